Context: an optimization exercise on an open-source flow, tuned for small area. The choices shown serve that exercise and are no tape-out recipe. Only simulation tests tie the RTL to the original design; equivalence was not proved. Order is by start time. A run may have started before the one above it ended, and the first run may already hold edits. The series may have gaps, and a smaller design here may also do less where the tests do not look. No activity file was given, so power comes from the tool's default toggle rates.

==> design/flow/run.sh <==
#!/bin/bash
# synth_recipe.tcl (not shown) runs the flow's synth.tcl, then flattens the netlist and writes it again
# the make line also repeats each setting of config.mk as NAME=value (left out here)
make -C /OpenROAD-flow-scripts/flow DESIGN_CONFIG=/design/flow/config.mk WORK_HOME=/design/flow/orfs CLKGATE_MAP_FILE= SYNTH_SCRIPT=/design/flow/synth_recipe.tcl finish
==> design/flow/config.mk <==
export PLATFORM = sky130hd
export DESIGN_NAME = register_file
export DESIGN_NICKNAME = register_file
export VERILOG_FILES = /design/flow/design.v
export SDC_FILE = /design/flow/constraint.sdc
export NUM_CORES = 4
export LEC_CHECK = 0
export CAP_MARGIN = 20
export CORE_MARGIN = 2
export CORE_UTILIZATION = 40
export SLEW_MARGIN = 20
==> design/flow/constraint.sdc <==
create_clock -name core_clock -period 8.0 [get_ports {clk}]
set_input_delay 1.6000 -clock core_clock [delete_from_list [all_inputs] [get_ports {clk}]]
set_output_delay 1.6000 -clock core_clock [all_outputs]
set_load 0.01 [all_outputs]
==> design/flow/design.v <==
module register_file #(
    parameter int DATA_WIDTH = 32,
    parameter int ADDR_WIDTH = 5
) (
    input  logic                  clk,
    input  logic                  reset,
    input  logic [ADDR_WIDTH-1:0] addr_1,
    input  logic [ADDR_WIDTH-1:0] addr_2,
    input  logic [ADDR_WIDTH-1:0] wb_addr,
    input  logic [DATA_WIDTH-1:0] wb_data,
    input  logic                  write,
    output logic [DATA_WIDTH-1:0] data_1,
    output logic [DATA_WIDTH-1:0] data_2
);
    localparam int DEPTH = 2 ** ADDR_WIDTH;
    logic [DATA_WIDTH-1:0] regs [DEPTH];
    logic                  wb_en;
    logic                  bypass_1;
    logic                  bypass_2;
    assign wb_en = reset && write && (wb_addr != '0);
    always_ff @(posedge clk or negedge reset) begin
        if (!reset) begin
            for (int i = 0; i < DEPTH; i++) begin
                regs[i] <= '0;
            end
        end else if (wb_en) begin
            regs[wb_addr] <= wb_data;
        end
    end
    assign bypass_1 = wb_en && (wb_addr == addr_1);
    assign bypass_2 = wb_en && (wb_addr == addr_2);
    assign data_1 = bypass_1           ? wb_data :
                    (addr_1 == '0)     ? '0      : regs[addr_1];
    assign data_2 = bypass_2           ? wb_data :
                    (addr_2 == '0)     ? '0      : regs[addr_2];
endmodule
==> results of run 1 <==
[critical path, stage by stage]
cell and delay [ns]:
sky130_fd_sc_hd__buf_2 0.73, sky130_fd_sc_hd__buf_4 0.44, sky130_fd_sc_hd__nand3b_2 0.27, sky130_fd_sc_hd__nor2_4 0.95, sky130_fd_sc_hd__buf_4 0.45, sky130_fd_sc_hd__a22oi_1 0.11, sky130_fd_sc_hd__nand2_1 0.08, sky130_fd_sc_hd__nor4_1 0.08
sky130_fd_sc_hd__a221oi_2 0.40, sky130_fd_sc_hd__clkdlybuf4s50_1 0.62
[area by class of cell]
class,instances,area (µm²)
Sequential cell,992,24800
Inverter,6,22.5
Clock inverter,70,937
Clock buffer,138,3060
Timing Repair Buffer,364,3230
Fill cell,11900,69300
Multi-Input combinational cell,3067,25500
Tap cell,1742,2180
Antenna cell,32,80.1
[path summary, 6_finish.rpt]
check	to	slack [ns]	depth (start not counted)	startpoint
max	data_1[10]	0.55	10	addr_1[0]
min	regs[3][4]	0.52	1	regs[3][4]
max reg2reg	regs[20][21]	7.07	1	regs[20][21]
min reg2reg	regs[3][4]	0.52	1	regs[3][4]
max in group asynchronous	regs[17][13]	3.44	5	reset
min in group asynchronous	regs[26][27]	0.72	1	reset
[routing by layer]
metal / vias up / share of wire (%)
li1: 17500 / -
met1: 24300 / 36
met2: 5289 / 39
met3: 1733 / 16
met4: 12 / 9.1
met5: - / 0.060
[synth_stat cells (18+ instances only)]
cell / count / area, µm²
sky130_fd_sc_hd__a2111oi_0: 92 / 806
sky130_fd_sc_hd__a21oi_1: 86 / 430
sky130_fd_sc_hd__a221oi_1: 37 / 324
sky130_fd_sc_hd__a22oi_1: 569 / 4270
sky130_fd_sc_hd__a32oi_1: 18 / 158
sky130_fd_sc_hd__and3_1: 332 / 2080
sky130_fd_sc_hd__buf_2: 195 / 976
sky130_fd_sc_hd__buf_4: 29 / 218
sky130_fd_sc_hd__clkbuf_1: 217 / 815
sky130_fd_sc_hd__dfrtp_1: 992 / 24800
sky130_fd_sc_hd__mux2_2: 991 / 11200
sky130_fd_sc_hd__nand2_1: 170 / 638
sky130_fd_sc_hd__nand3_1: 134 / 671
sky130_fd_sc_hd__nand4_1: 113 / 707
sky130_fd_sc_hd__nor2_1: 72 / 270
sky130_fd_sc_hd__nor2_2: 22 / 138
sky130_fd_sc_hd__nor4_1: 65 / 407
sky130_fd_sc_hd__o21ai_0: 54 / 270
sky130_fd_sc_hd__o21ai_1: 22 / 110
sky130_fd_sc_hd__o31ai_1: 34 / 255
[logic make-up (layout without fill, tap and decap cells)]
group                  count (synthesis)  in the layout
buffers and inverters                469            578
AO/OA/AOI/OAI                       1002           1002
multiplexers                        1007           1007
other                                  0             32
XOR/XNOR                              10             10
AND/OR/NAND/NOR                     1048           1048
flip-flops                           992            992
[power by group through the flow]
| stage | Sequential [mW] | Combinational (mW) | Clock [mW] |
|---|---|---|---|
| after floorplan | 6.10 | 1.01 | 0 |
| after global placement | 6.42 | 1.66 | 0 |
| after detailed placement | 6.42 | 1.70 | 0 |
| after CTS | 6.34 | 1.71 | 5.68 |
| after global routing | 6.43 | 1.84 | 5.89 |
| final | 6.41 | 1.77 | 5.68 |
==> metrics.log, run 1 <==
[metrics] run status: no timing/DRC/antenna violations
[metrics] busiest layer in global routing: met2
[metrics] max FFs per register: 992
[metrics] layout-stage area growth over the synthesis result: 15.3%
[metrics] total global-route track usage: 41.8%
[metrics] share of total power in sequential cells: 46.2%
[metrics] Layout Cell Area excl Fill: 59900 µm²
[metrics] setup-violating endpoint count in the final report: 0
[metrics] Setup TNS Final: 0 ns
[metrics] share of cell area taken by muxes after synthesis: 21.8%
[metrics] M1 GR Usage: 52.9%
[metrics] number of max-capacitance violations reported: 0
[metrics] internal power component: 9.81 mW
[metrics] count of input and output buffers: 113
[metrics] met3 capacity usage during global routing: 19.5%
[metrics] number of unique standard cell types used by synthesis: 81
[metrics] Worst Setup Slack post-DPL: 0.950 ns
[metrics] number of enable-type register cells in the synthesized netlist: 0
[metrics] vertical die dimension: 364 µm
[metrics] ratio of final minimum period to clock period: 93.1%
[metrics] part of the Yosys area used for sequential elements: 47.8%
[metrics] area fraction in and, or, nand and nor cells after synthesis: 11.6%
[metrics] count of nets left with antenna violations after detail routing: 0
[metrics] CTS clk-pin slew, worst paths: 0.06 ns
[metrics] largest registers: regs (992)
[metrics] sum of net half-perimeters after detailed placement: 174000 µm
[metrics] transition time at the pin with the least slew margin: 1.27 ns
[metrics] 1st-pass router iterations: 9
[metrics] power density over the cells: 231 nW/µm²
[metrics] global-route wire length before repair: 383000 µm
[metrics] max frequency: 134 MHz
[metrics] Overflow after GRT: 0
[metrics] most used cells in the layout excluding fill and tap cells: 992 x sky130_fd_sc_hd__dfrtp_1, 991 x sky130_fd_sc_hd__mux2_2, 569 x sky130_fd_sc_hd__a22oi_1, 331 x sky130_fd_sc_hd__and3_1, 231 x sky130_fd_sc_hd__buf_4
[metrics] arrival time worst endpoint: 5.85 ns
[metrics] share of the synthesized area in compound gates (AO/OA/AOI/OAI): 14.3%
[metrics] mean instance size in the synthesized netlist: 11.5 µm²
[metrics] count of warnings emitted by yosys: 2
[metrics] number of DRC markers in iteration 0: 10.3k
[metrics] utilization of the core after routing: 46.4%
[metrics] maximum fanout encountered on the critical timing path: 34
[metrics] drt via density: 7.61
[metrics] post-CTS setup buffer count: 0
[metrics] flops & latches, synth: 992
[metrics] number of buffers created by CTS: 111
[metrics] met2 track demand over resource: 55.6%
[metrics] top-level I/O count: 114
[metrics] required time worst endpoint: 6.40 ns
[metrics] peak supply drop: 0.000231 V
[metrics] clock latency reported for the late side of the worst-skew pair: 0.75 ns
[metrics] Sinks on Clock Net: 992
[metrics] routed wire length: 283000 µm
[metrics] CTS tree: built
[metrics] Routed wire per std cell: 44.1 µm
[metrics] static power due to leakage: 27.1 nW
[metrics] initial core utilization: 40.2%
[metrics] level count of the clock H-tree: 3
[metrics] largest family of logic cells by synthesized area: multiplexers
[metrics] setup repair after global routing missed its margin: false
[metrics] share of total power in the clock network: 41.0%
[metrics] switching portion of total power: 29.3%
[metrics] share of flip-flops with an asynchronous set or reset: 100%
[metrics] Min-Delay Path Class: flop to flop
[metrics] Final Hold Violating Endpoints: 0
[metrics] Cell Count Post-Placement: 6164
[metrics] Core Region: 129000 µm²
[metrics] share of the synthesized netlist area taken by xor and xnor gates: 0.169%
[metrics] post-cts sizing count: 0
[metrics] fraction of the mapped netlist area in adder cells: 0%
[metrics] std cell rows: 132
[metrics] fin worst setup slack: 0.552 ns
[metrics] class of the most critical setup path: input port to primary output
[metrics] residual DRC count: 0
[metrics] endpoint class of the critical path: primary output
[metrics] width of the die: 364 µm
[metrics] Final min period: 7.45 ns
[metrics] Pwr Total: 13.9 mW
[metrics] worst rel slew slack: 14.9%
[metrics] Net Sw Power: 4.05 mW
[metrics] die area: 133000 µm²
[metrics] Synth Net Count: 4578
[metrics] antenna violations before repair: 24
[metrics] worst setup skew after layout: 0 ns
[metrics] mapped cell area: 51900 µm²
[metrics] worst-case hold slack: 0.519 ns
[metrics] cell at the root of the clock tree: sky130_fd_sc_hd__clkbuf_16
[metrics] combinational fraction of design power: 12.8%
[metrics] largest net degree at the start of global routing: 172
[metrics] final-report max-slew violation count: 0
[metrics] placed standard-cell area: 55700 µm²
[metrics] most common cell after layout, fill and taps aside: sky130_fd_sc_hd__dfrtp_1
[metrics] Bufs on Longest Clock Path: 3
[metrics] predominant post-synthesis flop cell: sky130_fd_sc_hd__dfrtp_1
[metrics] count of mapped cells out of synthesis: 4528
[metrics] count of nets after finishing: 4592
[metrics] via count of the first global-routing pass: 45.5k
[metrics] last weighted congestion value of the routability-driven placer: 1.04
[metrics] register with the most flip-flops: regs
[metrics] non-filler instance count after layout: 6411
[metrics] crit path launch type: input port
[metrics] Post-CTS Hold Fix Bufs: 0
[metrics] fraction of layout cells with a size suffix above 1: 34.9%
[metrics] total via count after detailed routing: 48.8k
==> run 2: changes to the inputs <==
==> design/flow/design.v (replaced) <==
module register_file #(
    parameter int DATA_WIDTH = 32,
    parameter int ADDR_WIDTH = 5
) (
    input  logic                  clk,
    input  logic                  reset,
    input  logic [ADDR_WIDTH-1:0] addr_1,
    input  logic [ADDR_WIDTH-1:0] addr_2,
    input  logic [ADDR_WIDTH-1:0] wb_addr,
    input  logic [DATA_WIDTH-1:0] wb_data,
    input  logic                  write,
    output logic [DATA_WIDTH-1:0] data_1,
    output logic [DATA_WIDTH-1:0] data_2
);
    localparam int DEPTH  = 2 ** ADDR_WIDTH;
    localparam int NTERM  = DEPTH;                
    localparam int NGROUP3 = (NTERM - 2) / 3;          
    localparam int NGROUP  = NGROUP3 + 1;
    logic [DATA_WIDTH-1:0] regs [1:DEPTH-1];
    logic [DEPTH-1:1]      valid;
    logic [DEPTH-1:1]      we;
    logic                  byp_1;
    logic                  byp_2;
    logic [NTERM-1:0]      sel_1;
    logic [NTERM-1:0]      sel_2;
    always_comb begin
        for (int i = 1; i < DEPTH; i++) begin
            we[i] = write && (wb_addr == i);
        end
    end
    for (genvar i = 1; i < DEPTH; i++) begin : g_reg
        logic                  we_n;
        logic [DATA_WIDTH-1:0] d;
        assign we_n = ~we[i];
        for (genvar b = 0; b < DATA_WIDTH; b++) begin : g_bit
            rf_ao22 u_mux (.a1(we[i]), .a2(wb_data[b]), .b1(we_n), .b2(regs[i][b]), .y(d[b]));
        end
        rf_row #(.W(DATA_WIDTH)) u_row (.clk(clk), .d(d), .q(regs[i]));
    end
    always_ff @(posedge clk or negedge reset) begin
        if (!reset) begin
            valid <= '0;
        end else begin
            valid <= valid | we;
        end
    end
    assign byp_1 = reset && write && (wb_addr == addr_1) && (addr_1 != '0);
    assign byp_2 = reset && write && (wb_addr == addr_2) && (addr_2 != '0);
    always_comb begin
        for (int i = 1; i < DEPTH; i++) begin
            sel_1[i-1] = valid[i] && (addr_1 == i) && !byp_1;
            sel_2[i-1] = valid[i] && (addr_2 == i) && !byp_2;
        end
        sel_1[NTERM-1] = byp_1;
        sel_2[NTERM-1] = byp_2;
    end
    for (genvar b = 0; b < DATA_WIDTH; b++) begin : g_bit
        logic [NTERM-1:0]  d;
        logic [NGROUP-1:0] t1, t2;
        for (genvar i = 1; i < DEPTH; i++) begin : g_d
            assign d[i-1] = regs[i][b];
        end
        assign d[NTERM-1] = wb_data[b];
        for (genvar g = 0; g < NGROUP3; g++) begin : g_grp
            rf_aoi222 u_1 (.a1(sel_1[3*g]), .a2(d[3*g]), .b1(sel_1[3*g+1]), .b2(d[3*g+1]),
                           .c1(sel_1[3*g+2]), .c2(d[3*g+2]), .y(t1[g]));
            rf_aoi222 u_2 (.a1(sel_2[3*g]), .a2(d[3*g]), .b1(sel_2[3*g+1]), .b2(d[3*g+1]),
                           .c1(sel_2[3*g+2]), .c2(d[3*g+2]), .y(t2[g]));
        end
        rf_aoi22 u_1 (.a1(sel_1[NTERM-2]), .a2(d[NTERM-2]), .b1(sel_1[NTERM-1]), .b2(d[NTERM-1]),
                      .y(t1[NGROUP-1]));
        rf_aoi22 u_2 (.a1(sel_2[NTERM-2]), .a2(d[NTERM-2]), .b1(sel_2[NTERM-1]), .b2(d[NTERM-1]),
                      .y(t2[NGROUP-1]));
        assign data_1[b] = ~&t1;
        assign data_2[b] = ~&t2;
    end
endmodule
module rf_aoi222 (
    input  logic a1, a2, b1, b2, c1, c2,
    output logic y
);
    assign y = ~((a1 & a2) | (b1 & b2) | (c1 & c2));
endmodule
module rf_row #(
    parameter int W = 32
) (
    input  logic         clk,
    input  logic [W-1:0] d,
    output logic [W-1:0] q
);
    always_ff @(posedge clk) q <= d;
endmodule
module rf_aoi22 (
    input  logic a1, a2, b1, b2,
    output logic y
);
    assign y = ~((a1 & a2) | (b1 & b2));
endmodule
module rf_ao22 (
    input  logic a1, a2, b1, b2,
    output logic y
);
    assign y = (a1 & a2) | (b1 & b2);
endmodule
==> design/flow/flow/run.sh (new file) <==
#!/bin/bash
# Own layout flow: the standard flow (standard synthesis unchanged), with
# smaller port buffers and a clock tree of smaller buffers without dummy loads.
set -euo pipefail
export BUFFER_PORTS_ARGS="-buffer_cell sky130_fd_sc_hd__buf_1"
export CTS_ARGS="$(cat flow/cts_args)"
bash standard.sh synth > synth.log 2>&1
bash standard.sh floorplan > floorplan.log 2>&1
bash standard.sh place > place.log 2>&1
bash standard.sh cts > cts.log 2>&1
bash standard.sh finish > finish.log 2>&1
==> design/flow/flow/cts_args (new file) <==
-sink_clustering_enable -repair_clock_nets -buf_list {sky130_fd_sc_hd__clkbuf_4 sky130_fd_sc_hd__clkbuf_8} -dont_use_dummy_load
==> design/flow/standard.sh (new file) <==
#!/bin/bash
# synth_recipe.tcl (not shown) runs the flow's synth.tcl, then flattens the netlist and writes it again
# the make line also repeats each setting of config.mk as NAME=value (left out here)
make -C /OpenROAD-flow-scripts/flow DESIGN_CONFIG=/design/flow/config.mk WORK_HOME=/design/flow/orfs CLKGATE_MAP_FILE= SYNTH_SCRIPT=/design/flow/synth_recipe.tcl "${@:-finish}"
--- a/design/flow/config.mk
+++ b/design/flow/config.mk
@@ -9,3 +9,4 @@
 export CORE_MARGIN = 2
-export CORE_UTILIZATION = 40
+export CORE_UTILIZATION = 50
 export SLEW_MARGIN = 20
+export SYNTH_HIERARCHICAL = 1
removed: design/flow/run.sh
==> run 2 against run 1 <==
Effect of this change:
- largest cell class is now flip-flops and latches
- critical path type unchanged
- maximum frequency grew 4.7%
- register-to-register slack improved by 0.11 ns
- utilization is 11 points higher
- clock power decreased by 34%
- largest power group unchanged
- still clean on timing, DRC and antenna
- final cell count down 26%
- final area decreased by 25%
==> metrics.log, run 2 <==
[metrics] run status: no timing/DRC/antenna violations (unchanged)
[metrics] critical register-to-register path endpoint: valid[27] (was regs[20][21])
[metrics] crit path launch type: input port (unchanged)
[metrics] Min-Delay Path Class: flop to flop (unchanged)
[metrics] setup-violating endpoint count in the final report: 0 (unchanged)
[metrics] sum of net half-perimeters after detailed placement: 120000 µm (was 174000 µm)
[metrics] endpoint class of the critical path: primary output (unchanged)
[metrics] number of max-capacitance violations reported: 0 (unchanged)
[metrics] post-CTS setup buffer count: 0 (unchanged)
[metrics] max FFs per register: 992 (unchanged)
[metrics] share of the synthesized netlist area taken by xor and xnor gates: 0.196% (was 0.169%)
[metrics] number of buffers created by CTS: 167 (was 111)
[metrics] library cell with the largest summed area after synthesis: sky130_fd_sc_hd__dfxtp_1 (was sky130_fd_sc_hd__dfrtp_1)
[metrics] maximum fanout encountered on the critical timing path: 16 (was 34)
[metrics] Routed wire per std cell: 42.9 µm (was 44.1 µm)
[metrics] largest family of logic cells by synthesized area: compound AO/OA/AOI/OAI gates (was multiplexers)
[metrics] utilization of the core after routing: 57.1% (was 46.4%)
[metrics] power density over the cells: 276 nW/µm² (was 231 nW/µm²)
[metrics] total via count after detailed routing: 41.1k (was 48.8k)
[metrics] cell at the root of the clock tree: sky130_fd_sc_hd__clkbuf_8 (was sky130_fd_sc_hd__clkbuf_16)
[metrics] Core Region: 78600 µm² (was 129000 µm²)
[metrics] mapped cell area: 39500 µm² (was 51900 µm²)
[metrics] number of unique standard cell types used by synthesis: 36 (was 81)
[metrics] total global-route track usage: 47.5% (was 41.8%)
[metrics] residual DRC count: 0 (unchanged)
[metrics] Final min period: 7.11 ns (was 7.45 ns)
[metrics] worst reg-to-reg path cell count: 1 (unchanged)
[metrics] arrival time worst endpoint: 5.51 ns (was 5.85 ns)
[metrics] share of cell area taken by muxes after synthesis: 0% (was 21.8%)
[metrics] Post-CTS Hold Fix Bufs: 0 (unchanged)
[metrics] flops & latches, synth: 1023 (was 992)
[metrics] largest registers: g.u_row.q (992), valid (31) (was regs (992))
[metrics] part of the Yosys area used for sequential elements: 52.2% (was 47.8%)
[metrics] cell types with the highest counts after synthesis: 992 x sky130_fd_sc_hd__a22o_1, 992 x sky130_fd_sc_hd__dfxtp_1, 640 x sky130_fd_sc_hd__a222oi_1 (was 992 x sky130_fd_sc_hd__dfrtp_1, 991 x sky130_fd_sc_hd__mux2_2, 569 x sky130_fd_sc_hd__a22oi_1)
[metrics] layout-stage area growth over the synthesis result: 13.7% (was 15.3%)
[metrics] number of enable-type register cells in the synthesized netlist: 0 (unchanged)
[metrics] max incr delay on CP: 0.63 ns (was 0.95 ns)
[metrics] fraction of the mapped netlist area in adder cells: 0% (unchanged)
[metrics] CTS tree: built (unchanged)
[metrics] worst rel slew slack: 20.7% (was 14.9%)
[metrics] launch point of the worst path: wb_addr[4] (was addr_1[0])
[metrics] cell-by-cell trace of the critical path: buf_1, nor2b_1, nor3_1, nand3_1, buf_4, and4_1, buf_4, a222oi_1, nand4_1, nor2_1, nand4_1, buf_1 (was buf_2, buf_4, nand3b_2, nor2_4, buf_4, a22oi_1, nand2_1, nor4_1, a221oi_2, clkdlybuf4s50_1)
[metrics] max frequency: 141 MHz (was 134 MHz)
[metrics] width of the die: 285 µm (was 364 µm)
[metrics] vertical die dimension: 285 µm (was 364 µm)
[metrics] std cell rows: 103 (was 132)
[metrics] clock latency reported for the late side of the worst-skew pair: 0.78 ns (was 0.75 ns)
[metrics] worst-case hold slack: 0.492 ns (was 0.519 ns)
[metrics] worst setup skew after layout: 0 ns (unchanged)
[metrics] mean instance size in the synthesized netlist: 12.2 µm² (was 11.5 µm²)
[metrics] via count of the first global-routing pass: 39.1k (was 45.5k)
[metrics] Crit Reg-Reg Startpoint: valid[27] (was regs[20][21])
[metrics] family with the most delay on the worst path: simple AND/OR/NAND/NOR gates (was buffers and inverters)
[metrics] Hold Crit Depth: 1 (unchanged)
[metrics] Sinks on Clock Net: 1023 (was 992)
[metrics] register with the most flip-flops: g.u_row.q (was regs)
[metrics] top-level I/O count: 114 (unchanged)
[metrics] area share of the largest cell type after synthesis: 50.3% (was 47.8%)
[metrics] predominant post-synthesis flop cell: sky130_fd_sc_hd__dfxtp_1 (was sky130_fd_sc_hd__dfrtp_1)
[metrics] Final Hold Violating Endpoints: 0 (unchanged)
[metrics] fin worst setup slack: 0.886 ns (was 0.552 ns)
[metrics] Area contributors post-synth: sky130_fd_sc_hd__dfxtp_1 50%, sky130_fd_sc_hd__a22o_1 22%, sky130_fd_sc_hd__a222oi_1 16%, sky130_fd_sc_hd__nand4_1 3.1%, sky130_fd_sc_hd__a22oi_2 2.0% (was sky130_fd_sc_hd__dfrtp_1 48%, sky130_fd_sc_hd__mux2_2 21%, sky130_fd_sc_hd__a22oi_1 8.2%, sky130_fd_sc_hd__and3_1 4.0%, sky130_fd_sc_hd__buf_2 1.9%)
[metrics] post-cts sizing count: 0 (unchanged)
[metrics] most used cells in the layout excluding fill and tap cells: 992 x sky130_fd_sc_hd__a22o_1, 992 x sky130_fd_sc_hd__dfxtp_1, 640 x sky130_fd_sc_hd__a222oi_1, 193 x sky130_fd_sc_hd__nand4_1, 167 x sky130_fd_sc_hd__clkbuf_8 (was 992 x sky130_fd_sc_hd__dfrtp_1, 991 x sky130_fd_sc_hd__mux2_2, 569 x sky130_fd_sc_hd__a22oi_1, 331 x sky130_fd_sc_hd__and3_1, 231 x sky130_fd_sc_hd__buf_4)
[metrics] setup repair after global routing missed its margin: false (unchanged)
[metrics] 1st-pass router iterations: 14 (was 9)
[metrics] static power due to leakage: 17.8 nW (was 27.1 nW)
[metrics] level count of the clock H-tree: 4 (was 3)
[metrics] required time worst endpoint: 6.40 ns (about the same)
[metrics] share of the synthesized area in compound gates (AO/OA/AOI/OAI): 40.4% (was 14.3%)
[metrics] initial core utilization: 50.3% (was 40.2%)
[metrics] count of mapped cells out of synthesis: 3247 (was 4528)
[metrics] count of warnings emitted by yosys: 9 (was 2)
[metrics] count of nets after finishing: 3716 (was 4592)
[metrics] Bufs on Longest Clock Path: 3 (unchanged)
[metrics] ratio of final minimum period to clock period: 88.9% (was 93.1%)
[metrics] Synth Net Count: 3297 (was 4578)
[metrics] die area: 81300 µm² (was 133000 µm²)
[metrics] class of the most critical setup path: input port to primary output (unchanged)
[metrics] number of DRC markers in iteration 0: 9214 (was 10.3k)
[metrics] non-filler instance count after layout: 4717 (was 6411)
[metrics] area fraction in and, or, nand and nor cells after synthesis: 6.64% (was 11.6%)
[metrics] number of buffers and inverters on the critical path: 4 (unchanged)
[metrics] global-route wire length before repair: 282000 µm (was 383000 µm)
[metrics] Overflow after GRT: 0 (unchanged)
[metrics] Setup TNS Final: 0 ns (unchanged)
[metrics] share of flip-flops with an asynchronous set or reset: 3.03% (was 100%)
[metrics] Cell Count Post-Placement: 4547 (was 6164)
[metrics] transition time at the pin with the least slew margin: 1.19 ns (was 1.27 ns)
[metrics] final-report max-slew violation count: 0 (unchanged)
[metrics] Hold Path Origin: valid[22] (was regs[3][4])
[metrics] last weighted congestion value of the routability-driven placer: 1.07 (was 1.04)
[metrics] peak supply drop: 0.000145 V (was 0.000231 V)
[metrics] largest net degree at the start of global routing: 35 (was 172)
[metrics] Worst Setup Slack post-DPL: 1.17 ns (was 0.950 ns)
[metrics] standard cell with the maximum stage delay on the critical path: sky130_fd_sc_hd__nor2_1 (was sky130_fd_sc_hd__nor2_4)
[metrics] drt via density: 8.71 (was 7.61)
[metrics] antenna violations before repair: 4 (was 24)
[metrics] count of input and output buffers: 113 (unchanged)
[metrics] count of nets left with antenna violations after detail routing: 0 (unchanged)
[metrics] routed wire length: 203000 µm (was 283000 µm)
[metrics] worst-case hold path end point: valid[22] (was regs[3][4])
[metrics] Layout fillers: 6670 (was 11.9k)
[metrics] worst-case register-to-register setup slack: 7.18 ns (was 7.07 ns)
[metrics] fraction of layout cells with a size suffix above 1: 13.0% (was 34.9%)
[metrics] CTS clk-pin slew, worst paths: 0.04 ns (was 0.06 ns)
-- run 2: final cells by class --
type / count / area (µm²) / area share, %
repair buffers: 266 / 1610 / 3.59
clock buffers: 167 / 2300 / 5.12
inverters: 32 / 120 / 0.267
multi-input cells: 2176 / 18900 / 42.1
well taps: 1050 / 1310 / 2.92
diodes: 3 / 7.51 / 0.0167
flip-flops and latches: 1023 / 20600 / 45.9
-- run 2: routing by layer --
layer	up-vias	track usage (%)	share of wire, %
met2	4226	67.1	40
met3	1033	18.9	17
met4	0	33.7	8.5
li1	15800	-	-
met5	-	0.291	0
met1	20000	58.9	35
-- run 2: cells by family (layout without fill, tap and decap cells) --
family	Yosys count	after routing
AO/OA/AOI/OAI	1705	1705
flip-flops	1023	1023
AND/OR/NAND/NOR	463	463
buffers and inverters	48	465
XOR/XNOR	8	8
other	0	3
-- run 2: worst max-delay path by stage --
stage / to / slack, ns / cells after the start
floorplan: data_2[0] / 1.04 / 9
detailed placement: data_1[20] / 1.17 / 12
global placement: data_1[28] / 1.13 / 12
global route: data_1[20] / 0.84 / 12
CTS: data_1[20] / 1.16 / 12
finish: data_1[20] / 0.89 / 12
-- run 2: per-module statistics from Yosys, one instance, submodules excluded, excerpt --
module         flops+latches  times used
rf_aoi22                   0          64
register_file             31           1
rf_aoi222                  0         640
rf_ao22                    0         992
-- run 2: stage by stage --
| step | power, mW | area [µm²] |
|---|---|---|
| after floorplan | 7.80 | 39500 |
| after global placement | 8.48 | 42600 |
| after detailed placement | 8.58 | 42600 |
| after CTS | 12.3 | 44900 |
| after global routing | 12.8 | 44900 |
| final | 12.4 | 44900 |
-- run 2: where the power goes --
part | leakage, nW | switching, mW | internal, mW
sequential | 8.61 | 0.878 | 6.13
combinational | 8.01 | 0.830 | 0.798
clock | 1.20 | 1.94 | 1.83
total | 17.8 | 3.65 | 8.76
==> run 3: changes to the inputs <==
==> design/flow/flow/cts_args (replaced) <==
-sink_clustering_enable -repair_clock_nets -dont_use_dummy_load -buf_list {sky130_fd_sc_hd__clkbuf_4} -sink_clustering_size 8 -sink_clustering_max_diameter 40
==> run 3 against run 2 <==
Effect of this change:
- final cell count is essentially flat
- via count is essentially flat
- still clean
- global-route usage is essentially flat
- critical endpoint unchanged
- worst setup slack lost 0.096 ns
- first-iteration DRC count grew 0.90%
- highest routed layer is now met5
- largest cell class unchanged
- area after synthesis is the same
- worst hold slack gained 0.00068 ns
- final area shrank 2.4%
==> metrics.log, run 3 <==
[metrics] library cell with the largest summed area after synthesis: sky130_fd_sc_hd__dfxtp_1 (unchanged)
[metrics] number of unique standard cell types used by synthesis: 36 (unchanged)
[metrics] largest registers: g.u_row.q (992), valid (31) (unchanged)
[metrics] max incr delay on CP: 0.63 ns (about the same)
[metrics] most used cells in the layout excluding fill and tap cells: 992 x sky130_fd_sc_hd__a22o_1, 992 x sky130_fd_sc_hd__dfxtp_1, 640 x sky130_fd_sc_hd__a222oi_1, 193 x sky130_fd_sc_hd__nand4_1, 160 x sky130_fd_sc_hd__clkbuf_4 (was 992 x sky130_fd_sc_hd__a22o_1, 992 x sky130_fd_sc_hd__dfxtp_1, 640 x sky130_fd_sc_hd__a222oi_1, 193 x sky130_fd_sc_hd__nand4_1, 167 x sky130_fd_sc_hd__clkbuf_8)
[metrics] Setup TNS Final: 0 ns (unchanged)
[metrics] share of flip-flops with an asynchronous set or reset: 3.03% (unchanged)
[metrics] cell at the root of the clock tree: sky130_fd_sc_hd__clkbuf_4 (was sky130_fd_sc_hd__clkbuf_8)
[metrics] top-level I/O count: 114 (unchanged)
[metrics] count of nets left with antenna violations after detail routing: 0 (unchanged)
[metrics] Net Sw Power: 3.49 mW (was 3.65 mW)
[metrics] Synth Net Count: 3297 (unchanged)
[metrics] footprint of the flip-flops and latches: 20600 µm² (unchanged)
[metrics] area used by multi-input combinational logic: 18900 µm² (unchanged)
[metrics] Cell Count Post-Placement: 4547 (unchanged)
[metrics] worst setup skew after layout: 0 ns (unchanged)
[metrics] count of nets after finishing: 3709 (was 3716)
[metrics] Layout fillers: 6816 (was 6670)
[metrics] part of the Yosys area used for sequential elements: 52.2% (unchanged)
[metrics] cell-by-cell trace of the critical path: buf_1, nor2b_1, nor3_1, nand3_1, buf_4, and4_1, buf_4, a222oi_1, nand4_1, nor2_1, nand4_1, buf_1 (unchanged)
[metrics] power density over the cells: 258 nW/µm² (was 276 nW/µm²)
[metrics] width of the die: 285 µm (unchanged)
[metrics] Post-CTS Hold Fix Bufs: 0 (unchanged)
[metrics] flops & latches, synth: 1023 (unchanged)
[metrics] Bufs on Longest Clock Path: 3 (unchanged)
[metrics] Min-Delay Path Class: flop to flop (unchanged)
[metrics] peak supply drop: 0.000159 V (was 0.000145 V)
[metrics] setup repair after global routing missed its margin: false (unchanged)
[metrics] antenna violations before repair: 8 (was 4)
[metrics] mapped cell area: 39500 µm² (unchanged)
[metrics] last weighted congestion value of the routability-driven placer: 1.07 (unchanged)
[metrics] count of mapped cells out of synthesis: 3247 (unchanged)
[metrics] total global-route track usage: 47.5% (about the same)
[metrics] total via count after detailed routing: 41.1k (about the same)
[metrics] number of buffers created by CTS: 160 (was 167)
[metrics] final-report max-slew violation count: 0 (unchanged)
[metrics] sum of net half-perimeters after detailed placement: 120000 µm (unchanged)
[metrics] standard cell with the maximum stage delay on the critical path: sky130_fd_sc_hd__nor2_1 (unchanged)
[metrics] share of total power in the clock network: 23.8% (was 30.4%)
[metrics] crit path launch type: input port (unchanged)
[metrics] 1st-pass router iterations: 14 (unchanged)
[metrics] largest net degree at the start of global routing: 35 (unchanged)
[metrics] setup-violating endpoint count in the final report: 0 (unchanged)
[metrics] worst rel slew slack: 20.9% (was 20.7%)
[metrics] predominant post-synthesis flop cell: sky130_fd_sc_hd__dfxtp_1 (unchanged)
[metrics] Final min period: 7.21 ns (was 7.11 ns)
[metrics] fraction of layout cells with a size suffix above 1: 12.9% (was 13.0%)
[metrics] cell types with the highest counts after synthesis: 992 x sky130_fd_sc_hd__a22o_1, 992 x sky130_fd_sc_hd__dfxtp_1, 640 x sky130_fd_sc_hd__a222oi_1 (unchanged)
[metrics] utilization of the core after routing: 55.8% (was 57.1%)
[metrics] Sinks on Clock Net: 1023 (unchanged)
[metrics] level count of the clock H-tree: 4 (unchanged)
[metrics] routed wire length: 202000 µm (was 203000 µm)
[metrics] die area: 81300 µm² (unchanged)
[metrics] Routed wire per std cell: 42.8 µm (was 42.9 µm)
[metrics] ratio of final minimum period to clock period: 90.1% (was 88.9%)
[metrics] class of the most critical setup path: input port to primary output (unchanged)
[metrics] switching portion of total power: 30.8% (was 29.4%)
[metrics] vertical die dimension: 285 µm (unchanged)
[metrics] maximum fanout encountered on the critical timing path: 16 (unchanged)
[metrics] CTS tree: built (unchanged)
[metrics] non-filler instance count after layout: 4716 (was 4717)
[metrics] transition time at the pin with the least slew margin: 1.18 ns (was 1.19 ns)
[metrics] worst-case register-to-register setup slack: 7.17 ns (was 7.18 ns)
[metrics] run status: no timing/DRC/antenna violations (unchanged)
[metrics] share of total power in sequential cells: 61.8% (was 56.5%)
[metrics] internal power component: 7.83 mW (was 8.76 mW)
[metrics] number of enable-type register cells in the synthesized netlist: 0 (unchanged)
[metrics] layout-stage area growth over the synthesis result: 10.9% (was 13.7%)
[metrics] register with the most flip-flops: g.u_row.q (unchanged)
[metrics] required time worst endpoint: 6.40 ns (about the same)
[metrics] arrival time worst endpoint: 5.61 ns (was 5.51 ns)
[metrics] initial core utilization: 50.3% (unchanged)
[metrics] post-CTS setup buffer count: 0 (unchanged)
[metrics] Area contributors post-synth: sky130_fd_sc_hd__dfxtp_1 50%, sky130_fd_sc_hd__a22o_1 22%, sky130_fd_sc_hd__a222oi_1 16%, sky130_fd_sc_hd__nand4_1 3.1%, sky130_fd_sc_hd__a22oi_2 2.0% (unchanged)
[metrics] post-cts sizing count: 0 (unchanged)
[metrics] number of max-capacitance violations reported: 0 (unchanged)
[metrics] CTS clk-pin slew, worst paths: 0.04 ns (about the same)
[metrics] endpoint class of the critical path: primary output (unchanged)
[metrics] Core Region: 78600 µm² (unchanged)
[metrics] static power due to leakage: 17.4 nW (was 17.8 nW)
[metrics] mean instance size in the synthesized netlist: 12.2 µm² (unchanged)
[metrics] area share of the largest cell type after synthesis: 50.3% (unchanged)
[metrics] via count of the first global-routing pass: 39.1k (about the same)
[metrics] count of input and output buffers: 113 (unchanged)
[metrics] clock latency reported for the late side of the worst-skew pair: 0.97 ns (was 0.78 ns)
[metrics] residual DRC count: 0 (unchanged)
[metrics] std cell rows: 103 (unchanged)
[metrics] count of warnings emitted by yosys: 9 (unchanged)
[metrics] number of DRC markers in iteration 0: 9297 (was 9214)
[metrics] combinational fraction of design power: 14.4% (was 13.1%)
[metrics] max FFs per register: 992 (unchanged)
[metrics] max frequency: 139 MHz (was 141 MHz)
[metrics] Final Hold Violating Endpoints: 0 (unchanged)
[metrics] global-route wire length before repair: 282000 µm (about the same)
[metrics] Overflow after GRT: 0 (unchanged)
[metrics] drt via density: 8.72 (was 8.71)
## run 3: cell counts after synthesis
No cell type changed its count.
## run 3: critical path, delay by kind of cell
| family | cells | cell delay [ns] |
|---|---|---|
| buf+inv | 4 | 1.01 |
| simple gates | 7 | 2.36 |
| compound gates | 1 | 0.60 |
## run 3: layer usage
metal	vias up	routed length (µm)	track usage, %
met3	1007	32000	17.6
met2	4290	82200	67.7
met1	20000	71300	59.8
met5	-	13	0
li1	15900	-	-
met4	2	16600	32.3
## run 3: kinds of logic (layout without fill, tap and decap cells)
group                     count (synthesis)  in the layout  share of synthesized area [%]
xor gates and xnor gates                  8              8                          0.196
other                                     0              9                              0
AOI/OAI and AO/OA                      1705           1705                           40.4
buffers and inverters                    48            458                          0.513
and+or+nand+nor                         463            463                           6.64
DFF                                    1023           1023                           52.2
## run 3: layout make-up
class	instances	share of cell area (%)
repair buffers	266	3.68
well taps	1050	3.00
inverters	32	0.274
clock buffers	160	2.74
flip-flops and latches	1023	47.1
multi-input cells	2176	43.2
diodes	9	0.0514
## run 3: worst paths after layout
check	from	depth (start not counted)	to
min	valid[30]	1	valid[30]
max reg2reg	valid[27]	1	valid[27]
min in group asynchronous	reset	2	valid[2]
max in group asynchronous	reset	2	valid[7]
min reg2reg	valid[30]	1	valid[30]
max	wb_addr[4]	12	data_1[20]
## run 3: modules after synthesis, one instance, submodules excluded, a selection
| module | flip-flops and latches | area (µm²) | times used |
|---|---|---|---|
| rf_ao22 | 0 | 8.76 | 992 |
| rf_aoi22 | 0 | 12.5 | 64 |
| register_file | 31 | 3760 | 1 |
| rf_aoi222 | 0 | 10.0 | 640 |
## run 3: power by group through the flow
stage          Clock (mW)  Sequential [mW]  Combinational (mW)
5_1_grt              2.91             7.08                1.70
4_1_cts              2.70             6.93                1.56
3_5_place_dp            0             7.03                1.56
3_3_place_gp            0             6.98                1.50
2_1_floorplan           0             6.78                1.02
6_report             2.70             6.99                1.62
## run 3: through the flow
step	worst slack, ns	hold slack (ns)	instance area, µm²	power [mW]
after floorplan	1.04	0.441	39500	7.80
after global placement	1.13	0.467	42600	8.48
after detailed placement	1.17	0.469	42600	8.58
after CTS	1.16	0.485	43800	11.2
after global routing	0.860	0.501	43800	11.7
final	0.790	0.492	43800	11.3
==> run 4: changes to the inputs <==
==> design/flow/flow/run.sh (replaced) <==
#!/bin/bash
# Own layout flow: the standard flow, except
#  - synthesis is synth_recipe.tcl unchanged but for the final ABC mapping,
#    which uses an area-oriented script (flow/abc.script, via flow/mysynth.tcl);
#    registers, their names and cell types are those of the standard synthesis;
#  - smaller port buffers (buf_1);
#  - a clock tree of clkbuf_4 without dummy loads (flow/cts_args).
set -euo pipefail
W=$(pwd)
export FLOW_SYNTH_TCL=$W/synth_recipe.tcl
export MY_ABC_SCRIPT=$W/flow/abc.script
export BUFFER_PORTS_ARGS="-buffer_cell sky130_fd_sc_hd__buf_1"
export CTS_ARGS="$(cat flow/cts_args)"
sed -E "s#SYNTH_SCRIPT=[^ ]+#SYNTH_SCRIPT=$W/flow/mysynth.tcl#" standard.sh > my_standard.sh
bash my_standard.sh synth > synth.log 2>&1
bash my_standard.sh floorplan > floorplan.log 2>&1
bash my_standard.sh place > place.log 2>&1
bash my_standard.sh cts > cts.log 2>&1
bash my_standard.sh finish > finish.log 2>&1
==> design/flow/flow/abc.script (new file) <==
&get -n; &st; &dch -f; &nf -a -R 1000; &put; topo
==> design/flow/flow/mysynth.tcl (new file) <==
# The standard flow's synthesis script unchanged, except that the final ABC mapping uses an
# area-oriented script (flow/abc.script) in place of ORFS's delay-oriented one.
proc abc {args} {
  set i [lsearch -exact $args -script]
  if {$i >= 0} { set args [lreplace $args $i [expr {$i + 1}] -script $::env(MY_ABC_SCRIPT)] }
  yosys abc {*}$args
}
source $::env(FLOW_SYNTH_TCL)
==> run 4 against run 3 <==
Effect of this change:
- register-to-register slack better by 0.08 ns
- wire length down 3.4%
- area after synthesis down 1.1%
- utilization up 0.63 points
- power down 0.35%
- die area down 1.1%
- final area down 0.34%
- final cell count about the same
- flip-flop and latch count unchanged
- highest routed layer unchanged
==> metrics.log, run 4 <==
[metrics] footprint of the flip-flops and latches: 20600 µm² (unchanged)
[metrics] count of input and output buffers: 113 (unchanged)
[metrics] predominant post-synthesis flop cell: sky130_fd_sc_hd__dfxtp_1 (unchanged)
[metrics] maximum fanout encountered on the critical timing path: 63 (was 16)
[metrics] max frequency: 129 MHz (was 139 MHz)
[metrics] mapped cell area: 39100 µm² (was 39500 µm²)
[metrics] register with the most flip-flops: g.u_row.q (unchanged)
[metrics] routed wire length: 195000 µm (was 202000 µm)
[metrics] Hold Crit Depth: 1 (unchanged)
[metrics] transition time at the pin with the least slew margin: 1.18 ns (about the same)
[metrics] cell at the root of the clock tree: sky130_fd_sc_hd__clkbuf_4 (unchanged)
[metrics] worst rel slew slack: 21.1% (was 20.9%)
[metrics] class of the most critical setup path: input port to primary output (unchanged)
[metrics] Synth Net Count: 3300 (was 3297)
[metrics] initial core utilization: 50.5% (was 50.3%)
[metrics] required time worst endpoint: 6.40 ns (about the same)
[metrics] Overflow after GRT: 0 (unchanged)
[metrics] setup repair after global routing missed its margin: false (unchanged)
[metrics] vertical die dimension: 284 µm (was 285 µm)
[metrics] share of flip-flops with an asynchronous set or reset: 3.03% (unchanged)
[metrics] Setup TNS Final: 0 ns (unchanged)
[metrics] power density over the cells: 258 nW/µm² (about the same)
[metrics] destination of the critical timing path: data_2[7] (was data_1[20])
[metrics] Routed wire per std cell: 41.3 µm (was 42.8 µm)
[metrics] Min-Delay Path Class: flop to flop (unchanged)
[metrics] count of nets after finishing: 3728 (was 3709)
[metrics] most used cells in the layout excluding fill and tap cells: 992 x sky130_fd_sc_hd__a22o_1, 992 x sky130_fd_sc_hd__dfxtp_1, 640 x sky130_fd_sc_hd__a222oi_1, 197 x sky130_fd_sc_hd__nand4_1, 156 x sky130_fd_sc_hd__clkbuf_4 (was 992 x sky130_fd_sc_hd__a22o_1, 992 x sky130_fd_sc_hd__dfxtp_1, 640 x sky130_fd_sc_hd__a222oi_1, 193 x sky130_fd_sc_hd__nand4_1, 160 x sky130_fd_sc_hd__clkbuf_4)
[metrics] Post-CTS Hold Fix Bufs: 0 (unchanged)
[metrics] antenna violations before repair: 7 (was 8)
[metrics] Sinks on Clock Net: 1023 (unchanged)
[metrics] max FFs per register: 992 (unchanged)
[metrics] share of the synthesized area in compound gates (AO/OA/AOI/OAI): 39.9% (was 40.4%)
[metrics] share of cell area taken by muxes after synthesis: 0% (unchanged)
[metrics] crit path launch type: input port (unchanged)
[metrics] number of buffers and inverters on the critical path: 4 (unchanged)
[metrics] peak supply drop: 0.000150 V (was 0.000159 V)
[metrics] arrival time worst endpoint: 6.12 ns (was 5.61 ns)
[metrics] share of the synthesized netlist area taken by xor and xnor gates: 0.224% (was 0.196%)
[metrics] die area: 80400 µm² (was 81300 µm²)
[metrics] number of buffers created by CTS: 156 (was 160)
[metrics] Final Hold Violating Endpoints: 0 (unchanged)
[metrics] cell types with the highest counts after synthesis: 992 x sky130_fd_sc_hd__a22o_1, 992 x sky130_fd_sc_hd__dfxtp_1, 640 x sky130_fd_sc_hd__a222oi_1 (unchanged)
[metrics] last weighted congestion value of the routability-driven placer: 0.991 (was 1.07)
[metrics] area used by multi-input combinational logic: 18800 µm² (was 18900 µm²)
[metrics] Pwr Total: 11.3 mW (about the same)
[metrics] run status: no timing/DRC/antenna violations (unchanged)
[metrics] level count of the clock H-tree: 4 (unchanged)
[metrics] largest registers: g.u_row.q (992), valid (31) (unchanged)
[metrics] post-CTS setup buffer count: 0 (unchanged)
[metrics] largest family of logic cells by synthesized area: compound AO/OA/AOI/OAI gates (unchanged)
[metrics] ratio of final minimum period to clock period: 96.5% (was 90.1%)
[metrics] number of max-capacitance violations reported: 0 (unchanged)
[metrics] library cell with the largest summed area after synthesis: sky130_fd_sc_hd__dfxtp_1 (unchanged)
[metrics] worst-case register-to-register setup slack: 7.25 ns (was 7.17 ns)
[metrics] clock latency reported for the late side of the worst-skew pair: 1.10 ns (was 0.97 ns)
[metrics] number of DRC markers in iteration 0: 9251 (was 9297)
[metrics] Core Region: 77500 µm² (was 78600 µm²)
[metrics] worst setup skew after layout: 0 ns (unchanged)
[metrics] worst reg-to-reg path cell count: 1 (unchanged)
[metrics] fraction of the mapped netlist area in adder cells: 0% (unchanged)
[metrics] Area contributors post-synth: sky130_fd_sc_hd__dfxtp_1 51%, sky130_fd_sc_hd__a22o_1 22%, sky130_fd_sc_hd__a222oi_1 16%, sky130_fd_sc_hd__nand4_1 3.2%, sky130_fd_sc_hd__dfrtp_1 2.0% (was sky130_fd_sc_hd__dfxtp_1 50%, sky130_fd_sc_hd__a22o_1 22%, sky130_fd_sc_hd__a222oi_1 16%, sky130_fd_sc_hd__nand4_1 3.1%, sky130_fd_sc_hd__a22oi_2 2.0%)
[metrics] setup-violating endpoint count in the final report: 0 (unchanged)
[metrics] max incr delay on CP: 0.99 ns (was 0.63 ns)
[metrics] mean instance size in the synthesized netlist: 12.0 µm² (was 12.2 µm²)
[metrics] total via count after detailed routing: 40.5k (was 41.1k)
[metrics] final-report max-slew violation count: 0 (unchanged)
[metrics] number of unique standard cell types used by synthesis: 21 (was 36)
[metrics] static power due to leakage: 17.0 nW (was 17.4 nW)
[metrics] launch point of the worst path: wb_addr[3] (was wb_addr[4])
[metrics] most repeated library cell on the critical path: sky130_fd_sc_hd__nand4_1
[metrics] 1st-pass router iterations: 15 (was 14)
[metrics] CTS clk-pin slew, worst paths: 0.08 ns (was 0.04 ns)
[metrics] fraction of layout cells with a size suffix above 1: 11.7% (was 12.9%)
[metrics] area fraction in and, or, nand and nor cells after synthesis: 6.80% (was 6.64%)
[metrics] total global-route track usage: 46.2% (was 47.5%)
[metrics] critical register-to-register path endpoint: valid[3] (was valid[27])
[metrics] count of mapped cells out of synthesis: 3250 (was 3247)
[metrics] flops & latches, synth: 1023 (unchanged)
[metrics] drt via density: 8.59 (was 8.72)
[metrics] residual DRC count: 0 (unchanged)
[metrics] Final min period: 7.72 ns (was 7.21 ns)
[metrics] layout-stage area growth over the synthesis result: 11.8% (was 10.9%)
[metrics] Bufs on Longest Clock Path: 3 (unchanged)
[metrics] std cell rows: 102 (was 103)
[metrics] largest net degree at the start of global routing: 64 (was 35)
[metrics] cell-by-cell trace of the critical path: buf_1, xor2_1, nor4_1, nand4_1, a21oi_4, buf_12, nor4b_2, buf_4, a222oi_1, nand4_1, nor2_1, nand4_1, buf_1 (was buf_1, nor2b_1, nor3_1, nand3_1, buf_4, and4_1, buf_4, a222oi_1, nand4_1, nor2_1, nand4_1, buf_1)
[metrics] CTS tree: built (unchanged)
[metrics] critical path depth in cells: 13 (was 12)
[metrics] width of the die: 284 µm (was 285 µm)
[metrics] endpoint class of the critical path: primary output (unchanged)
[metrics] global-route wire length before repair: 274000 µm (was 282000 µm)
[metrics] via count of the first global-routing pass: 39.4k (was 39.1k)
[metrics] post-cts sizing count: 0 (unchanged)
[metrics] top-level I/O count: 114 (unchanged)
[metrics] number of enable-type register cells in the synthesized netlist: 0 (unchanged)
[metrics] sum of net half-perimeters after detailed placement: 112000 µm (was 120000 µm)
[metrics] family with the most delay on the worst path: simple AND/OR/NAND/NOR gates (unchanged)
[metrics] count of nets left with antenna violations after detail routing: 0 (unchanged)
[metrics] area share of the largest cell type after synthesis: 50.8% (was 50.3%)
[metrics] standard cell with the maximum stage delay on the critical path: sky130_fd_sc_hd__nor2_1 (unchanged)
[metrics] count of warnings emitted by yosys: 9 (unchanged)
[metrics] Layout fillers: 6762 (was 6816)
[metrics] Crit Reg-Reg Startpoint: valid[3] (was valid[27])
[metrics] part of the Yosys area used for sequential elements: 52.8% (was 52.2%)
run 4: cell types whose count changed in the layout (fill, tap and decap cells not counted), sizes merged, moves of 10 or more:
| cell | previous run | this run |
|---|---|---|
| clkinv | 0 | 33 |
| nor3 | 9 | 34 |
| nor4 | 13 | 3 |
| and4 | 32 | 0 |
| inv | 32 | 0 |
| nand2 | 51 | 77 |
| nor4b | 1 | 30 |
run 4: cells by family (layout without fill, tap and decap cells):
family | after synthesis | in the layout
DFF | 1023 | 1023
other | 0 | 3
and+or+nand+nor | 486 | 486
buffers and inverters | 33 | 459
AOI/OAI and AO/OA | 1698 | 1698
xor gates and xnor gates | 10 | 10
run 4: stage by stage:
step / std cells / instance area (µm²) / setup WS, ns / hold slack, ns / util [%]
after global placement: 4559 / 42500 / 0.943 / 0.456 / 54.9
after global routing: 4717 / 43700 / 0.437 / 0.509 / 56.4
final: 4719 / 43700 / 0.277 / 0.491 / 56.4
after detailed placement: 4559 / 42500 / 0.972 / 0.465 / 54.9
after CTS: 4715 / 43700 / 0.966 / 0.487 / 56.4
after floorplan: 3250 / 39100 / 0.342 / 0.441 / -
run 4: final cells by class:
class | instances | share of cell area, %
timing repair buffer | 270 | 3.81
multi-input combinational | 2194 | 43.0
tap | 1040 | 2.98
antenna | 3 | 0.0172
inverter | 33 | 0.284
clock buffer | 156 | 2.68
sequential | 1023 | 47.2
run 4: power breakdown:
group          internal (mW)  switching (mW)  total, mW  leakage [nW]
registers               6.11           0.847       6.96          8.61
clock network          0.893            1.78       2.68         0.718
logic                  0.809           0.830       1.64          7.71
run 4: worst min path at each step:
stage / start / endpoint
6_report: valid[4] / valid[4]
5_1_grt: g_reg[11].u_row.q[12] / g_reg[11].u_row.q[12]
4_1_cts: valid[10] / valid[10]
3_5_place_dp: valid[12] / valid[12]
3_3_place_gp: valid[4] / valid[4]
2_1_floorplan: valid[10] / valid[10]
run 4: per-module statistics from Yosys, one instance, submodules excluded, excerpt:
| module | times used | cells inside | flops+latches | cell area (µm²) |
|---|---|---|---|---|
| register_file | 1 | 562 | 31 | 3660 |
| rf_aoi222 | 640 | 1 | 0 | 10.0 |
| rf_ao22 | 992 | 1 | 0 | 8.76 |
| rf_aoi22 | 64 | 1 | 0 | 7.51 |
run 4: metal layers:
metal  global-route usage [%]  wire length [µm]
met5                    0.238                43
met4                     34.3             16900
met3                     18.8             31300
met2                     66.7             80400
met1                     55.0             66400
==> run 5: changes to the inputs <==
--- a/design/flow/design.v
+++ b/design/flow/design.v
@@ -25,13 +25,19 @@
     logic [NTERM-1:0]      sel_2;
-    always_comb begin
-        for (int i = 1; i < DEPTH; i++) begin
-            we[i] = write && (wb_addr == i);
-        end
+    logic [3:0] wlo;
+    logic [7:0] whi;
+    logic [DEPTH-1:1] we_n;
+    for (genvar j = 0; j < 4; j++) begin : g_wlo
+        assign wlo[j] = write && (wb_addr[1:0] == j);
+    end
+    for (genvar m = 0; m < 8; m++) begin : g_whi
+        assign whi[m] = (wb_addr[4:2] == m);
+    end
+    for (genvar i = 1; i < DEPTH; i++) begin : g_we
+        rf_and2 u_we  (.a(wlo[i % 4]), .b(whi[i / 4]), .y(we[i]));
+        rf_inv  u_wen (.a(we[i]), .y(we_n[i]));
     end
     for (genvar i = 1; i < DEPTH; i++) begin : g_reg
-        logic                  we_n;
         logic [DATA_WIDTH-1:0] d;
-        assign we_n = ~we[i];
         for (genvar b = 0; b < DATA_WIDTH; b++) begin : g_bit
-            rf_ao22 u_mux (.a1(we[i]), .a2(wb_data[b]), .b1(we_n), .b2(regs[i][b]), .y(d[b]));
+            rf_ao22 u_mux (.a1(we[i]), .a2(wb_data[b]), .b1(we_n[i]), .b2(regs[i][b]), .y(d[b]));
         end
@@ -48,10 +54,18 @@
     assign byp_2 = reset && write && (wb_addr == addr_2) && (addr_2 != '0);
-    always_comb begin
-        for (int i = 1; i < DEPTH; i++) begin
-            sel_1[i-1] = valid[i] && (addr_1 == i) && !byp_1;
-            sel_2[i-1] = valid[i] && (addr_2 == i) && !byp_2;
-        end
-        sel_1[NTERM-1] = byp_1;
-        sel_2[NTERM-1] = byp_2;
+    logic [3:0] lo_1, lo_2;
+    logic [7:0] hi_1, hi_2;
+    for (genvar j = 0; j < 4; j++) begin : g_lo
+        assign lo_1[j] = (addr_1[1:0] == j) && !byp_1;
+        assign lo_2[j] = (addr_2[1:0] == j) && !byp_2;
     end
+    for (genvar m = 0; m < 8; m++) begin : g_hi
+        assign hi_1[m] = (addr_1[4:2] == m);
+        assign hi_2[m] = (addr_2[4:2] == m);
+    end
+    for (genvar i = 1; i < DEPTH; i++) begin : g_sel
+        rf_and3 u_1 (.a(valid[i]), .b(lo_1[i % 4]), .c(hi_1[i / 4]), .y(sel_1[i-1]));
+        rf_and3 u_2 (.a(valid[i]), .b(lo_2[i % 4]), .c(hi_2[i / 4]), .y(sel_2[i-1]));
+    end
+    assign sel_1[NTERM-1] = byp_1;
+    assign sel_2[NTERM-1] = byp_2;
     for (genvar b = 0; b < DATA_WIDTH; b++) begin : g_bit
@@ -104 +118,19 @@
 endmodule
+module rf_and2 (
+    input  logic a, b,
+    output logic y
+);
+    assign y = a & b;
+endmodule
+module rf_and3 (
+    input  logic a, b, c,
+    output logic y
+);
+    assign y = a & b & c;
+endmodule
+module rf_inv (
+    input  logic a,
+    output logic y
+);
+    assign y = ~a;
+endmodule
--- a/design/flow/flow/run.sh
+++ b/design/flow/flow/run.sh
@@ -6,2 +6,3 @@
 #  - smaller port buffers (buf_1);
+#  - high-fanout drivers upsized before placement (flow/upsize.tcl);
 #  - a clock tree of clkbuf_4 without dummy loads (flow/cts_args).
@@ -13,2 +14,3 @@
 export CTS_ARGS="$(cat flow/cts_args)"
+export PRE_GLOBAL_PLACE_TCL=$W/flow/upsize.tcl
 sed -E "s#SYNTH_SCRIPT=[^ ]+#SYNTH_SCRIPT=$W/flow/mysynth.tcl#" standard.sh > my_standard.sh
==> design/flow/flow/upsize.tcl (new file) <==
set upsize_map {
  sky130_fd_sc_hd__and2_0 sky130_fd_sc_hd__and2_4
  sky130_fd_sc_hd__and2_1 sky130_fd_sc_hd__and2_4
  sky130_fd_sc_hd__and3_1 sky130_fd_sc_hd__and3_4
  sky130_fd_sc_hd__and4_1 sky130_fd_sc_hd__and4_4
  sky130_fd_sc_hd__inv_1  sky130_fd_sc_hd__inv_4
  sky130_fd_sc_hd__inv_2  sky130_fd_sc_hd__inv_4
  sky130_fd_sc_hd__clkinv_1 sky130_fd_sc_hd__inv_4
  sky130_fd_sc_hd__buf_1  sky130_fd_sc_hd__buf_4
  sky130_fd_sc_hd__buf_2  sky130_fd_sc_hd__buf_4
  sky130_fd_sc_hd__clkbuf_1 sky130_fd_sc_hd__buf_4
  sky130_fd_sc_hd__clkbuf_2 sky130_fd_sc_hd__buf_4
}
set upsize_min_fanout 16
set upsized 0
foreach net [[ord::get_db_block] getNets] {
  if {[$net getSigType] ne "SIGNAL"} { continue }
  set iterms [$net getITerms]
  if {[llength $iterms] <= $upsize_min_fanout} { continue }
  foreach it $iterms {
    if {![$it isOutputSignal]} { continue }
    set inst [$it getInst]
    set m [[$inst getMaster] getName]
    if {[dict exists $upsize_map $m]} {
      replace_cell [$inst getName] [dict get $upsize_map $m]
      incr upsized
    }
  }
}
puts "upsize.tcl: upsized $upsized high-fanout drivers"
==> run 5 against run 4 <==
Effect of this change:
- clock skew unchanged
- clock power rose by 1%
- die area is 0.38% lower
- sequential share of layout area up 1.0 points
- final area down 2.2%
- utilization is 1.1 points lower
- worst hold slack better by 0.011 ns
- synthesized cell count shrank 1.8%
- flip-flop and latch count is the same
- maximum frequency up 12%
- first-iteration DRC count rose by 20%
- final cell count decreased by 3.5%
- critical path type unchanged
- critical endpoint is now data_1[22]
- highest routed layer unchanged
==> metrics.log, run 5 <==
[metrics] run status: no timing/DRC/antenna violations (unchanged)
[metrics] max incr delay on CP: 0.68 ns (was 0.99 ns)
[metrics] count of nets left with antenna violations after detail routing: 0 (unchanged)
[metrics] Routed wire per std cell: 45.5 µm (was 41.3 µm)
[metrics] via count of the first global-routing pass: 38.9k (was 39.4k)
[metrics] predominant post-synthesis flop cell: sky130_fd_sc_hd__dfxtp_1 (unchanged)
[metrics] Sinks on Clock Net: 1023 (unchanged)
[metrics] CTS tree: built (unchanged)
[metrics] Setup TNS Final: 0 ns (unchanged)
[metrics] Core Region: 77300 µm² (was 77500 µm²)
[metrics] static power due to leakage: 16.6 nW (was 17.0 nW)
[metrics] final-report max-slew violation count: 0 (unchanged)
[metrics] die area: 80100 µm² (was 80400 µm²)
[metrics] peak supply drop: 0.000177 V (was 0.000150 V)
[metrics] Synth Net Count: 3241 (was 3300)
[metrics] crit path launch type: input port (unchanged)
[metrics] vertical die dimension: 283 µm (was 284 µm)
[metrics] Area contributors post-synth: sky130_fd_sc_hd__dfxtp_1 51%, sky130_fd_sc_hd__a22o_1 22%, sky130_fd_sc_hd__a222oi_1 16%, sky130_fd_sc_hd__nand4_1 3.1%, sky130_fd_sc_hd__dfrtp_1 2.0% (was sky130_fd_sc_hd__dfxtp_1 51%, sky130_fd_sc_hd__a22o_1 22%, sky130_fd_sc_hd__a222oi_1 16%, sky130_fd_sc_hd__nand4_1 3.2%, sky130_fd_sc_hd__dfrtp_1 2.0%)
[metrics] most repeated library cell on the critical path: sky130_fd_sc_hd__nand4_1 (unchanged)
[metrics] library cell with the largest summed area after synthesis: sky130_fd_sc_hd__dfxtp_1 (unchanged)
[metrics] Bufs on Longest Clock Path: 3 (unchanged)
[metrics] class of the most critical setup path: input port to primary output (unchanged)
[metrics] std cell rows: 102 (unchanged)
[metrics] worst-case hold slack: 0.502 ns (was 0.491 ns)
[metrics] maximum fanout encountered on the critical timing path: 32 (was 63)
[metrics] setup repair after global routing missed its margin: false (unchanged)
[metrics] ratio of final minimum period to clock period: 86.5% (was 96.5%)
[metrics] mean instance size in the synthesized netlist: 12.2 µm² (was 12.0 µm²)
[metrics] last weighted congestion value of the routability-driven placer: 1.02 (was 0.991)
[metrics] number of buffers created by CTS: 160 (was 156)
[metrics] total via count after detailed routing: 41.0k (was 40.5k)
[metrics] drt via density: 9.01 (was 8.59)
[metrics] largest registers: g.u_row.q (992), valid (31) (unchanged)
[metrics] number of enable-type register cells in the synthesized netlist: 0 (unchanged)
[metrics] worst setup skew after layout: 0 ns (unchanged)
[metrics] Overflow after GRT: 0 (unchanged)
[metrics] 1st-pass router iterations: 22 (was 15)
[metrics] global-route wire length before repair: 285000 µm (was 274000 µm)
[metrics] transition time at the pin with the least slew margin: 1.02 ns (was 1.18 ns)
[metrics] fraction of layout cells with a size suffix above 1: 10.3% (was 11.7%)
[metrics] sum of net half-perimeters after detailed placement: 109000 µm (was 112000 µm)
[metrics] required time worst endpoint: 6.40 ns (about the same)
[metrics] cell types with the highest counts after synthesis: 992 x sky130_fd_sc_hd__a22o_1, 992 x sky130_fd_sc_hd__dfxtp_1, 640 x sky130_fd_sc_hd__a222oi_1 (unchanged)
[metrics] top-level I/O count: 114 (unchanged)
[metrics] footprint of the flip-flops and latches: 20600 µm² (unchanged)
[metrics] number of unique standard cell types used by synthesis: 19 (was 21)
[metrics] number of DRC markers in iteration 0: 11.1k (was 9251)
[metrics] part of the Yosys area used for sequential elements: 53.0% (was 52.8%)
[metrics] mapped cell area: 38900 µm² (was 39100 µm²)
[metrics] count of warnings emitted by yosys: 9 (unchanged)
[metrics] standard cell with the maximum stage delay on the critical path: sky130_fd_sc_hd__nor2_1 (unchanged)
[metrics] residual DRC count: 0 (unchanged)
[metrics] Post-CTS Hold Fix Bufs: 0 (unchanged)
[metrics] worst rel slew slack: 31.7% (was 21.1%)
[metrics] power density over the cells: 265 nW/µm² (was 258 nW/µm²)
[metrics] count of nets after finishing: 3562 (was 3728)
[metrics] count of mapped cells out of synthesis: 3191 (was 3250)
[metrics] clock latency reported for the late side of the worst-skew pair: 1.02 ns (was 1.10 ns)
[metrics] initial core utilization: 50.3% (was 50.5%)
[metrics] antenna violations before repair: 9 (was 7)
[metrics] count of input and output buffers: 113 (unchanged)
[metrics] most used cells in the layout excluding fill and tap cells: 992 x sky130_fd_sc_hd__a22o_1, 992 x sky130_fd_sc_hd__dfxtp_1, 640 x sky130_fd_sc_hd__a222oi_1, 194 x sky130_fd_sc_hd__nand4_1, 160 x sky130_fd_sc_hd__clkbuf_4 (was 992 x sky130_fd_sc_hd__a22o_1, 992 x sky130_fd_sc_hd__dfxtp_1, 640 x sky130_fd_sc_hd__a222oi_1, 197 x sky130_fd_sc_hd__nand4_1, 156 x sky130_fd_sc_hd__clkbuf_4)
[metrics] total global-route track usage: 48.7% (was 46.2%)
[metrics] endpoint class of the critical path: primary output (unchanged)
[metrics] area used by multi-input combinational logic: 18600 µm² (was 18800 µm²)
[metrics] arrival time worst endpoint: 5.32 ns (was 6.12 ns)
[metrics] register with the most flip-flops: g.u_row.q (unchanged)
[metrics] Min-Delay Path Class: flop to flop (unchanged)
[metrics] setup-violating endpoint count in the final report: 0 (unchanged)
[metrics] cell-by-cell trace of the critical path: buf_1, xnor2_1, nand4_1, or3_1, a21oi_4, nor3b_1, buf_4, and3_4, a222oi_1, nand4_1, nor2_1, nand4_1, buf_1 (was buf_1, xor2_1, nor4_1, nand4_1, a21oi_4, buf_12, nor4b_2, buf_4, a222oi_1, nand4_1, nor2_1, nand4_1, buf_1)
[metrics] layout-stage area growth over the synthesis result: 9.78% (was 11.8%)
[metrics] post-CTS setup buffer count: 0 (unchanged)
[metrics] Final min period: 6.92 ns (was 7.72 ns)
[metrics] share of flip-flops with an asynchronous set or reset: 3.03% (unchanged)
[metrics] max FFs per register: 992 (unchanged)
[metrics] max frequency: 145 MHz (was 129 MHz)
[metrics] largest net degree at the start of global routing: 35 (was 64)
[metrics] width of the die: 283 µm (was 284 µm)
[metrics] routed wire length: 207000 µm (was 195000 µm)
[metrics] number of max-capacitance violations reported: 0 (unchanged)
[metrics] Final Hold Violating Endpoints: 0 (unchanged)
[metrics] Layout fillers: 6709 (was 6762)
[metrics] post-cts sizing count: 0 (unchanged)
[metrics] cell at the root of the clock tree: sky130_fd_sc_hd__clkbuf_4 (unchanged)
[metrics] level count of the clock H-tree: 4 (unchanged)
[metrics] area share of the largest cell type after synthesis: 51.0% (was 50.8%)
[metrics] CTS clk-pin slew, worst paths: 0.06 ns (was 0.08 ns)
[metrics] flops & latches, synth: 1023 (unchanged)
## run 5: changes by cell type after synthesis, sizes merged, moves of 11 or more
cell / before / now
and2: 2 / 31
and3: 0 / 66
nand2: 77 / 7
nand2b: 33 / 0
nand3: 16 / 0
nor2b: 11 / 0
nor3: 34 / 5
nor3b: 0 / 14
nor4b: 30 / 0
or2: 2 / 31
## run 5: path summary, 6_finish.rpt
check	to	start	slack, ns	depth (start not counted)
min in group asynchronous	valid[24]	reset	0.61	2
setup reg to reg	valid[4]	valid[4]	7.22	1
hold / removal	g_reg[22].u_row.q[18]	g_reg[22].u_row.q[18]	0.50	1
setup / recovery	data_1[22]	wb_addr[3]	1.08	13
max in group asynchronous	valid[5]	reset	7.04	2
hold reg to reg	g_reg[22].u_row.q[18]	g_reg[22].u_row.q[18]	0.50	1
## run 5: kinds of logic (layout without fill, tap and decap cells)
logic type      count (synthesis)  in the layout  share of synthesized area (%)
simple gates                  429            429                           6.46
other cells                     0              4                              0
buf+inv                        31            350                          0.299
compound gates               1698           1698                           40.0
flops                        1023           1023                           53.0
xor+xnor                       10             10                          0.225
## run 5: power by group
part	internal, mW	leakage [nW]	switching [mW]	total [mW]
clock network	0.916	0.736	1.80	2.72
logic	0.793	7.25	0.820	1.61
registers	6.11	8.61	0.892	7.01
total	7.82	16.6	3.51	11.3
## run 5: per-module statistics from Yosys (local to each module, per instance), excerpt
module         area [µm²]  flops+latches  cells  copies in the design
register_file        2810             31    379                     1
rf_aoi222            10.0              0      1                   640
rf_ao22              8.76              0      1                   992
rf_aoi22             7.51              0      1                    64
rf_and2              6.26              0      1                    31
rf_and3              6.26              0      1                    62
rf_inv               3.75              0      1                    31
## run 5: routing by layer
| metal | GRT usage, % | wire length, µm | vias up |
|---|---|---|---|
| li1 | - | - | 15500 |
| met1 | 59.1 | 71000 | 19800 |
| met2 | 66.3 | 81100 | 4552 |
| met3 | 23.8 | 36500 | 1150 |
| met4 | 36.2 | 18400 | 8 |
| met5 | 0.655 | 95 | - |
## run 5: area by class of cell
class / instances / area share (%)
Clock buffer: 160 / 2.81
Inverter: 31 / 0.454
Antenna cell: 4 / 0.0234
Multi-Input combinational cell: 2137 / 43.5
Sequential cell: 1023 / 48.3
Tap cell: 1040 / 3.04
Timing Repair Buffer: 159 / 1.89
## run 5: critical path, delay by kind of cell
family | cells | cell delay, ns
AND/OR/NAND/NOR | 7 | 2.10
XOR/XNOR | 1 | 0.17
buffers and inverters | 3 | 0.73
AO/OA/AOI/OAI | 2 | 0.63
## run 5: stage by stage
stage          setup WS [ns]  std cells  area, µm²  total power [mW]  utilization (%)
6_report                1.08       4554      42700              11.3             55.3
5_1_grt                 1.08       4551      42700              11.7             55.3
3_5_place_dp            1.39       4390      41500              8.57             53.7
3_3_place_gp            1.44       4390      41500              8.47             53.7
4_1_cts                 1.39       4550      42700              11.2             55.3
2_1_floorplan           1.40       3191      38900              7.77                -
==> run 6: changes to the inputs <==
--- a/design/flow/flow/run.sh
+++ b/design/flow/flow/run.sh
@@ -7,2 +7,4 @@
 #  - high-fanout drivers upsized before placement (flow/upsize.tcl);
+#  - an input port buffer feeding a single buffer takes over that buffer's
+#    drive after global placement (flow/merge_inbuf.tcl);
 #  - a clock tree of clkbuf_4 without dummy loads (flow/cts_args).
@@ -15,2 +17,3 @@
 export PRE_GLOBAL_PLACE_TCL=$W/flow/upsize.tcl
+export POST_GLOBAL_PLACE_TCL=$W/flow/merge_inbuf.tcl
 sed -E "s#SYNTH_SCRIPT=[^ ]+#SYNTH_SCRIPT=$W/flow/mysynth.tcl#" standard.sh > my_standard.sh
==> design/flow/flow/merge_inbuf.tcl (new file) <==
# After global placement: where an input port's buffer feeds only one more
# buffer (added by the placer's repair to drive the port's real loads), drop
# that second buffer and give the port buffer its drive strength instead.
set merged 0
set block [ord::get_db_block]
foreach bterm [$block getBTerms] {
  if {[$bterm getIoType] ne "INPUT"} { continue }
  set pnet [$bterm getNet]
  if {$pnet eq "NULL"} { continue }
  set pits [$pnet getITerms]
  if {[llength $pits] != 1} { continue }
  set pbuf [[lindex $pits 0] getInst]
  if {![regexp {__(buf|clkbuf)_[0-9]+$} [[$pbuf getMaster] getName]]} { continue }
  set onet [[$pbuf findITerm X] getNet]
  if {$onet eq "NULL"} { continue }
  set sinks {}
  foreach it [$onet getITerms] { if {[$it isInputSignal]} { lappend sinks $it } }
  if {[llength $sinks] != 1 || [llength [$onet getBTerms]] != 0} { continue }
  set b2 [[lindex $sinks 0] getInst]
  if {![regexp {__(buf|clkbuf)_[0-9]+$} [[$b2 getMaster] getName]]} { continue }
  set m2 [[$b2 getMaster] getName]
  remove_buffers [$b2 getName]
  replace_cell [$pbuf getName] $m2
  incr merged
}
puts "merge_inbuf.tcl: merged $merged input buffer pairs"
==> run 6 against run 5 <==
Effect of this change:
- still clean
- via count is 0.39% lower
- maximum frequency is 1.7% lower
- synthesized cell count stayed put
- flip-flop and latch count stayed put
- register-to-register slack better by 0.02 ns
- die area stayed put
- critical path depth stayed put
- clock skew stayed put
- area after synthesis stayed put
- final cell count is 0.51% lower
- critical path type unchanged
- critical endpoint is now data_1[21]
- highest routed layer unchanged
==> metrics.log, run 6 <==
[metrics] run status: no timing/DRC/antenna violations (unchanged)
[metrics] number of buffers and inverters on the critical path: 3 (unchanged)
[metrics] std cell rows: 102 (unchanged)
[metrics] Post-CTS Hold Fix Bufs: 0 (unchanged)
[metrics] count of nets after finishing: 3539 (was 3562)
[metrics] standard cell with the maximum stage delay on the critical path: sky130_fd_sc_hd__nor2_1 (unchanged)
[metrics] routed wire length: 207000 µm (about the same)
[metrics] total via count after detailed routing: 40.9k (was 41.0k)
[metrics] peak supply drop: 0.000153 V (was 0.000177 V)
[metrics] part of the Yosys area used for sequential elements: 53.0% (unchanged)
[metrics] layout-stage area growth over the synthesis result: 9.48% (was 9.78%)
[metrics] transition time at the pin with the least slew margin: 1.02 ns (about the same)
[metrics] class of the most critical setup path: input port to primary output (unchanged)
[metrics] worst-case register-to-register setup slack: 7.24 ns (was 7.22 ns)
[metrics] endpoint class of the critical path: primary output (unchanged)
[metrics] number of max-capacitance violations reported: 0 (unchanged)
[metrics] largest registers: g.u_row.q (992), valid (31) (unchanged)
[metrics] level count of the clock H-tree: 4 (unchanged)
[metrics] die area: 80100 µm² (unchanged)
[metrics] via count of the first global-routing pass: 38.7k (was 38.9k)
[metrics] count of input and output buffers: 113 (unchanged)
[metrics] max FFs per register: 992 (unchanged)
[metrics] number of buffers created by CTS: 158 (was 160)
[metrics] non-filler instance count after layout: 4531 (was 4554)
[metrics] Sinks on Clock Net: 1023 (unchanged)
[metrics] drt via density: 9.02 (was 9.01)
[metrics] static power due to leakage: 16.5 nW (was 16.6 nW)
[metrics] setup repair after global routing missed its margin: false (unchanged)
[metrics] mean instance size in the synthesized netlist: 12.2 µm² (unchanged)
[metrics] number of DRC markers in iteration 0: 10.9k (was 11.1k)
[metrics] width of the die: 283 µm (unchanged)
[metrics] residual DRC count: 0 (unchanged)
[metrics] crit path launch type: input port (unchanged)
[metrics] post-CTS setup buffer count: 0 (unchanged)
[metrics] number of unique standard cell types used by synthesis: 19 (unchanged)
[metrics] cell at the root of the clock tree: sky130_fd_sc_hd__clkbuf_4 (unchanged)
[metrics] cell-by-cell trace of the critical path: buf_1, xnor2_1, nand4_1, or3_1, a21oi_4, nor3b_1, buf_4, and3_4, a222oi_1, nand4_1, nor2_1, nand4_1, buf_1 (unchanged)
[metrics] library cell with the largest summed area after synthesis: sky130_fd_sc_hd__dfxtp_1 (unchanged)
[metrics] clock latency reported for the late side of the worst-skew pair: 1.04 ns (was 1.02 ns)
[metrics] max frequency: 142 MHz (was 145 MHz)
[metrics] Core Region: 77300 µm² (unchanged)
[metrics] vertical die dimension: 283 µm (unchanged)
[metrics] worst setup skew after layout: 0 ns (unchanged)
[metrics] post-cts sizing count: 0 (unchanged)
[metrics] worst-case hold slack: 0.500 ns (was 0.502 ns)
[metrics] maximum fanout encountered on the critical timing path: 32 (unchanged)
[metrics] arrival time worst endpoint: 5.44 ns (was 5.32 ns)
[metrics] worst rel slew slack: 31.8% (was 31.7%)
[metrics] most repeated library cell on the critical path: sky130_fd_sc_hd__nand4_1 (unchanged)
[metrics] Routed wire per std cell: 45.6 µm (was 45.5 µm)
[metrics] CTS clk-pin slew, worst paths: 0.07 ns (was 0.06 ns)
[metrics] mapped cell area: 38900 µm² (unchanged)
[metrics] area share of the largest cell type after synthesis: 51.0% (unchanged)
[metrics] required time worst endpoint: 6.40 ns (about the same)
[metrics] family with the most delay on the worst path: simple AND/OR/NAND/NOR gates (unchanged)
[metrics] total global-route track usage: 48.6% (was 48.7%)
[metrics] Final Hold Violating Endpoints: 0 (unchanged)
[metrics] initial core utilization: 50.3% (unchanged)
[metrics] power density over the cells: 265 nW/µm² (about the same)
[metrics] register with the most flip-flops: g.u_row.q (unchanged)
[metrics] CTS tree: built (unchanged)
[metrics] ratio of final minimum period to clock period: 88.0% (was 86.5%)
[metrics] Layout fillers: 6696 (was 6709)
[metrics] footprint of the flip-flops and latches: 20600 µm² (unchanged)
[metrics] setup-violating endpoint count in the final report: 0 (unchanged)
[metrics] Overflow after GRT: 0 (unchanged)
[metrics] count of mapped cells out of synthesis: 3191 (unchanged)
[metrics] sum of net half-perimeters after detailed placement: 109000 µm (about the same)
[metrics] max incr delay on CP: 0.68 ns (about the same)
[metrics] flops & latches, synth: 1023 (unchanged)
[metrics] final-report max-slew violation count: 0 (unchanged)
[metrics] most used cells in the layout excluding fill and tap cells: 992 x sky130_fd_sc_hd__a22o_1, 992 x sky130_fd_sc_hd__dfxtp_1, 640 x sky130_fd_sc_hd__a222oi_1, 194 x sky130_fd_sc_hd__nand4_1, 158 x sky130_fd_sc_hd__clkbuf_4 (was 992 x sky130_fd_sc_hd__a22o_1, 992 x sky130_fd_sc_hd__dfxtp_1, 640 x sky130_fd_sc_hd__a222oi_1, 194 x sky130_fd_sc_hd__nand4_1, 160 x sky130_fd_sc_hd__clkbuf_4)
[metrics] predominant post-synthesis flop cell: sky130_fd_sc_hd__dfxtp_1 (unchanged)
[metrics] number of enable-type register cells in the synthesized netlist: 0 (unchanged)
[metrics] 1st-pass router iterations: 19 (was 22)
[metrics] top-level I/O count: 114 (unchanged)
[metrics] Final min period: 7.04 ns (was 6.92 ns)
[metrics] global-route wire length before repair: 283000 µm (was 285000 µm)
[metrics] antenna violations before repair: 6 (was 9)
[metrics] fraction of layout cells with a size suffix above 1: 9.81% (was 10.3%)
[metrics] largest net degree at the start of global routing: 35 (unchanged)
[metrics] Cell Count Post-Placement: 4369 (was 4390)
[metrics] Area contributors post-synth: sky130_fd_sc_hd__dfxtp_1 51%, sky130_fd_sc_hd__a22o_1 22%, sky130_fd_sc_hd__a222oi_1 16%, sky130_fd_sc_hd__nand4_1 3.1%, sky130_fd_sc_hd__dfrtp_1 2.0% (unchanged)
[metrics] cell types with the highest counts after synthesis: 992 x sky130_fd_sc_hd__a22o_1, 992 x sky130_fd_sc_hd__dfxtp_1, 640 x sky130_fd_sc_hd__a222oi_1 (unchanged)
[metrics] Min-Delay Path Class: flop to flop (unchanged)
[metrics] area used by multi-input combinational logic: 18600 µm² (unchanged)
[metrics] Bufs on Longest Clock Path: 3 (unchanged)
[metrics] count of nets left with antenna violations after detail routing: 0 (unchanged)
[metrics] share of flip-flops with an asynchronous set or reset: 3.03% (unchanged)
[metrics] count of warnings emitted by yosys: 9 (unchanged)
[metrics] Synth Net Count: 3241 (unchanged)
[metrics] Setup TNS Final: 0 ns (unchanged)
==> run 6: through the flow <==
stage / power, mW / cell area, µm² / setup WS (ns) / utilization [%]
floorplan: 7.77 / 38900 / 1.40 / -
global placement: 8.47 / 41500 / 1.44 / 53.7
detailed placement: 8.57 / 41400 / 1.39 / 53.6
CTS: 11.2 / 42600 / 1.38 / 55.1
global route: 11.6 / 42600 / 0.941 / 55.1
finish: 11.3 / 42600 / 0.962 / 55.1
==> run 6: power breakdown <==
part | internal, mW | switching (mW) | leakage [nW]
clock | 0.904 | 1.79 | 0.727
sequential | 6.12 | 0.893 | 8.61
combinational | 0.790 | 0.817 | 7.17
total | 7.81 | 3.50 | 16.5
==> run 6: layout make-up <==
class	count	area share (%)
sequential	1023	48.4
multi-input combinational	2137	43.6
tap	1040	3.05
clock buffer	158	2.78
timing repair buffer	138	1.66
inverter	31	0.455
antenna	4	0.0235
==> run 6: final timing paths <==
check,from,end,cells after the start
max,wb_addr[3],data_1[21],13
min,g_reg[9].u_row.q[2],g_reg[9].u_row.q[2],1
max reg2reg,valid[4],valid[4],1
min reg2reg,g_reg[9].u_row.q[2],g_reg[9].u_row.q[2],1
max in group asynchronous,reset,valid[12],2
min in group asynchronous,reset,valid[6],2
==> run 6: routing by layer <==
layer  wire (µm)  GRT usage, %
met5         347          1.49
met2       81000          66.5
met1       71400          59.0
met4       18800          36.1
met3       35100          22.8
==> run 6: modules after synthesis (local to each module, per instance), excerpt <==
module / flops+latches / cell area (µm²)
rf_and2: 0 / 6.26
rf_ao22: 0 / 8.76
rf_inv: 0 / 3.75
rf_and3: 0 / 6.26
rf_aoi22: 0 / 7.51
rf_aoi222: 0 / 10.0
register_file: 31 / 2810
==> run 6: kinds of logic (layout without fill, tap and decap cells) <==
logic type,after synthesis,in the layout,share of synthesized area (%)
AO/OA/AOI/OAI,1698,1698,40.0
XOR/XNOR,10,10,0.225
buffers and inverters,31,327,0.299
flip-flops,1023,1023,53.0
other,0,4,0
AND/OR/NAND/NOR,429,429,6.46
==> run 7: changes to the inputs <==
==> design/flow/flow/cts_args (replaced) <==
-sink_clustering_enable -repair_clock_nets -dont_use_dummy_load -buf_list {sky130_fd_sc_hd__clkbuf_4} -sink_clustering_size 9 -sink_clustering_max_diameter 40 -sink_clustering_levels 2
--- a/design/flow/config.mk
+++ b/design/flow/config.mk
@@ -9,3 +9,3 @@
 export CORE_MARGIN = 2
-export CORE_UTILIZATION = 50
+export CORE_UTILIZATION = 60
 export SLEW_MARGIN = 20
==> run 7 against run 6 <==
Effect of this change:
- still clean on timing, DRC and antenna
- register-to-register slack lost 0.04 ns
- synthesized cell count did not move
- sequential power is essentially flat
- sequential share of layout area rose by 0.51 points
- critical path depth shrank 1
- combinational power hardly changed
- non-clock buffer count down 14
- wire length decreased by 10%
- utilization is 10 points higher
- via count rose by 0.39%
- critical path type unchanged
- largest power group unchanged
- highest routed layer unchanged
==> metrics.log, run 7 <==
[metrics] drt via density: 9.50 (was 9.02)
[metrics] sum of net half-perimeters after detailed placement: 102000 µm (was 109000 µm)
[metrics] run status: no timing/DRC/antenna violations (unchanged)
[metrics] std cell rows: 93 (was 102)
[metrics] transition time at the pin with the least slew margin: 1.11 ns (was 1.02 ns)
[metrics] via count of the first global-routing pass: 39.0k (was 38.7k)
[metrics] worst-case register-to-register setup slack: 7.20 ns (was 7.24 ns)
[metrics] Sinks on Clock Net: 1023 (unchanged)
[metrics] mean instance size in the synthesized netlist: 12.2 µm² (unchanged)
[metrics] power density over the cells: 265 nW/µm² (about the same)
[metrics] required time worst endpoint: 6.40 ns (about the same)
[metrics] top-level I/O count: 114 (unchanged)
[metrics] worst setup skew after layout: 0 ns (unchanged)
[metrics] utilization of the core after routing: 65.6% (was 55.1%)
[metrics] max incr delay on CP: 0.54 ns (was 0.68 ns)
[metrics] residual DRC count: 0 (unchanged)
[metrics] antenna violations before repair: 4 (was 6)
[metrics] final-report max-slew violation count: 0 (unchanged)
[metrics] most used cells in the layout excluding fill and tap cells: 992 x sky130_fd_sc_hd__a22o_1, 992 x sky130_fd_sc_hd__dfxtp_1, 640 x sky130_fd_sc_hd__a222oi_1, 194 x sky130_fd_sc_hd__nand4_1, 143 x sky130_fd_sc_hd__clkbuf_4 (was 992 x sky130_fd_sc_hd__a22o_1, 992 x sky130_fd_sc_hd__dfxtp_1, 640 x sky130_fd_sc_hd__a222oi_1, 194 x sky130_fd_sc_hd__nand4_1, 158 x sky130_fd_sc_hd__clkbuf_4)
[metrics] setup-violating endpoint count in the final report: 0 (unchanged)
[metrics] library cell with the largest summed area after synthesis: sky130_fd_sc_hd__dfxtp_1 (unchanged)
[metrics] CTS clk-pin slew, worst paths: 0.09 ns (was 0.07 ns)
[metrics] layout-stage area growth over the synthesis result: 8.33% (was 9.48%)
[metrics] largest net degree at the start of global routing: 35 (unchanged)
[metrics] endpoint class of the critical path: primary output (unchanged)
[metrics] count of input and output buffers: 113 (unchanged)
[metrics] CTS tree: built (unchanged)
[metrics] largest registers: g.u_row.q (992), valid (31) (unchanged)
[metrics] share of flip-flops with an asynchronous set or reset: 3.03% (unchanged)
[metrics] number of unique standard cell types used by synthesis: 19 (unchanged)
[metrics] count of mapped cells out of synthesis: 3191 (unchanged)
[metrics] number of enable-type register cells in the synthesized netlist: 0 (unchanged)
[metrics] flops & latches, synth: 1023 (unchanged)
[metrics] met2 track demand over resource: 71.1% (was 66.5%)
[metrics] cell types with the highest counts after synthesis: 992 x sky130_fd_sc_hd__a22o_1, 992 x sky130_fd_sc_hd__dfxtp_1, 640 x sky130_fd_sc_hd__a222oi_1 (unchanged)
[metrics] Bufs on Longest Clock Path: 3 (unchanged)
[metrics] fraction of layout cells with a size suffix above 1: 9.05% (was 9.81%)
[metrics] Post-CTS Hold Fix Bufs: 0 (unchanged)
[metrics] worst rel slew slack: 26.2% (was 31.8%)
[metrics] met3 capacity usage during global routing: 25.3% (was 22.8%)
[metrics] count of nets left with antenna violations after detail routing: 0 (unchanged)
[metrics] crit path launch type: input port (unchanged)
[metrics] number of max-capacitance violations reported: 0 (unchanged)
[metrics] part of the Yosys area used for sequential elements: 53.0% (unchanged)
[metrics] total global-route track usage: 53.3% (was 48.6%)
[metrics] standard cell with the maximum stage delay on the critical path: sky130_fd_sc_hd__nor2_1 (unchanged)
[metrics] number of buffers created by CTS: 143 (was 158)
[metrics] class of the most critical setup path: input port to primary output (unchanged)
[metrics] initial core utilization: 60.5% (was 50.3%)
[metrics] post-cts sizing count: 0 (unchanged)
[metrics] vertical die dimension: 259 µm (was 283 µm)
[metrics] level count of the clock H-tree: 4 (unchanged)
[metrics] width of the die: 259 µm (was 283 µm)
[metrics] max frequency: 142 MHz (about the same)
[metrics] Synth Net Count: 3241 (unchanged)
[metrics] max FFs per register: 992 (unchanged)
[metrics] busiest layer in global routing: met2 (unchanged)
[metrics] total via count after detailed routing: 41.0k (was 40.9k)
[metrics] Setup TNS Final: 0 ns (unchanged)
[metrics] clock latency reported for the late side of the worst-skew pair: 1.06 ns (was 1.04 ns)
[metrics] cell-by-cell trace of the critical path: buf_1, xnor2_1, nand4_1, or3_1, a21oi_4, nor2_1, and3_4, a222oi_1, nand4_1, nor2_1, nand4_1, buf_1 (was buf_1, xnor2_1, nand4_1, or3_1, a21oi_4, nor3b_1, buf_4, and3_4, a222oi_1, nand4_1, nor2_1, nand4_1, buf_1)
[metrics] Routed wire per std cell: 43.0 µm (was 45.6 µm)
[metrics] Worst Setup Slack post-DPL: 1.38 ns (was 1.39 ns)
[metrics] mapped cell area: 38900 µm² (unchanged)
[metrics] maximum fanout encountered on the critical timing path: 32 (unchanged)
[metrics] fin worst setup slack: 0.944 ns (was 0.962 ns)
[metrics] 1st-pass router iterations: 17 (was 19)
[metrics] non-filler instance count after layout: 4320 (was 4531)
[metrics] Core Region: 64300 µm² (was 77300 µm²)
[metrics] cell at the root of the clock tree: sky130_fd_sc_hd__clkbuf_4 (unchanged)
[metrics] count of nets after finishing: 3510 (was 3539)
[metrics] ratio of final minimum period to clock period: 88.2% (was 88.0%)
[metrics] count of warnings emitted by yosys: 9 (unchanged)
[metrics] area share of the largest cell type after synthesis: 51.0% (unchanged)
[metrics] Area contributors post-synth: sky130_fd_sc_hd__dfxtp_1 51%, sky130_fd_sc_hd__a22o_1 22%, sky130_fd_sc_hd__a222oi_1 16%, sky130_fd_sc_hd__nand4_1 3.1%, sky130_fd_sc_hd__dfrtp_1 2.0% (unchanged)
[metrics] routed wire length: 186000 µm (was 207000 µm)
[metrics] die area: 67000 µm² (was 80100 µm²)
[metrics] arrival time worst endpoint: 5.46 ns (was 5.44 ns)
[metrics] post-CTS setup buffer count: 0 (unchanged)
[metrics] static power due to leakage: 16.4 nW (was 16.5 nW)
[metrics] predominant post-synthesis flop cell: sky130_fd_sc_hd__dfxtp_1 (unchanged)
[metrics] Final min period: 7.06 ns (was 7.04 ns)
[metrics] setup repair after global routing missed its margin: false (unchanged)
[metrics] global-route wire length before repair: 264000 µm (was 283000 µm)
[metrics] most repeated library cell on the critical path: sky130_fd_sc_hd__nand4_1 (unchanged)
[metrics] M1 GR Usage: 66.1% (was 59.0%)
[metrics] Cell Count Post-Placement: 4170 (was 4369)
[metrics] Final Hold Violating Endpoints: 0 (unchanged)
[metrics] Overflow after GRT: 0 (unchanged)
[metrics] Min-Delay Path Class: flop to flop (unchanged)
[metrics] register with the most flip-flops: g.u_row.q (unchanged)
[metrics] peak supply drop: 0.000181 V (was 0.000153 V)
[metrics] number of DRC markers in iteration 0: 13.8k (was 10.9k)
[run 7: per-layer routing]
layer,wire length (µm),up-vias,part of all wire (%)
met5,76,-,0.041
met4,17700,4,9.5
met3,35400,1272,19
met2,71000,4894,38
met1,61700,19500,33
li1,-,15400,-
[run 7: kinds of logic after synthesis]
logic type,synth area share (%)
AND/OR/NAND/NOR,6.46
buffers and inverters,0.299
XOR/XNOR,0.225
AO/OA/AOI/OAI,40.0
flip-flops,53.0
[run 7: cell type report]
type                    count  area, µm²
repair buffers            124        596
diodes                      7       17.5
well taps                 855       1070
multi-input cells        2137      18600
inverters                  31        194
fillers                  5067      22200
clock buffers             143       1070
flip-flops and latches   1023      20600
[run 7: path summary, 6_finish.rpt]
check,startpoint,to,depth (start not counted)
min,g_reg[28].u_row.q[6],g_reg[28].u_row.q[6],1
max reg2reg,g_reg[5].u_row.q[20],g_reg[5].u_row.q[20],1
max in group asynchronous,reset,valid[6],2
min in group asynchronous,reset,valid[18],2
max,wb_addr[3],data_1[10],12
min reg2reg,g_reg[28].u_row.q[6],g_reg[28].u_row.q[6],1
[run 7: where the power goes]
part	switching (mW)	internal, mW	total (mW)
combinational	0.795	0.786	1.58
sequential	0.917	6.11	7.03
clock	1.74	0.822	2.57
[run 7: worst max-delay path, delay by kind of cell]
kind            cells  cell delay (ns)
buf+inv             2             0.55
xor+xnor            1             0.18
simple gates        7             2.37
compound gates      2             0.71
[run 7: through the flow]
| stage | power (mW) | hold slack (ns) | instance area, µm² |
|---|---|---|---|
| global route | 11.5 | 0.516 | 42200 |
| CTS | 11.0 | 0.501 | 42200 |
| finish | 11.2 | 0.505 | 42200 |
| detailed placement | 8.55 | 0.477 | 41100 |
| global placement | 8.42 | 0.473 | 41200 |
| floorplan | 7.77 | 0.447 | 38900 |
[run 7: modules after synthesis (local to each module, per instance), a selection]
module,times used,cells,flops+latches,cell area (µm²)
register_file,1,379,31,2810
rf_aoi222,640,1,0,10.0
rf_ao22,992,1,0,8.76
rf_aoi22,64,1,0,7.51
rf_and2,31,1,0,6.26
rf_and3,62,1,0,6.26
rf_inv,31,1,0,3.75
==> run 8: changes to the inputs <==
==> design/flow/flow/cts_args (replaced) <==
-sink_clustering_enable -repair_clock_nets -dont_use_dummy_load -buf_list {sky130_fd_sc_hd__clkbuf_4} -sink_clustering_size 8 -sink_clustering_max_diameter 40
==> run 8 against run 7 <==
Effect of this change:
- still clean
- utilization increased by 0.14 points
- final area rose by 0.21%
- sequential power about the same
- clock power is 3% higher
- wire length up 0.23%
- register-to-register slack is essentially flat
- critical endpoint is now data_1[28]
- largest power group unchanged
==> metrics.log, run 8 <==
[metrics] run status: no timing/DRC/antenna violations (unchanged)
[metrics] count of input and output buffers: 113 (unchanged)
[metrics] initial core utilization: 60.5% (unchanged)
[metrics] largest net degree at the start of global routing: 35 (unchanged)
[metrics] number of enable-type register cells in the synthesized netlist: 0 (unchanged)
[metrics] power density over the cells: 266 nW/µm² (was 265 nW/µm²)
[metrics] ratio of final minimum period to clock period: 88.6% (was 88.2%)
[metrics] flops & latches, synth: 1023 (unchanged)
[metrics] max incr delay on CP: 0.83 ns (was 0.54 ns)
[metrics] area share of the largest cell type after synthesis: 51.0% (unchanged)
[metrics] count of mapped cells out of synthesis: 3191 (unchanged)
[metrics] Final min period: 7.09 ns (was 7.06 ns)
[metrics] Min-Delay Path Class: flop to flop (unchanged)
[metrics] count of nets left with antenna violations after detail routing: 0 (unchanged)
[metrics] via count of the first global-routing pass: 39.2k (was 39.0k)
[metrics] std cell rows: 93 (unchanged)
[metrics] drt via density: 9.44 (was 9.50)
[metrics] Overflow after GRT: 0 (unchanged)
[metrics] mapped cell area: 38900 µm² (unchanged)
[metrics] number of max-capacitance violations reported: 0 (unchanged)
[metrics] post-cts sizing count: 0 (unchanged)
[metrics] level count of the clock H-tree: 4 (unchanged)
[metrics] maximum fanout encountered on the critical timing path: 32 (unchanged)
[metrics] endpoint class of the critical path: primary output (unchanged)
[metrics] standard cell with the maximum stage delay on the critical path: sky130_fd_sc_hd__a222oi_1 (was sky130_fd_sc_hd__nor2_1)
[metrics] Setup TNS Final: 0 ns (unchanged)
[metrics] utilization of the core after routing: 65.7% (was 65.6%)
[metrics] crit path launch type: input port (unchanged)
[metrics] Final Hold Violating Endpoints: 0 (unchanged)
[metrics] CTS clk-pin slew, worst paths: 0.07 ns (was 0.09 ns)
[metrics] class of the most critical setup path: input port to primary output (unchanged)
[metrics] library cell with the largest summed area after synthesis: sky130_fd_sc_hd__dfxtp_1 (unchanged)
[metrics] post-CTS setup buffer count: 0 (unchanged)
[metrics] worst-case hold slack: 0.503 ns (was 0.505 ns)
[metrics] global-route wire length before repair: 264000 µm (about the same)
[metrics] register with the most flip-flops: g.u_row.q (unchanged)
[metrics] cell-by-cell trace of the critical path: buf_1, xnor2_1, nand4_1, or3_1, a21oi_4, nor2_1, and3_4, a222oi_1, nand4_1, nor2_1, nand4_1, buf_1 (unchanged)
[metrics] mean instance size in the synthesized netlist: 12.2 µm² (unchanged)
[metrics] most repeated library cell on the critical path: sky130_fd_sc_hd__nand4_1 (unchanged)
[metrics] sum of net half-perimeters after detailed placement: 102000 µm (unchanged)
[metrics] final-report max-slew violation count: 0 (unchanged)
[metrics] clock latency reported for the late side of the worst-skew pair: 1.04 ns (was 1.06 ns)
[metrics] cell at the root of the clock tree: sky130_fd_sc_hd__clkbuf_4 (unchanged)
[metrics] share of flip-flops with an asynchronous set or reset: 3.03% (unchanged)
[metrics] required time worst endpoint: 6.40 ns (about the same)
[metrics] static power due to leakage: 16.4 nW (about the same)
[metrics] Cell Count Post-Placement: 4170 (unchanged)
[metrics] fraction of layout cells with a size suffix above 1: 9.37% (was 9.05%)
[metrics] predominant post-synthesis flop cell: sky130_fd_sc_hd__dfxtp_1 (unchanged)
[metrics] part of the Yosys area used for sequential elements: 53.0% (unchanged)
[metrics] count of nets after finishing: 3522 (was 3510)
[metrics] top-level I/O count: 114 (unchanged)
[metrics] Core Region: 64300 µm² (unchanged)
[metrics] worst rel slew slack: 25.8% (was 26.2%)
[metrics] Area contributors post-synth: sky130_fd_sc_hd__dfxtp_1 51%, sky130_fd_sc_hd__a22o_1 22%, sky130_fd_sc_hd__a222oi_1 16%, sky130_fd_sc_hd__nand4_1 3.1%, sky130_fd_sc_hd__dfrtp_1 2.0% (unchanged)
[metrics] Synth Net Count: 3241 (unchanged)
[metrics] max FFs per register: 992 (unchanged)
[metrics] die area: 67000 µm² (unchanged)
[metrics] routed wire length: 186000 µm (about the same)
[metrics] number of buffers created by CTS: 155 (was 143)
[metrics] arrival time worst endpoint: 5.49 ns (was 5.46 ns)
[metrics] cell types with the highest counts after synthesis: 992 x sky130_fd_sc_hd__a22o_1, 992 x sky130_fd_sc_hd__dfxtp_1, 640 x sky130_fd_sc_hd__a222oi_1 (unchanged)
[metrics] layout-stage area growth over the synthesis result: 8.56% (was 8.33%)
[metrics] width of the die: 259 µm (unchanged)
[metrics] peak supply drop: 0.000172 V (was 0.000181 V)
[metrics] number of unique standard cell types used by synthesis: 19 (unchanged)
[metrics] footprint of the flip-flops and latches: 20600 µm² (unchanged)
[metrics] worst setup skew after layout: 0 ns (unchanged)
[metrics] non-filler instance count after layout: 4331 (was 4320)
[metrics] antenna violations before repair: 6 (was 4)
[metrics] Bufs on Longest Clock Path: 3 (unchanged)
[metrics] CTS tree: built (unchanged)
[metrics] area used by multi-input combinational logic: 18600 µm² (unchanged)
[metrics] count of warnings emitted by yosys: 9 (unchanged)
[metrics] total global-route track usage: 53.3% (about the same)
[metrics] setup repair after global routing missed its margin: false (unchanged)
[metrics] Layout fillers: 5060 (was 5067)
[metrics] most used cells in the layout excluding fill and tap cells: 992 x sky130_fd_sc_hd__a22o_1, 992 x sky130_fd_sc_hd__dfxtp_1, 640 x sky130_fd_sc_hd__a222oi_1, 194 x sky130_fd_sc_hd__nand4_1, 155 x sky130_fd_sc_hd__clkbuf_4 (was 992 x sky130_fd_sc_hd__a22o_1, 992 x sky130_fd_sc_hd__dfxtp_1, 640 x sky130_fd_sc_hd__a222oi_1, 194 x sky130_fd_sc_hd__nand4_1, 143 x sky130_fd_sc_hd__clkbuf_4)
[metrics] number of DRC markers in iteration 0: 12.9k (was 13.8k)
[metrics] 1st-pass router iterations: 22 (was 17)
[metrics] vertical die dimension: 259 µm (unchanged)
[metrics] residual DRC count: 0 (unchanged)
[metrics] Sinks on Clock Net: 1023 (unchanged)
[metrics] Routed wire per std cell: 43.0 µm (about the same)
[metrics] max frequency: 141 MHz (was 142 MHz)
[metrics] setup-violating endpoint count in the final report: 0 (unchanged)
[metrics] largest registers: g.u_row.q (992), valid (31) (unchanged)
[metrics] transition time at the pin with the least slew margin: 1.11 ns (about the same)
[metrics] Post-CTS Hold Fix Bufs: 0 (unchanged)
[metrics] total via count after detailed routing: 40.9k (was 41.0k)
-- run 8: critical path, delay by kind of cell --
family	cells	cell delay, ns
simple gates	7	2.11
compound gates	2	1.07
buf+inv	2	0.52
xor+xnor	1	0.18
-- run 8: where the power goes --
part	internal, mW	switching [mW]	total, mW
clock	0.889	1.76	2.65
sequential	6.11	0.918	7.03
combinational	0.786	0.796	1.58
total	7.79	3.47	11.3
-- run 8: worst paths after layout --
check,start,endpoint,slack (ns),depth (start not counted)
worst max-delay path,wb_addr[3],data_1[28],0.91,12
worst min-delay path,g_reg[29].u_row.q[4],g_reg[29].u_row.q[4],0.50,1
worst max register to register,g_reg[5].u_row.q[20],g_reg[5].u_row.q[20],7.21,1
worst min register to register,g_reg[29].u_row.q[4],g_reg[29].u_row.q[4],0.50,1
max in group asynchronous,reset,valid[12],6.99,2
min in group asynchronous,reset,valid[17],0.59,2
-- run 8: cells by family (layout without fill, tap and decap cells) --
kind of cell	after synthesis	in the layout	share of synthesized area, %
other	0	6	0
DFF	1023	1023	53.0
and+or+nand+nor	429	429	6.46
xor gates and xnor gates	10	10	0.225
buffers and inverters	31	310	0.299
AOI/OAI and AO/OA	1698	1698	40.0
-- run 8: final cells by class --
cell class	instances	share of cell area (%)
diodes	6	0.0355
clock buffers	155	2.75
inverters	31	0.459
multi-input cells	2137	44.0
flip-flops and latches	1023	48.8
well taps	855	2.53
repair buffers	124	1.41
-- run 8: Yosys stat by module, one instance, submodules excluded, a selection --
module	area, µm²	cells	times used
rf_aoi22	7.51	1	64
rf_ao22	8.76	1	992
rf_inv	3.75	1	31
rf_and2	6.26	1	31
rf_aoi222	10.0	1	640
register_file	2810	379	1
rf_and3	6.26	1	62
-- run 8: per-layer routing --
layer  share of wire (%)  wire length (µm)  vias up  GRT usage [%]
met3                  19             35100     1257           25.4
met4                 9.5             17700        4           41.0
met1                  33             62300    19400           66.1
met2                  38             71300     4824           70.9
met5               0.015                28        -              0
li1                    -                 -    15400              -
-- run 8: per-stage QoR --
| step | power [mW] | setup slack (ns) | instance area [µm²] |
|---|---|---|---|
| after detailed placement | 8.55 | 1.38 | 41100 |
| after floorplan | 7.77 | 1.40 | 38900 |
| final | 11.3 | 0.909 | 42300 |
| after global routing | 11.6 | 0.875 | 42300 |
| after global placement | 8.42 | 1.42 | 41200 |
| after CTS | 11.0 | 1.36 | 42300 |

-- re-timing with driven ports --
No port has a modelled driver above. Below, the same layouts with a new extraction and two added sets of constraints.
Step 1 sets driving cells, clkbuf_16 on the clock port and buf_2 on the other inputs (assumed; they add their load-dependent delay and slew).
Step 2 also shifts input and output timing later by t, the mid clock arrival at the registers, as if the neighbouring blocks saw the same clock.
Three values: ideal, step 1, step 2; two values: the first two.
run	shift t [ns]	setup slack, ns	clock arrival spread, ns
run 1	0.831	0.552 / 0.509 / 0.509	0.040 / 0.041
run 2	0.873	0.886 / 0.757 / 0.757	0.099 / 0.098
run 3	1.077	0.790 / 0.713 / 0.713	0.170 / 0.169
run 4	1.123	0.277 / 0.252 / 0.252	0.097 / 0.097
run 5	1.093	1.082 / 1.059 / 1.059	0.129 / 0.128
run 6	1.093	0.962 / 0.941 / 0.941	0.102 / 0.102
run 7	1.124	0.944 / 0.921 / 0.921	0.095 / 0.095
run 8	1.106	0.909 / 0.885 / 0.885	0.106 / 0.107
After both steps setup and hold are still met in every run listed. For run 2, which loses most, drivers alone change the setup slack by -0.129 ns; drivers and shift together by -0.129 ns.
